From an optimization exercise on the open Yosys and OpenROAD flow, aimed at small area, a short achievable clock period and few clock cycles; shortcuts taken in it are not production practice. In this exercise RTL edits were held to simulation tests only and were not proved equivalent to the original. Order is by start time. A run may have started before the one above it ended, and the first run may already hold edits. The series may have gaps, and a smaller design here may also do less where the tests do not look. No activity file was given, so power comes from the tool's default toggle rates.

==> flow/design.v <==
`timescale 1ns / 1ps
`default_nettype none
package mpt_pkg;
    localparam int OP_W      = 2;
    localparam int CHAN_W    = 2;
    localparam int CAPTURE_W = 16;
    localparam int NOW_W     = 32;
    localparam int NUM_W     = 20;
    localparam int WEIGHT_W  = 17;
    localparam int TIMEOUT_W = 16;
    localparam int CFG_IDX_W = 2;
    localparam int CFG_DAT_W = 20;
    localparam int OVF_W     = 8;
    localparam int PERIOD_W  = 25;
    localparam int FRAC_W    = 8;
    localparam int FREQ_W    = 28;
    localparam int DIVD_W    = NUM_W + FRAC_W + 1;
    localparam int DCNT_W    = $clog2(DIVD_W + 1);
    localparam logic [OVF_W-1:0]  OVF_MAX  = '1;
    localparam logic [FREQ_W-1:0] FREQ_MAX = '1;
    localparam logic [OP_W-1:0] OP_CAPTURE  = 2'd0;
    localparam logic [OP_W-1:0] OP_OVERFLOW = 2'd1;
    localparam logic [OP_W-1:0] OP_SAMPLE   = 2'd2;
    localparam logic [OP_W-1:0] OP_NOP      = 2'd3;
    localparam logic [CFG_IDX_W-1:0] REG_FREQ_NUM   = 2'd0;
    localparam logic [CFG_IDX_W-1:0] REG_OVF_WEIGHT = 2'd1;
    localparam logic [CFG_IDX_W-1:0] REG_TIMEOUT    = 2'd2;
    localparam logic [NUM_W-1:0]     RST_FREQ_NUM   = 20'd100000;
    localparam logic [WEIGHT_W-1:0]  RST_OVF_WEIGHT = 17'd65535;
    localparam logic [TIMEOUT_W-1:0] RST_TIMEOUT    = 16'd40;
endpackage
`default_nettype wire
`timescale 1ns / 1ps
`default_nettype none
module multichannel_period_tachometer #(
    parameter int NUM_CHANNELS = 4
) (
    input  wire                                i_clk,
    input  wire                                i_rst_n,
    input  wire                                i_in_valid,
    output logic                               o_in_stall,
    input  wire  [mpt_pkg::OP_W-1:0]           i_op,
    input  wire  [mpt_pkg::CHAN_W-1:0]         i_channel,
    input  wire  [mpt_pkg::CAPTURE_W-1:0]      i_capture_value,
    input  wire  [mpt_pkg::NOW_W-1:0]          i_now_ms,
    output logic                               o_out_valid,
    input  wire                                i_out_stall,
    output logic [mpt_pkg::CHAN_W-1:0]         o_out_channel,
    output logic [mpt_pkg::FREQ_W-1:0]         o_frequency_q8,
    output logic                               o_is_stale,
    output logic                               o_last,
    input  wire                                i_cfg_we,
    input  wire  [mpt_pkg::CFG_IDX_W-1:0]      i_cfg_index,
    input  wire  [mpt_pkg::CFG_DAT_W-1:0]      i_cfg_data
);
    localparam int CH_W = (NUM_CHANNELS > 1) ? $clog2(NUM_CHANNELS) : 1;
    localparam int PW   = mpt_pkg::PERIOD_W;
    localparam int DW   = mpt_pkg::DIVD_W;
    localparam logic [2:0] S_IDLE  = 3'd0;
    localparam logic [2:0] S_CAPT  = 3'd1;
    localparam logic [2:0] S_SCAN  = 3'd2;
    localparam logic [2:0] S_DIV   = 3'd3;
    localparam logic [2:0] S_FIN   = 3'd4;
    localparam logic [2:0] S_CHECK = 3'd5;
    localparam logic [2:0] S_EMIT  = 3'd6;
    logic [2:0] r_state;
    logic [mpt_pkg::NUM_W-1:0]     r_freq_num;
    logic [mpt_pkg::WEIGHT_W-1:0]  r_ovf_weight;
    logic [mpt_pkg::TIMEOUT_W-1:0] r_timeout;
    logic [mpt_pkg::CAPTURE_W-1:0] r_prev   [NUM_CHANNELS];
    logic [mpt_pkg::OVF_W-1:0]     r_ovf    [NUM_CHANNELS];
    logic [PW-1:0]                 r_period [NUM_CHANNELS];
    logic [NUM_CHANNELS-1:0]       r_fresh;
    logic [mpt_pkg::NOW_W-1:0]     r_stamp  [NUM_CHANNELS];
    logic [mpt_pkg::FREQ_W-1:0]    r_freq   [NUM_CHANNELS];
    logic [CH_W-1:0]               r_ch;
    logic [CH_W-1:0]               r_idx;
    logic [mpt_pkg::CAPTURE_W-1:0] r_cur;
    logic [mpt_pkg::NOW_W-1:0]     r_now;
    logic [PW-1:0]                 r_div;
    logic [PW-1:0]                 r_rem;
    logic [DW-1:0]                 r_quo;
    logic [mpt_pkg::DCNT_W-1:0]    r_cnt;
    logic                          r_out_valid;
    logic [mpt_pkg::CHAN_W-1:0]    r_out_channel;
    logic [mpt_pkg::FREQ_W-1:0]    r_out_freq;
    logic                          r_out_stale;
    logic                          r_out_last;
    logic                          in_acc;
    logic                          ch_ok;
    logic                          idx_last;
    logic [mpt_pkg::CAPTURE_W-1:0] prev_sel;
    logic [mpt_pkg::OVF_W-1:0]     ovf_sel;
    logic                          cap_take;
    logic [PW:0]                   cap_prod;
    logic [PW:0]                   cap_sum;
    logic [PW-1:0]                 n_period;
    logic [PW-1:0]                 per_sel;
    logic [DW-1:0]                 div_dividend;
    logic [PW:0]                   n_rem_sh;
    logic [PW:0]                   n_rem_sub;
    logic                          n_ge;
    logic [mpt_pkg::FREQ_W-1:0]    n_freq;
    logic [mpt_pkg::NOW_W-1:0]     age;
    logic                          n_stale;
    assign o_in_stall     = (r_state != S_IDLE);
    assign in_acc         = i_in_valid && !o_in_stall;
    assign ch_ok          = (int'(i_channel) < NUM_CHANNELS);
    assign idx_last       = (int'(r_idx) == NUM_CHANNELS - 1);
    assign o_out_valid    = r_out_valid;
    assign o_out_channel  = r_out_channel;
    assign o_frequency_q8 = r_out_freq;
    assign o_is_stale     = r_out_stale;
    assign o_last         = r_out_last;
    always_comb begin
        prev_sel = r_prev[r_ch];
        ovf_sel  = r_ovf[r_ch];
        cap_take = (prev_sel != '0) && (r_cur > prev_sel);
        cap_prod = (PW+1)'(r_ovf_weight) * (PW+1)'(ovf_sel);
        cap_sum  = cap_prod + (PW+1)'(r_cur - prev_sel);
        n_period = cap_sum[PW-1:0];
    end
    always_comb begin
        per_sel      = r_period[r_idx];
        div_dividend = DW'({r_freq_num, {mpt_pkg::FRAC_W{1'b0}}})
                     + DW'(per_sel >> 1);
        n_rem_sh     = {r_rem, r_quo[DW-1]};
        n_ge         = (n_rem_sh >= {1'b0, r_div});
        n_rem_sub    = n_rem_sh - {1'b0, r_div};
        n_freq       = r_quo[DW-1] ? mpt_pkg::FREQ_MAX : r_quo[mpt_pkg::FREQ_W-1:0];
    end
    always_comb begin
        age     = r_now - r_stamp[r_idx];
        n_stale = (age > mpt_pkg::NOW_W'(r_timeout));
    end
    always_ff @(posedge i_clk) begin
        if (!i_rst_n) begin
            r_state      <= S_IDLE;
            r_freq_num   <= mpt_pkg::RST_FREQ_NUM;
            r_ovf_weight <= mpt_pkg::RST_OVF_WEIGHT;
            r_timeout    <= mpt_pkg::RST_TIMEOUT;
            r_fresh      <= '0;
            r_out_valid  <= 1'b0;
            r_idx        <= '0;
            r_cnt        <= '0;
            for (int i = 0; i < NUM_CHANNELS; i++) begin
                r_prev[i]   <= '0;
                r_ovf[i]    <= '0;
                r_period[i] <= '0;
                r_stamp[i]  <= '0;
                r_freq[i]   <= '0;
            end
        end else begin
            if (i_cfg_we) begin
                unique case (i_cfg_index)
                    mpt_pkg::REG_FREQ_NUM:   r_freq_num   <= i_cfg_data[mpt_pkg::NUM_W-1:0];
                    mpt_pkg::REG_OVF_WEIGHT: r_ovf_weight <= i_cfg_data[mpt_pkg::WEIGHT_W-1:0];
                    mpt_pkg::REG_TIMEOUT:    r_timeout    <= i_cfg_data[mpt_pkg::TIMEOUT_W-1:0];
                    default: ;
                endcase
            end
            unique case (r_state)
                S_IDLE: begin
                    if (in_acc) begin
                        case (i_op)
                            mpt_pkg::OP_CAPTURE: begin
                                if (ch_ok) r_state <= S_CAPT;
                            end
                            mpt_pkg::OP_OVERFLOW: begin
                                for (int i = 0; i < NUM_CHANNELS; i++) begin
                                    if (r_ovf[i] != mpt_pkg::OVF_MAX)
                                        r_ovf[i] <= r_ovf[i] + 1'b1;
                                end
                            end
                            mpt_pkg::OP_SAMPLE: begin
                                r_idx   <= '0;
                                r_state <= S_SCAN;
                            end
                            default: ;
                        endcase
                    end
                end
                S_CAPT: begin
                    if (cap_take) begin
                        r_period[r_ch] <= n_period;
                        r_fresh[r_ch]  <= 1'b1;
                    end
                    r_prev[r_ch] <= r_cur;
                    r_ovf[r_ch]  <= '0;
                    r_state      <= S_IDLE;
                end
                S_SCAN: begin
                    if (r_fresh[r_idx]) begin
                        if (per_sel == '0) begin
                            r_freq[r_idx]  <= '0;
                            r_stamp[r_idx] <= r_now;
                            r_fresh[r_idx] <= 1'b0;
                            r_state        <= S_CHECK;
                        end else begin
                            r_cnt   <= mpt_pkg::DCNT_W'(DW);
                            r_state <= S_DIV;
                        end
                    end else begin
                        r_state <= S_CHECK;
                    end
                end
                S_DIV: begin
                    r_cnt <= r_cnt - 1'b1;
                    if (r_cnt == mpt_pkg::DCNT_W'(1)) r_state <= S_FIN;
                end
                S_FIN: begin
                    r_freq[r_idx]  <= n_freq;
                    r_stamp[r_idx] <= r_now;
                    r_fresh[r_idx] <= 1'b0;
                    r_state        <= S_CHECK;
                end
                S_CHECK: begin
                    if (n_stale) r_freq[r_idx] <= '0;
                    r_out_valid <= 1'b1;
                    r_state     <= S_EMIT;
                end
                S_EMIT: begin
                    if (!i_out_stall) begin
                        r_out_valid <= 1'b0;
                        if (idx_last) begin
                            r_state <= S_IDLE;
                        end else begin
                            r_idx   <= r_idx + 1'b1;
                            r_state <= S_SCAN;
                        end
                    end
                end
                default: r_state <= S_IDLE;
            endcase
        end
    end
    always_ff @(posedge i_clk) begin
        if (r_state == S_IDLE && in_acc) begin
            r_ch  <= CH_W'(i_channel);
            r_cur <= i_capture_value;
            r_now <= i_now_ms;
        end
        if (r_state == S_SCAN) begin
            r_div <= per_sel;
            r_rem <= '0;
            r_quo <= div_dividend;
        end else if (r_state == S_DIV) begin
            r_rem <= n_ge ? n_rem_sub[PW-1:0] : n_rem_sh[PW-1:0];
            r_quo <= {r_quo[DW-2:0], n_ge};
        end
        if (r_state == S_CHECK) begin
            r_out_channel <= mpt_pkg::CHAN_W'(r_idx);
            r_out_freq    <= n_stale ? '0 : r_freq[r_idx];
            r_out_stale   <= n_stale;
            r_out_last    <= idx_last;
        end
    end
endmodule
`default_nettype wire
==> flow/run.sh <==
#!/bin/bash
# synth_recipe.tcl (not shown) runs the flow's synth.tcl, then flattens the netlist and writes it again
# the make line also repeats each setting of config.mk as NAME=value (left out here)
make -C /OpenROAD-flow-scripts/flow DESIGN_CONFIG=/design/flow/config.mk WORK_HOME=/design/flow/orfs CLKGATE_MAP_FILE= SYNTH_SCRIPT=/design/flow/synth_recipe.tcl finish
==> flow/config.mk <==
export PLATFORM = sky130hd
export DESIGN_NAME = multichannel_period_tachometer
export DESIGN_NICKNAME = multichannel_period_tachometer
export VERILOG_FILES = /design/flow/design.v
export SDC_FILE = /design/flow/constraint.sdc
export NUM_CORES = 4
export LEC_CHECK = 0
export CAP_MARGIN = 20
export CORE_MARGIN = 2
export CORE_UTILIZATION = 40
export SLEW_MARGIN = 20
==> flow/constraint.sdc <==
create_clock -name core_clock -period 8.0 [get_ports {i_clk}]
set_input_delay 1.6000 -clock core_clock [delete_from_list [all_inputs] [get_ports {i_clk}]]
set_output_delay 1.6000 -clock core_clock [all_outputs]
set_load 0.01 [all_outputs]
==> results list, run 1 <==
- Run status: finished clean
* Data arrival, critical path: 7.75 ns
- Cells with a size suffix above 1 make up 8.80% of the layout.
* Slowest Stage Delay on Critical Path: 0.54 ns
- Wire length reported by the detailed router: 90.8 mm
* Post-Synthesis Cell Area: 37100 µm²
* Sw Ratio: 27.8%
* First-pass GRT wire length: 143 mm
- # Max-Cap Violations: 0
* Final max-slew violation count: 0
- The worst setup path is of the flip-flop to flip-flop kind.
- Proportion of power drawn by flip-flops and latches: 43.8%
- Syn Inst Count: 3294
- The H-tree was split into 3 levels.
- Counting stages on the worst path, the most repeated cell is fa_1.
- Net count of the finished layout: 3737
* Library cell with the highest instance count after synthesis: edfxtp_1
- The cell family contributing the most delay on the critical path is adder cells.
- Root Driver: clkbuf_16
- Y dimension of the die: 308 µm
* P per Cell Area: 218 nW/µm²
* Post-synthesis to final-layout area growth: 13.3%
- Clk Latency, worst-skew pair: 0.64 ns
- Cell with the largest stage delay on the worst path: fa_1
- Clk pwr share: 38.3%
- The clock net in this run drives a total of 669 sinks.
- Vias per std cell: 5.30
* CTS Buf Count: 75
- F_max: 0.135 GHz
- Final clock period utilization by the worst path: 92.3%
- Kind of end point of the critical path: flip-flop
* Predominant post-synthesis flop cell: edfxtp_1
- Total internal power: 6.59 mW
- Number of violations reported at the end of detailed-routing iteration 0: 1772
- After synthesis the netlist holds a flip-flop and latch count of 669.
* EDFF count, synth: 540
- The worst setup path is launched from a flip-flop.
* Final number of hold-violating endpoints: 0
- The analysis attributes to cell leakage a power of 16.4 nW.
- Per report_power, the combinational group accounts for 17.9% of the total.
* Setup TNS Final: 0 ns
- Clock tree from TritonCTS: done
- Hold_buf cts: 0
- Reg clk slew, reported paths: 0.06 ns
- For the worst setup path, the data required time is 8.37 ns.
* Worst supply voltage drop on vdd: 0.000184 V
* Count of final setup violators: 0
* Number of port buffers: 112
* Global route overflow: 0
- Detailed placement ended at an HPWL of 63.5 mm.
- Clock skew on the completed layout was measured at 0.0336 ns.
- The number of global-route vias before repair is 24700.
- Warning count from the yosys run: 1
* Synth unique cells: 78
- Setup repair after global routing left no endpoint under its margin.
* Final weighted congestion in routability-driven placement: 0.886
* Mean post-synth cell area: 11.2 µm²
- DRT Pass-1 Iters: 5
- Footprint of the multi-input gates: 16500 µm²
- Transition time at the pin with the least slew margin: 1.04 ns
* Overall die width: 308 µm
- Relative slew slack: 30.5%
* Largest net degree at the start of global routing: 70
- Utilization of the core after routing: 45.8%
- The worst hold path begins at r_fresh[1].
* Core area: 91700 µm²
* Fraction of synthesized cell area taken by the top area cell type: 43.8%
- DRC: 0
- For this design the top-level I/O count stands at 113.
- In the synthesized netlist, the cells that appear most often are edfxtp_1, nand2_1, nor2_1, inv_1, and2_1.
* Starting utilization of the core area: 40.4%
* Overall Global Routing Usage: 19.3%
- No sink is reached through more buffers than the 3 on the longest clock path.
- Area occupied by registers: 18800 µm²
- Of all nets on the critical path, the largest fanout is 5.
* Number of rows created at floorplan: 111
- Avg WL per Cell: 19.6 µm
- Post-synthesis async set-or-reset flop share: 0%
* Portion of the post-synthesis area used by sequential elements: 50.7%
- The die covers 95100 µm².
- Number of nets still failing antenna checks after routing: 0
- HP Class: flip-flop to flip-flop
- Vias after detailed routing: 24500
- Net count after synthesis: 3649
- Yosys attributes the largest share of cell area to edfxtp_1, dfxtp_1, mux4_2.
- Counting the fill cells in the layout gives 8423.
* Number of antenna violations at the first check in global routing: 3
- Worst path buffer plus inverter count: 4
* Post-synth top area cell: edfxtp_1
* Net load switching power: 2.54 mW
- Post-layout min period: 7.39 ns
## logic make-up (layout without fill, tap and decap cells)
group	count (synthesis)	after routing	synth area share [%]
compound gates	454	454	7.93
fa+ha+maj	276	276	11.7
other cells	0	1	0
xor+xnor	106	106	2.51
buf+inv	468	616	4.79
flops	669	669	50.7
simple gates	1195	1195	15.2
mux	126	126	7.13
## layout by cell type, fill, tap and decap left out, types with 9 or more instances in the layout
cell type        instances
nor2b_1                 47
ha_1                   159
edfxtp_1               540
buf_4                   47
fa_1                   117
clkbuf_1                11
mux2i_1                 13
nor4_1                  13
dfxtp_1                125
nand4_1                 25
clkdlybuf4s50_1        111
xor2_1                  53
a31oi_1                 21
nor3_1                  33
a21boi_0                37
xnor2_1                 52
o211ai_1                10
nand2_1                367
nand2b_1                18
o21bai_1                15
nor2_1                 348
o21a_1                  23
o21ai_0                120
nand3_1                 69
mux4_2                 110
a211oi_1                10
or3_1                   16
inv_1                  318
a21o_1                  35
and2_1                 164
clkbuf_16               76
o2111ai_1                9
clkinv_1                17
a21oi_1                 98
and3_1                  48
## sequential cells by signal (all words and copies together) (netlist names), 3 cells and up, named ones only
| register | count |
|---|---|
| r_ovf | 32 |
| r_out_freq | 28 |
| r_state | 3 |
| r_stamp | 128 |
| r_rem | 25 |
| r_cur | 16 |
| r_ovf_weight | 17 |
| r_fresh | 4 |
| r_period | 100 |
| r_div | 25 |
| r_prev | 64 |
| r_freq | 112 |
| r_quo | 29 |
| r_timeout | 16 |
| r_cnt | 5 |
| r_freq_num | 20 |
| r_now | 32 |
## metrics by stage
step	instance area, µm²	hold WS, ns	std cells	power, mW	setup slack (ns)
after floorplan	37100	0.431	3294	5.20	0.310
final	42000	0.456	4629	9.14	0.614
after global placement	39500	0.445	4490	5.68	0.392
after CTS	41900	0.460	4627	9.20	0.324
after global routing	42000	0.491	4628	9.54	0.108
after detailed placement	39500	0.452	4490	5.70	0.333
## power by group through the flow
stage | combinational [mW] | clock, mW | sequential [mW]
after detailed placement | 1.63 | 0 | 4.07
after global routing | 1.83 | 3.70 | 4.01
after global placement | 1.61 | 0 | 4.07
final | 1.64 | 3.50 | 4.00
after floorplan | 1.17 | 0 | 4.03
after CTS | 1.64 | 3.57 | 4.00
## path summary, 6_finish.rpt
| path | endpoint | slack, ns | depth (start not counted) |
|---|---|---|---|
| max reg2reg | r_period[2][21] | 0.61 | 27 |
| max | r_period[2][21] | 0.61 | 27 |
| min | r_fresh[1] | 0.46 | 2 |
| min reg2reg | r_fresh[1] | 0.46 | 2 |
## per-layer routing
layer  share of wire [%]  track usage, %
met1                  45            26.4
met2                  47            31.9
met3                 5.8            3.15
met4                 2.1            4.81
met5               0.014               0
## worst min-delay path: stages (launching register included)
cell and delay, ns:
dfxtp_1 0.31, nand3_1 0.06, nand2_1 0.04
## timing repair
item	4_1_cts	5_1_grt
endpoints found under the hold margin	0	0
setup endpoints to repair	0	16
gates resized for setup	0	3
setup buffers	0	0
## final cells by class
cell class,instances,share of cell area [%]
multi-input cells,2157,39.4
inverters,319,2.85
well taps,1186,3.54
diodes,1,0.00596
flip-flops and latches,669,44.8
clock inverters,44,1.12
repair buffers,160,3.54
clock buffers,93,4.78
Testbench counts, summed over its fixed seeds: cycles 135,824.
==> inputs of run 2 (changes only) <==
==> flow/design.v (replaced) <==
`timescale 1ns / 1ps
`default_nettype none
package mpt_pkg;
    localparam int OP_W      = 2;
    localparam int CHAN_W    = 2;
    localparam int CAPTURE_W = 16;
    localparam int NOW_W     = 32;
    localparam int NUM_W     = 20;
    localparam int WEIGHT_W  = 17;
    localparam int TIMEOUT_W = 16;
    localparam int CFG_IDX_W = 2;
    localparam int CFG_DAT_W = 20;
    localparam int OVF_W     = 8;
    localparam int PERIOD_W  = 25;
    localparam int FRAC_W    = 8;
    localparam int FREQ_W    = 28;
    localparam int DIVD_W    = NUM_W + FRAC_W + 1;
    localparam int DCNT_W    = $clog2(DIVD_W + 1);
    localparam logic [OVF_W-1:0]  OVF_MAX  = '1;
    localparam logic [FREQ_W-1:0] FREQ_MAX = '1;
    localparam logic [OP_W-1:0] OP_CAPTURE  = 2'd0;
    localparam logic [OP_W-1:0] OP_OVERFLOW = 2'd1;
    localparam logic [OP_W-1:0] OP_SAMPLE   = 2'd2;
    localparam logic [OP_W-1:0] OP_NOP      = 2'd3;
    localparam logic [CFG_IDX_W-1:0] REG_FREQ_NUM   = 2'd0;
    localparam logic [CFG_IDX_W-1:0] REG_OVF_WEIGHT = 2'd1;
    localparam logic [CFG_IDX_W-1:0] REG_TIMEOUT    = 2'd2;
    localparam logic [NUM_W-1:0]     RST_FREQ_NUM   = 20'd100000;
    localparam logic [WEIGHT_W-1:0]  RST_OVF_WEIGHT = 17'd65535;
    localparam logic [TIMEOUT_W-1:0] RST_TIMEOUT    = 16'd40;
endpackage
`default_nettype wire
`timescale 1ns / 1ps
`default_nettype none
module multichannel_period_tachometer #(
    parameter int NUM_CHANNELS = 4
) (
    input  wire                                i_clk,
    input  wire                                i_rst_n,
    input  wire                                i_in_valid,
    output logic                               o_in_stall,
    input  wire  [mpt_pkg::OP_W-1:0]           i_op,
    input  wire  [mpt_pkg::CHAN_W-1:0]         i_channel,
    input  wire  [mpt_pkg::CAPTURE_W-1:0]      i_capture_value,
    input  wire  [mpt_pkg::NOW_W-1:0]          i_now_ms,
    output logic                               o_out_valid,
    input  wire                                i_out_stall,
    output logic [mpt_pkg::CHAN_W-1:0]         o_out_channel,
    output logic [mpt_pkg::FREQ_W-1:0]         o_frequency_q8,
    output logic                               o_is_stale,
    output logic                               o_last,
    input  wire                                i_cfg_we,
    input  wire  [mpt_pkg::CFG_IDX_W-1:0]      i_cfg_index,
    input  wire  [mpt_pkg::CFG_DAT_W-1:0]      i_cfg_data
);
    localparam int NC   = 4;
    localparam int PW   = mpt_pkg::PERIOD_W;
    localparam int FW   = mpt_pkg::FREQ_W;
    localparam int TW   = mpt_pkg::NOW_W;
    localparam int VW   = mpt_pkg::CAPTURE_W;
    localparam int K    = 2;                        
    localparam int XW   = ((mpt_pkg::DIVD_W + K - 1) / K) * K;   
    localparam int CW   = $clog2(XW / K + 1);
    localparam int AW   = PW + XW;                  
    localparam logic [1:0] R_CAP = 2'd0;
    localparam logic [1:0] R_OVF = 2'd1;
    localparam logic [1:0] R_SMP = 2'd2;
    localparam logic [1:0] R_CFG = 2'd3;
    logic [mpt_pkg::NUM_W-1:0]     r_num;
    logic [mpt_pkg::WEIGHT_W-1:0]  r_w;
    logic [mpt_pkg::TIMEOUT_W-1:0] r_t;
    logic [VW-1:0]                 r_prev  [NC];
    logic [mpt_pkg::OVF_W-1:0]     r_ovf   [NC];
    logic [PW-1:0]                 r_per   [NC];
    logic [NC-1:0]                 r_fresh;
    logic [TW-1:0]                 r_stamp [NC];
    logic [XW-1:0]                 r_fq    [NC];    
    logic [PW-1:0]                 r_rem   [NC];
    logic [CW-1:0]                 r_cnt   [NC];    
    logic [NC-1:0]                 r_ini;           
    logic                          r_v;
    logic [1:0]                    r_op;
    logic [1:0]                    r_ch;
    logic [VW-1:0]                 r_cap;
    logic [TW-1:0]                 r_now;
    logic                          e_v;
    logic [1:0]                    e_ch;
    logic [PW-1:0]                 e_prod;
    logic [VW-1:0]                 e_diff;
    logic                          g_act;
    logic [1:0]                    g_ch;
    logic [TW-1:0]                 g_now;
    logic                          q_v;
    logic [1:0]                    q_ch;
    logic [FW-1:0]                 q_freq;
    logic                          q_stale;
    logic                          q_last;
    assign o_out_valid    = q_v;
    assign o_out_channel  = q_ch;
    assign o_frequency_q8 = q_freq;
    assign o_is_stale     = q_stale;
    assign o_last         = q_last;
    logic r_go;
    always_comb begin
        unique case (r_op)
            R_CAP:   r_go = !(g_act && (r_ch >= g_ch));
            R_OVF:   r_go = 1'b1;
            R_SMP:   r_go = !g_act;
            default: r_go = (r_ch == mpt_pkg::REG_OVF_WEIGHT) || !g_act;
        endcase
    end
    assign o_in_stall = r_v && !r_go;
    logic acc;
    logic cfg_take;
    assign acc      = i_in_valid && !o_in_stall;
    assign cfg_take = i_cfg_we && !o_in_stall && (i_cfg_index != 2'd3);
    logic [VW-1:0]                 prev_s;
    logic [mpt_pkg::OVF_W-1:0]     ovf_s;
    logic                          cap_take;
    logic [PW-1:0]                 cap_prod;
    logic [VW-1:0]                 cap_diff;
    always_comb begin
        prev_s   = r_prev[r_ch];
        ovf_s    = r_ovf[r_ch];
        cap_take = (prev_s != '0) && (r_cap > prev_s);
        cap_prod = PW'(r_w) * PW'(ovf_s);
        cap_diff = r_cap - prev_s;
    end
    logic [1:0]                    i_sel;
    logic                          i_any;
    logic [PW-1:0]                 i_per;
    logic [XW-1:0]                 i_x;
    logic [4:0]                    i_s;
    logic [AW-1:0]                 i_a;
    logic [CW-1:0]                 i_n;
    always_comb begin
        i_any = |r_ini;
        i_sel = 2'd0;
        for (int c = NC - 1; c >= 0; c--)
            if (r_ini[c]) i_sel = 2'(c);
        i_per = r_per[i_sel];
        i_x   = XW'({r_num, {mpt_pkg::FRAC_W{1'b0}}}) + XW'(i_per >> 1);
        i_s   = '0;
        for (int b = 1; b < PW; b++)
            if (i_per[b]) i_s = 5'(b);
        i_s   = i_s - 5'((XW - int'(i_s)) % K);
        i_a   = AW'(i_x) << i_s;
        i_n   = CW'((XW - int'(i_s)) / K);
        if (i_per == '0) begin
            i_a = '0;
            i_n = '0;
        end
    end
    logic [AW-1:0]                 d_a   [NC];
    always_comb begin
        for (int c = 0; c < NC; c++) begin
            logic [AW-1:0] a;
            logic [PW:0]   r2;
            logic [PW+1:0] df;
            a = {r_rem[c], r_fq[c]};
            for (int k = 0; k < K; k++) begin
                r2 = a[AW-1:XW-1];
                df = {1'b0, r2} - {2'b00, r_per[c]};
                if (!df[PW+1]) a = {df[PW-1:0], a[XW-2:0], 1'b1};
                else           a = {r2[PW-1:0], a[XW-2:0], 1'b0};
            end
            d_a[c] = a;
        end
    end
    logic                          g_ready;
    logic                          g_emit;
    logic [TW-1:0]                 g_age;
    logic                          g_stale;
    logic [XW-1:0]                 g_fq;
    logic [FW-1:0]                 g_freq;
    always_comb begin
        g_ready = !(e_v && (e_ch == g_ch)) && !r_ini[g_ch] && (r_cnt[g_ch] == '0);
        g_emit  = g_act && g_ready && (!q_v || !i_out_stall);
        g_age   = g_now - r_stamp[g_ch];
        g_stale = !r_fresh[g_ch] && (g_age > TW'(r_t));
        g_fq    = r_fq[g_ch];
        g_freq  = g_fq[FW] ? mpt_pkg::FREQ_MAX : g_fq[FW-1:0];
    end
    always_ff @(posedge i_clk) begin
        if (!i_rst_n) begin
            r_num   <= mpt_pkg::RST_FREQ_NUM;
            r_w     <= mpt_pkg::RST_OVF_WEIGHT;
            r_t     <= mpt_pkg::RST_TIMEOUT;
            r_v     <= 1'b0;
            e_v     <= 1'b0;
            g_act   <= 1'b0;
            q_v     <= 1'b0;
            r_fresh <= '0;
            r_ini   <= '0;
            for (int c = 0; c < NC; c++) begin
                r_prev[c]  <= '0;
                r_ovf[c]   <= '0;
                r_per[c]   <= '0;
                r_stamp[c] <= '0;
                r_fq[c]    <= '0;
                r_cnt[c]   <= '0;
            end
        end else begin
            if (acc && (i_op != mpt_pkg::OP_NOP)) begin
                r_v <= 1'b1;
                r_op <= i_op;
                r_ch <= i_channel;
                r_cap <= i_capture_value;
                r_now <= i_now_ms;
            end else if (cfg_take) begin
                r_v <= 1'b1;
                r_op <= R_CFG;
                r_ch <= i_cfg_index;
                r_now <= TW'(i_cfg_data);
            end else if (r_go) begin
                r_v <= 1'b0;
            end
            for (int c = 0; c < NC; c++) begin
                if (r_cnt[c] != '0) begin
                    r_rem[c] <= d_a[c][AW-1:XW];
                    r_fq[c]  <= d_a[c][XW-1:0];
                    r_cnt[c] <= r_cnt[c] - 1'b1;
                end
            end
            if (i_any) begin
                r_rem[i_sel] <= i_a[AW-1:XW];
                r_fq[i_sel]  <= i_a[XW-1:0];
                r_cnt[i_sel] <= i_n;
                r_ini[i_sel] <= 1'b0;
            end
            e_v <= 1'b0;
            if (e_v) begin
                r_per[e_ch]   <= e_prod + PW'(e_diff);
                r_fresh[e_ch] <= 1'b1;
                r_ini[e_ch]   <= 1'b1;
            end
            if (r_v && r_go) begin
                unique case (r_op)
                    R_CAP: begin
                        r_prev[r_ch] <= r_cap;
                        r_ovf[r_ch]  <= '0;
                        e_v    <= cap_take;
                        e_ch   <= r_ch;
                        e_prod <= cap_prod;
                        e_diff <= cap_diff;
                    end
                    R_OVF: begin
                        for (int c = 0; c < NC; c++)
                            if (r_ovf[c] != mpt_pkg::OVF_MAX)
                                r_ovf[c] <= r_ovf[c] + 1'b1;
                    end
                    R_SMP: begin
                        g_act <= 1'b1;
                        g_ch  <= '0;
                        g_now <= r_now;
                    end
                    default: begin
                        unique case (r_ch)
                            mpt_pkg::REG_FREQ_NUM: begin
                                r_num <= r_now[mpt_pkg::NUM_W-1:0];
                                for (int c = 0; c < NC; c++)
                                    if (r_fresh[c]) r_ini[c] <= 1'b1;
                            end
                            mpt_pkg::REG_OVF_WEIGHT: r_w <= r_now[mpt_pkg::WEIGHT_W-1:0];
                            default:                 r_t <= r_now[mpt_pkg::TIMEOUT_W-1:0];
                        endcase
                    end
                endcase
            end
            if (g_emit) begin
                q_v     <= 1'b1;
                q_ch    <= g_ch;
                q_freq  <= g_stale ? '0 : g_freq;
                q_stale <= g_stale;
                q_last  <= (g_ch == 2'd3);
                if (r_fresh[g_ch]) begin
                    r_fresh[g_ch] <= 1'b0;
                    r_stamp[g_ch] <= g_now;
                end
                if (g_stale) r_fq[g_ch] <= '0;
                g_ch <= g_ch + 1'b1;
                if (g_ch == 2'd3) g_act <= 1'b0;
            end else if (!i_out_stall) begin
                q_v <= 1'b0;
            end
        end
    end
endmodule
`default_nettype wire
==> run 2 against run 1 <==
Effect of this change:
- clock power rose by 25%
- design area grew 48%
- die area rose by 49%
- flip-flop and latch count is 121 higher
- highest routed layer unchanged
- synthesized cell count increased by 77%
- global-route usage increased by 6.4 points
- combinational power rose to 8.5 times the previous value
- fmax down 0.82%
- sequential share of layout area fell by 10 points
- critical path depth increased by 2
- setup slack got worse by 0.061 ns
- still clean
==> results list, run 2 <==
- Run status: finished clean
* Y dimension of the die: 377 µm
* P per Cell Area: 391 nW/µm²
* Warning count from the yosys run: 2
- CTS Buffer Depth: 3
- Final max-slew violation count: 0
- In the final design database the tool counted 6411 nets.
- After global routing the overflow that remains totals 0.
* HP Class: flip-flop to flip-flop
* Flip-flop count of the largest register, all copies and words added: 128
- Met3 usage: 3.73%
- Count of final setup violators: 0
- Among cell families on the critical path, the largest total delay comes from compound AO/OA/AOI/OAI gates.
- At the end of routability-driven placement, the weighted congestion stood at 0.986.
- F_max: 0.134 GHz
- Post-layout min period: 7.45 ns
- At the pin with the least slew margin, the transition time is 1.10 ns.
- Setup repair after global routing missed its margin: false
- Number of filler instances in the final layout: 13100
- In this run the tool buffered the top-level ports with 112 buffer cells.
- Summing all multi-input logic gate instances after layout gives 31800 µm².
- In this design, the critical path's most frequently occurring cell is buf_4.
* Area contributors post-synth: edfxtp_1, ha_1, dfxtp_1
- Commonest cells after routing, fill and taps aside: edfxtp_1, nor2_1, nand2_1
- Using the TritonRoute via totals, the vias-per-cell ratio works out to 5.94.
- # Max-Cap Violations: 0
* Number of violations reported at the end of detailed-routing iteration 0: 4446
* Fraction of synthesized cell area taken by the top area cell type: 30.7%
* Final number of hold-violating endpoints: 0
- Synth unique cells: 96
- The startpoint identified for the worst register-to-register timing path is r_per[0][2].
* Clock tree from TritonCTS: done
* Busiest layer in global routing: met2
* Number of antenna violations at the first check in global routing: 5
- Non-filler instance count after layout: 7751
- IR analysis of the VDD net gives a maximum drop of 0.000261 V.
- After synthesis, the mean cell area works out to 9.57 µm².
- The number of setup buffers added after CTS is 0.
* Relative slew slack: 26.6%
- Standby leakage power: 24.7 nW
* Number of storage elements in the synthesis netlist: 790
- Full die area: 142000 µm²
* Vias after detailed routing: 46100
* Final clock period utilization by the worst path: 93.1%
- Ranking of synthesized cells by instance count: edfxtp_1, nor2_1, nand2_1, inv_1, a21oi_1
- STA puts the critical path data arrival time at 7.90 ns.
- In this run the worst path has a maximum fanout of 29.
- Clock-pin slew was measured on the worst setup and hold paths at 0.06 ns.
- The worst register-to-register path ends at r_rem[0][11].
- Global routing consumed, on the met2 layer, 41.2% of the routing resources.
- Entering global routing, the biggest net connects 62 pins.
- After detailed placement, the design holds a cell count of 7577.
- Total of cells resized after clock tree synthesis: 0
- The number of global-route vias before repair is 44600.
- For flop-to-flop paths, the worst setup slack is 0.55 ns.
* Slowest Stage Delay on Critical Path: 0.46 ns
- Of all flip-flops after synthesis, the portion carrying an async set or reset was 0%.
- Utilization of the core after routing: 45.1%
* Worst Hold Endpoint: g_now[31]
- Net load switching power: 10.2 mW
- CTS Buf Count: 91
- Tot Pwr: 24.3 mW
- The clock drives 790 sinks.
- Number of rows created at floorplan: 136
* Hold_buf cts: 0
- Clk Latency, worst-skew pair: 0.71 ns
* Overall Global Routing Usage: 25.7%
- Overall die width: 377 µm
- Across the routed clock network, the largest skew measured is 0.0252 ns.
- Fraction of power consumed by combinational cells: 57.0%
- Post-synthesis to final-layout area growth: 11.9%
- EDFF count, synth: 569
- Leaving out fill and tap cells, the most frequent cell in the layout is edfxtp_1.
- Adding up every negative setup slack in the final design gives 0 ns.
* Starting utilization of the core area: 40.4%
- Pin placement for this block handled 113 I/O pins.
- The final layout contains routed wiring with a total length of 186 mm.
* Post-route cell area: 62200 µm²
- DRT Pass-1 Iters: 8
- Counting every net in the synthesized netlist gives 6351.
- Area occupied by registers: 21500 µm²
- Critical Setup Path Class: flip-flop to flip-flop
* Total internal power: 14.1 mW
- In this run the remaining antenna-violating nets after routing total 0.
* Sw Ratio: 41.9%
- Largest registers in the final layout: r_stamp: 128 flops, r_fq: 120 flops
* Worst path buffer plus inverter count: 6
- The worst hold path was traced through 0 stages.
* Syn Inst Count: 5816
- Predominant post-synthesis flop cell: edfxtp_1
- The floorplan step defined a core boundary enclosing 138000 µm².
- In the routed design, unresolved DRC markers number 0.
* Portion of the post-synthesis area used by sequential elements: 38.7%
* Depth of the most critical reg-to-reg path: 29
- More flip-flops sit in one register than any other, and that register is r_stamp.
- STA classifies the critical path startpoint as a flip-flop.
* Global routing met1 resource utilization: 35.2%
- Hold Crit Start: r_now[31]
* H-tree levels: 3
- Placed cell areas: 59100 µm²
- Post-Synthesis Cell Area: 55600 µm²
- Avg WL per Cell: 24.0 µm
- Library cell with the highest instance count after synthesis: edfxtp_1
- Proportion of power drawn by flip-flops and latches: 25.0%
- The post-route netlist has 9.43% of its cells at a drive strength greater than 1.
- The worst setup path is captured at a flip-flop.
- Clk pwr share: 18.0%
- The tree is rooted in a clkbuf_16.
* First-pass GRT wire length: 278 mm
- HPWL after DPL: 136 mm
* Post-synth top area cell: edfxtp_1
- Crit path required time: 8.46 ns
- The slowest stage of the critical path is the a221oi_1 cell.
[run 2: cell count changes in the layout (fill, tap and decap cells not counted), sizes merged, moves of 91 or more]
cell    previous run  this run
a21oi            101       359
nor2             349       561
ha               159       354
o21ai            123       266
nand2            368       509
a211oi            11       121
mux2i             13       111
dfxtp            129       221
xnor2             53       144
[run 2: metrics by stage]
step	hold WS, ns	setup slack (ns)
after CTS	0.430	0.611
after global routing	0.434	0.0152
final	0.425	0.553
after detailed placement	0.412	0.704
after floorplan	0.400	1.60
after global placement	0.405	0.825
[run 2: kinds of logic (layout without fill, tap and decap cells)]
family / after synthesis / in the layout / synth area share [%]
compound gates: 1391 / 1391 / 16.5
xor+xnor: 254 / 254 / 4.00
buf+inv: 648 / 782 / 4.51
simple gates: 1993 / 1993 / 17.4
flops: 790 / 790 / 38.7
other cells: 0 / 7 / 0
fa+ha+maj: 456 / 456 / 11.6
mux: 284 / 284 / 7.35
[run 2: power by group through the flow]
stage                     Combinational, mW  Clock [mW]  Sequential, mW
after CTS                              13.7        4.43            6.06
final                                  13.9        4.38            6.08
after detailed placement               13.6           0            6.14
after global routing                   15.4        4.59            6.14
after global placement                 13.5           0            6.13
after floorplan                        10.6           0            5.94
[run 2: worst max-delay path by stage]
stage,startpoint,to,slack [ns],cells past startpoint
3_5_place_dp,r_per[0][2],r_rem[0][22],0.70,27
3_3_place_gp,r_per[0][2],r_rem[0][22],0.82,27
2_1_floorplan,flip-flop,e_prod[24],1.60,22
4_1_cts,r_per[2][0],r_rem[2][21],0.61,26
5_1_grt,r_per[2][0],r_rem[2][15],0.02,26
6_report,r_per[0][2],r_rem[0][11],0.55,29
[run 2: final cells by class]
class / instances / share of cell area (%)
multi-input combinational: 4378 / 51.1
sequential: 790 / 34.6
clock buffer: 124 / 4.19
tap: 1794 / 3.61
timing repair buffer: 246 / 3.45
inverter: 369 / 2.23
clock inverter: 43 / 0.786
antenna: 7 / 0.0281
[run 2: layer usage]
metal | vias up | part of all wire, %
met5 | - | 0.034
met4 | 2 | 3.7
met3 | 318 | 7.8
met2 | 1844 | 45
met1 | 22600 | 43
li1 | 21300 | -
[run 2: worst register-to-register path: cells and delay by family, from the launching register on]
kind	cells	cell delay (ns)
buffers and inverters	6	1.04
flip-flops	1	0.40
AO/OA/AOI/OAI	16	4.02
adder cells (fa/ha/maj)	2	0.76
AND/OR/NAND/NOR	5	1.00
Testbench counts for the RTL of run 2, summed over its fixed seeds: cycles 25,488.
==> inputs of run 3 (changes only) <==
==> flow/design.v (replaced) <==
`timescale 1ns / 1ps
`default_nettype none
package mpt_pkg;
    localparam int OP_W      = 2;
    localparam int CHAN_W    = 2;
    localparam int CAPTURE_W = 16;
    localparam int NOW_W     = 32;
    localparam int NUM_W     = 20;
    localparam int WEIGHT_W  = 17;
    localparam int TIMEOUT_W = 16;
    localparam int CFG_IDX_W = 2;
    localparam int CFG_DAT_W = 20;
    localparam int OVF_W     = 8;
    localparam int PERIOD_W  = 25;
    localparam int FRAC_W    = 8;
    localparam int FREQ_W    = 28;
    localparam int DIVD_W    = NUM_W + FRAC_W + 1;
    localparam int DCNT_W    = $clog2(DIVD_W + 1);
    localparam logic [OVF_W-1:0]  OVF_MAX  = '1;
    localparam logic [FREQ_W-1:0] FREQ_MAX = '1;
    localparam logic [OP_W-1:0] OP_CAPTURE  = 2'd0;
    localparam logic [OP_W-1:0] OP_OVERFLOW = 2'd1;
    localparam logic [OP_W-1:0] OP_SAMPLE   = 2'd2;
    localparam logic [OP_W-1:0] OP_NOP      = 2'd3;
    localparam logic [CFG_IDX_W-1:0] REG_FREQ_NUM   = 2'd0;
    localparam logic [CFG_IDX_W-1:0] REG_OVF_WEIGHT = 2'd1;
    localparam logic [CFG_IDX_W-1:0] REG_TIMEOUT    = 2'd2;
    localparam logic [NUM_W-1:0]     RST_FREQ_NUM   = 20'd100000;
    localparam logic [WEIGHT_W-1:0]  RST_OVF_WEIGHT = 17'd65535;
    localparam logic [TIMEOUT_W-1:0] RST_TIMEOUT    = 16'd40;
endpackage
`default_nettype wire
`timescale 1ns / 1ps
`default_nettype none
module multichannel_period_tachometer #(
    parameter int NUM_CHANNELS = 4
) (
    input  wire                                i_clk,
    input  wire                                i_rst_n,
    input  wire                                i_in_valid,
    output logic                               o_in_stall,
    input  wire  [mpt_pkg::OP_W-1:0]           i_op,
    input  wire  [mpt_pkg::CHAN_W-1:0]         i_channel,
    input  wire  [mpt_pkg::CAPTURE_W-1:0]      i_capture_value,
    input  wire  [mpt_pkg::NOW_W-1:0]          i_now_ms,
    output logic                               o_out_valid,
    input  wire                                i_out_stall,
    output logic [mpt_pkg::CHAN_W-1:0]         o_out_channel,
    output logic [mpt_pkg::FREQ_W-1:0]         o_frequency_q8,
    output logic                               o_is_stale,
    output logic                               o_last,
    input  wire                                i_cfg_we,
    input  wire  [mpt_pkg::CFG_IDX_W-1:0]      i_cfg_index,
    input  wire  [mpt_pkg::CFG_DAT_W-1:0]      i_cfg_data
);
    localparam int NC   = 4;
    localparam int PW   = mpt_pkg::PERIOD_W;
    localparam int FW   = mpt_pkg::FREQ_W;
    localparam int TW   = mpt_pkg::NOW_W;
    localparam int VW   = mpt_pkg::CAPTURE_W;
    localparam int OW   = mpt_pkg::OVF_W;
    localparam int K    = 2;                        
    localparam int XW   = ((mpt_pkg::DIVD_W + K - 1) / K) * K;   
    localparam int CW   = $clog2(XW / K + 1);
    localparam int AW   = PW + XW;                  
    localparam logic [1:0] R_CAP = 2'd0;
    localparam logic [1:0] R_OVF = 2'd1;
    localparam logic [1:0] R_SMP = 2'd2;
    localparam logic [1:0] R_CFG = 2'd3;
    logic [mpt_pkg::NUM_W-1:0]     r_num;
    logic [mpt_pkg::WEIGHT_W-1:0]  r_w;
    logic [mpt_pkg::TIMEOUT_W-1:0] r_t;
    logic [VW-1:0]                 r_prev  [NC];
    logic [OW-1:0]                 r_ovf   [NC];
    logic [PW-1:0]                 r_per   [NC];
    logic [NC-1:0]                 r_fresh;
    logic [TW-1:0]                 r_stamp [NC];
    logic [XW-1:0]                 r_fq    [NC];    
    logic [PW-1:0]                 r_rem   [NC];
    logic [PW+1:0]                 r_per3  [NC];    
    logic [CW-1:0]                 r_cnt   [NC];    
    logic [NC-1:0]                 r_ini;           
    logic [PW-1:0]                 r_pper  [NC];    
    logic [NC-1:0]                 r_pv;            
    logic                          r_v;
    logic [1:0]                    r_op;
    logic [1:0]                    r_ch;
    logic [TW-1:0]                 r_pay;
    logic [VW-1:0]                 r_prev_s;
    logic [OW-1:0]                 r_ovf_s;
    logic                          e_v;
    logic                          e_re;            
    logic [1:0]                    e_ch;
    logic [PW-1:0]                 e_pa;            
    logic [PW-1:0]                 e_pb;
    logic                          s_v;
    logic [1:0]                    s_ch;
    logic [XW-1:0]                 s_x;
    logic [4:0]                    s_s;
    logic                          s_z;
    logic                          g_act;
    logic [1:0]                    g_ch;
    logic [1:0]                    g_p;             
    logic [NC-1:0]                 g_old;           
    logic [TW-1:0]                 g_now;
    logic                          q_v;
    logic [1:0]                    q_ch;
    logic [FW-1:0]                 q_freq;
    logic                          q_stale;
    logic                          q_last;
    assign o_out_valid    = q_v;
    assign o_out_channel  = q_ch;
    assign o_frequency_q8 = q_freq;
    assign o_is_stale     = q_stale;
    assign o_last         = q_last;
    logic r_go;
    logic r_ex;
    always_comb begin
        unique case (r_op)
            R_CAP:   r_go = 1'b1;
            R_OVF:   r_go = 1'b1;
            R_SMP:   r_go = !g_act && !(|r_pv);
            default: r_go = (r_ch == mpt_pkg::REG_OVF_WEIGHT) || !g_act;
        endcase
        r_ex = r_v && r_go;
    end
    assign o_in_stall = r_v && !r_go;
    logic acc;
    logic cfg_take;
    assign acc      = i_in_valid && !o_in_stall && (i_op != mpt_pkg::OP_NOP);
    assign cfg_take = i_cfg_we && !o_in_stall && (i_cfg_index != 2'd3);
    logic [VW-1:0]                 nx_prev [NC];
    logic [OW-1:0]                 nx_ovf  [NC];
    always_comb begin
        for (int c = 0; c < NC; c++) begin
            nx_prev[c] = r_prev[c];
            nx_ovf[c]  = r_ovf[c];
            if (r_ex && (r_op == R_CAP) && (r_ch == 2'(c))) begin
                nx_prev[c] = r_pay[VW-1:0];
                nx_ovf[c]  = '0;
            end else if (r_ex && (r_op == R_OVF) && (r_ovf[c] != mpt_pkg::OVF_MAX)) begin
                nx_ovf[c]  = r_ovf[c] + 1'b1;
            end
        end
    end
    logic [VW-1:0]                 cap_v;
    logic                          cap_take;
    logic [VW-1:0]                 cap_diff;
    logic [PW-1:0]                 cap_pa;
    logic [PW-1:0]                 cap_pb;
    always_comb begin
        logic [PW-1:0] pp [8];
        logic [PW-1:0] a1, b1, a2, b2, a3, b3, a4, b4, a5, b5, a6, b6;
        cap_v    = r_pay[VW-1:0];
        cap_take = (r_prev_s != '0) && (cap_v > r_prev_s);
        cap_diff = cap_v - r_prev_s;
        for (int i = 0; i < 8; i++)
            pp[i] = r_ovf_s[i] ? (PW'(r_w) << i) : '0;
        a1 = (pp[0]) ^ (pp[1]) ^ (pp[2]); 
        b1 = (((pp[0]) & (pp[1])) | ((pp[0]) & (pp[2])) | ((pp[1]) & (pp[2]))) << 1;
        a2 = (pp[3]) ^ (pp[4]) ^ (pp[5]); 
        b2 = (((pp[3]) & (pp[4])) | ((pp[3]) & (pp[5])) | ((pp[4]) & (pp[5]))) << 1;
        a3 = (a1) ^ (b1) ^ (a2); 
        b3 = (((a1) & (b1)) | ((a1) & (a2)) | ((b1) & (a2))) << 1;
        a4 = (b2) ^ (pp[6]) ^ (pp[7]); 
        b4 = (((b2) & (pp[6])) | ((b2) & (pp[7])) | ((pp[6]) & (pp[7]))) << 1;
        a5 = (a3) ^ (b3) ^ (a4); 
        b5 = (((a3) & (b3)) | ((a3) & (a4)) | ((b3) & (a4))) << 1;
        a6 = (a5) ^ (b5) ^ (b4); 
        b6 = (((a5) & (b5)) | ((a5) & (b4)) | ((b5) & (b4))) << 1;
        cap_pa = (a6) ^ (b6) ^ (PW'(cap_diff)); 
        cap_pb = (((a6) & (b6)) | ((a6) & (PW'(cap_diff))) | ((b6) & (PW'(cap_diff)))) << 1;
    end
    logic [NC-1:0]                 i_req;
    logic [NC-1:0]                 p_req;           
    logic [1:0]                    p_sel;
    logic                          p_any;
    logic [1:0]                    i_sel;
    logic                          i_any;
    logic                          x_v;
    logic                          e_park;
    logic [PW-1:0]                 x_opa;
    logic [PW-1:0]                 x_opb;
    logic [PW-1:0]                 x_per;
    logic [XW:0]                   x_x2;
    logic [4:0]                    x_s;
    always_comb begin
        e_park = e_v && !e_re && g_act && (e_ch >= g_ch);
        x_v   = e_v && !e_park;
        i_req = r_ini;
        if (e_v && !e_re && !e_park) i_req[e_ch] = 1'b0;
        i_any = |i_req;
        i_sel = 2'd0;
        for (int c = NC - 1; c >= 0; c--)
            if (i_req[c]) i_sel = 2'(c);
        for (int c = 0; c < NC; c++)
            p_req[c] = r_pv[c] && !(g_act && (2'(c) >= g_ch));
        if (e_v && !e_re && !e_park) p_req[e_ch] = 1'b0;
        p_any = |p_req;
        p_sel = 2'd0;
        for (int c = NC - 1; c >= 0; c--)
            if (p_req[c]) p_sel = 2'(c);
        x_opa = e_pa;
        x_opb = e_pb;
        x_per = x_opa + x_opb;
        begin
            logic [XW:0] n2, sa, sb;
            n2 = (XW+1)'({r_num, {(mpt_pkg::FRAC_W + 1){1'b0}}});
        sa = (n2) ^ ((XW+1)'(x_opa)) ^ ((XW+1)'(x_opb)); 
        sb = (((n2) & ((XW+1)'(x_opa))) | ((n2) & ((XW+1)'(x_opb))) | (((XW+1)'(x_opa)) & ((XW+1)'(x_opb)))) << 1;
            x_x2 = sa + sb;
        end
        begin
            logic [31:0] v;
            logic [15:0] y1;
            logic [7:0]  y2;
            logic [3:0]  y3;
            logic [1:0]  y4;
            v      = 32'(x_opa | x_opb);    
            x_s[4] = |v[31:16];
            y1     = x_s[4] ? v[31:16] : v[15:0];
            x_s[3] = |y1[15:8];
            y2     = x_s[3] ? y1[15:8] : y1[7:0];
            x_s[2] = |y2[7:4];
            y3     = x_s[2] ? y2[7:4] : y2[3:0];
            x_s[1] = |y3[3:2];
            y4     = x_s[1] ? y3[3:2] : y3[1:0];
            x_s[0] = y4[1];
        end
    end
    logic [AW-1:0]                 s_a;
    logic [CW-1:0]                 s_n;
    logic [5:0]                    s_sh;
    logic [PW+1:0]                 s_per3;
    always_comb begin
        s_per3 = (PW+2)'(r_per[s_ch]) + ((PW+2)'(r_per[s_ch]) << 1);
        s_sh = 6'(s_s) + 6'(!s_x[XW-1]) + 6'(!s_x[XW-1] && !s_x[XW-2]);
        s_sh = 6'((int'(s_sh) / K) * K);    
        s_a  = AW'(s_x) << s_sh;
        s_n  = CW'((XW - int'(s_sh)) / K);
        if (s_z) begin
            s_a = '0;
            s_n = '0;
        end
    end
    logic [AW-1:0]                 d_a   [NC];
    always_comb begin
        for (int c = 0; c < NC; c++) begin
            logic [PW+1:0] r4;
            logic [PW+2:0] d1, d2, d3;
            logic [1:0]    q;
            logic [PW-1:0] rn;
            r4 = {r_rem[c], r_fq[c][XW-1:XW-2]};
            d1 = {1'b0, r4} - {3'b000, r_per[c]};
            d2 = {1'b0, r4} - {2'b00, r_per[c], 1'b0};
            d3 = {1'b0, r4} - {1'b0, r_per3[c]};
            if (!d3[PW+2])      begin q = 2'd3; rn = d3[PW-1:0]; end
            else if (!d2[PW+2]) begin q = 2'd2; rn = d2[PW-1:0]; end
            else if (!d1[PW+2]) begin q = 2'd1; rn = d1[PW-1:0]; end
            else                begin q = 2'd0; rn = r4[PW-1:0]; end
            d_a[c] = {rn, r_fq[c][XW-3:0], q};
        end
    end
    logic [TW-1:0]                 t_now;
    logic [1:0]                    t_ch;
    logic                          t_old;
    always_comb begin
        t_now = g_act ? g_now : r_pay;
        t_ch  = g_act ? g_p : 2'd0;
        begin
            logic [TW-1:0] st, nst, ntm;
            logic          ge;
            logic [TW+1:0] sa, sb, sm;
            st  = r_stamp[t_ch];
            nst = ~st;
            ntm = ~(TW'(r_t));
            ge  = (t_now >= st);
        sa = ((TW+2)'(t_now)) ^ ((TW+2)'(nst)) ^ ((TW+2)'(ntm)); 
        sb = ((((TW+2)'(t_now)) & ((TW+2)'(nst))) | (((TW+2)'(t_now)) & ((TW+2)'(ntm))) | (((TW+2)'(nst)) & ((TW+2)'(ntm)))) << 1;
            sm = sa + (sb | (TW+2)'(1));
            t_old = ge ? sm[TW+1] : (sm[TW+1] | sm[TW]);
        end
    end
    logic                          g_ready;
    logic                          g_emit;
    logic                          g_stale;
    logic [XW-1:0]                 g_fq;
    logic [FW-1:0]                 g_freq;
    always_comb begin
        g_ready = !r_ini[g_ch] && !(e_v && e_re && (e_ch == g_ch))
               && !(s_v && (s_ch == g_ch)) && (r_cnt[g_ch] == '0);
        g_emit  = g_act && g_ready && (!q_v || !i_out_stall);
        g_stale = !r_fresh[g_ch] && g_old[g_ch];
        g_fq    = r_fq[g_ch];
        g_freq  = g_fq[FW] ? mpt_pkg::FREQ_MAX : g_fq[FW-1:0];
    end
    always_ff @(posedge i_clk) begin
        if (!i_rst_n) begin
            r_num   <= mpt_pkg::RST_FREQ_NUM;
            r_w     <= mpt_pkg::RST_OVF_WEIGHT;
            r_t     <= mpt_pkg::RST_TIMEOUT;
            r_v     <= 1'b0;
            e_v     <= 1'b0;
            s_v     <= 1'b0;
            g_act   <= 1'b0;
            q_v     <= 1'b0;
            r_fresh <= '0;
            r_ini   <= '0;
            r_pv    <= '0;
            for (int c = 0; c < NC; c++) begin
                r_prev[c]  <= '0;
                r_ovf[c]   <= '0;
                r_per[c]   <= '0;
                r_stamp[c] <= '0;
                r_fq[c]    <= '0;
                r_cnt[c]   <= '0;
            end
        end else begin
            if (acc) begin
                r_v      <= 1'b1;
                r_op     <= i_op;
                r_ch     <= i_channel;
                r_pay    <= (i_op == mpt_pkg::OP_SAMPLE) ? i_now_ms : TW'(i_capture_value);
                r_prev_s <= nx_prev[i_channel];
                r_ovf_s  <= nx_ovf[i_channel];
            end else if (cfg_take) begin
                r_v      <= 1'b1;
                r_op     <= R_CFG;
                r_ch     <= i_cfg_index;
                r_pay    <= TW'(i_cfg_data);
            end else if (r_go) begin
                r_v      <= 1'b0;
            end
            for (int c = 0; c < NC; c++) begin
                r_prev[c] <= nx_prev[c];
                r_ovf[c]  <= nx_ovf[c];
            end
            for (int c = 0; c < NC; c++) begin
                if (r_cnt[c] != '0) begin
                    r_rem[c] <= d_a[c][AW-1:XW];
                    r_fq[c]  <= d_a[c][XW-1:0];
                    r_cnt[c] <= r_cnt[c] - 1'b1;
                end
            end
            if (s_v) begin
                r_per3[s_ch] <= s_per3;
                r_rem[s_ch] <= s_a[AW-1:XW];
                r_fq[s_ch]  <= s_a[XW-1:0];
                r_cnt[s_ch] <= s_n;
            end
            e_v <= 1'b0;
            if (r_ex && (r_op == R_CAP)) begin
                e_v  <= cap_take;
                e_re <= 1'b0;
                e_ch <= r_ch;
                e_pa <= cap_pa;
                e_pb <= cap_pb;
            end
            if (!(r_ex && (r_op == R_CAP) && cap_take) && p_any) begin
                e_v  <= 1'b1;
                e_re <= 1'b1;
                e_ch <= p_sel;
                e_pa <= r_pper[p_sel];
                e_pb <= '0;
                r_per[p_sel]   <= r_pper[p_sel];
                r_fresh[p_sel] <= 1'b1;
                r_pv[p_sel]    <= 1'b0;
            end else if (!(r_ex && (r_op == R_CAP) && cap_take) && i_any) begin
                e_v  <= 1'b1;
                e_re <= 1'b1;
                e_ch <= i_sel;
                e_pa <= r_per[i_sel];
                e_pb <= '0;
                r_ini[i_sel] <= 1'b0;
            end
            s_v <= x_v;
            if (x_v) begin
                s_ch <= e_ch;
                s_x  <= x_x2[XW:1];
                s_s  <= x_s;
                s_z  <= ((x_opa | x_opb) == '0);
            end
            if (e_v && e_park) begin
                r_pper[e_ch] <= x_per;
                r_pv[e_ch]   <= 1'b1;
            end else if (e_v && !e_re) begin
                r_per[e_ch]   <= x_per;
                r_fresh[e_ch] <= 1'b1;
                r_ini[e_ch]   <= 1'b0;
                r_pv[e_ch]    <= 1'b0;
            end
            if (r_ex) begin
                unique case (r_op)
                    R_CAP: ;
                    R_OVF: ;
                    R_SMP: begin
                        g_act    <= 1'b1;
                        g_ch     <= '0;
                        g_now    <= r_pay;
                    end
                    default: begin
                        unique case (r_ch)
                            mpt_pkg::REG_FREQ_NUM: begin
                                r_num <= r_pay[mpt_pkg::NUM_W-1:0];
                                for (int c = 0; c < NC; c++)
                                    if (r_fresh[c] || (e_v && (e_ch == 2'(c))))
                                        r_ini[c] <= 1'b1;
                            end
                            mpt_pkg::REG_OVF_WEIGHT: r_w <= r_pay[mpt_pkg::WEIGHT_W-1:0];
                            default:                 r_t <= r_pay[mpt_pkg::TIMEOUT_W-1:0];
                        endcase
                    end
                endcase
            end
            g_old[t_ch] <= t_old;
            g_p <= g_act ? g_p + 1'b1 : 2'd1;
            if (g_act && g_ready) begin
                if (r_fresh[g_ch]) r_stamp[g_ch] <= g_now;
                if (g_stale)       r_fq[g_ch]    <= '0;
            end
            if (g_emit) begin
                q_v     <= 1'b1;
                q_ch    <= g_ch;
                q_freq  <= g_stale ? '0 : g_freq;
                q_stale <= g_stale;
                q_last  <= (g_ch == 2'd3);
                r_fresh[g_ch] <= 1'b0;
                g_ch <= g_ch + 1'b1;
                if (g_ch == 2'd3) g_act <= 1'b0;
            end else if (!i_out_stall) begin
                q_v <= 1'b0;
            end
        end
    end
endmodule
`default_nettype wire
--- a/flow/config.mk
+++ b/flow/config.mk
@@ -8,4 +8,5 @@
 export CAP_MARGIN = 20
 export CORE_MARGIN = 2
 export CORE_UTILIZATION = 40
+export SETUP_SLACK_MARGIN = 4.0
 export SLEW_MARGIN = 20
==> run 3 against run 2 <==
Effect of this change:
- combinational power decreased by 12%
- wire length increased by 38%
- sequential share of layout area decreased by 0.87 points
- clock power increased by 34%
- non-clock buffer count increased by 133
- clock skew increased by 0.014 ns
- design area increased by 38%
- count of clock-buffer cells in the layout increased by 45
- power increased by 5.3%
- via count increased by 34%
==> results list, run 3 <==
- The run finished with no timing, DRC or antenna violations.
- Setup repair after global routing missed its margin: true
- At the pin with the least slew margin, the transition time is 1.20 ns.
- Mean post-synth cell area: 9.55 µm²
* Warning count from the yosys run: 7
- Library cell with the highest instance count after synthesis: edfxtp_1
- In this run the worst path has a maximum fanout of 5.
- Via count of the first global-routing pass: 59500
- Detailed-routed wire length on met3: 17.6 mm
- DRT Pass-1 Iters: 8
- The biggest area contributor in the post-synthesis netlist is edfxtp_1.
* Clk Latency, worst-skew pair: 0.79 ns
* Proportion of layout cells with a drive suffix above 1: 11.3%
* Number of antenna violations at the first check in global routing: 7
* Post-Synthesis Cell Area: 75400 µm²
- The clock drives 1063 sinks.
* Wire length reported by the detailed router: 257 mm
* Crit path required time: 8.58 ns
* Vias per std cell: 5.79
* Non-filler instance count after layout: 10600
- The final route contains 61600 vias.
- OpenSTA, run right after detailed placement, puts the worst setup slack at 2.71 ns.
- The hold violation count in the final report is 0.
* Critical Setup Path Class: flip-flop to flip-flop
- Reg clk slew, reported paths: 0.06 ns
- Including well taps, the total number of placed cells is 10200.
* Overall die width: 438 µm
- Routed met1 length: 109 mm
* Root Driver: clkbuf_16
- Hold is met by 0.451 ns.
* Post-synthesis to final-layout area growth: 14.2%
* Area contributors post-synth: edfxtp_1, ha_1, dfxtp_1
- Worst supply voltage drop on vdd: 0.000265 V
- For this design the ratio of total power to cell area is 298 nW/µm².
- Yosys mapped a number of flops with a built-in enable equal to 773.
* Setup crit start kind: flip-flop
- In this run, the number of DRC markers left after iteration 0 of detailed routing was 6153.
- Post-route cell area: 86100 µm²
- Full die area: 192000 µm²
- Starting utilization of the core area: 40.2%
* Syn Inst Count: 7901
- Post-layout min period: 3.95 ns
- CTS Buffer Depth: 3
* Avg WL per Cell: 24.1 µm
- Hold_buf cts: 0
- # Max-Cap Violations: 0
- Met2 wire len: 118 mm
- Sequential elements use 38.5% of the synthesized area.
- For this run the aggregate overflow at the end of global routing stands at 0.
- Number of rows created at floorplan: 159
- Entering global routing, the biggest net connects 81 pins.
* CTS Buf Count: 121
- Largest registers in the final layout: r_stamp: 128 flops, r_fq: 120 flops, r_per3: 108 flops
* DRC: 0
- The floorplan step set the die height to 438 µm.
- On the final layout, the worst clock skew is 0.0396 ns.
- 113 I/O pins were placed.
- Once detailed placement completed, the half-perimeter wirelength came to 187 mm.
* Core area: 188000 µm²
* Uppermost layer routed: met5
* Final clock period utilization by the worst path: 49.3%
* Standby leakage power: 34.4 nW
- Data arrival, critical path: 4.52 ns
* HP Class: flip-flop to flip-flop
- More flip-flops sit in one register than any other, and that register is r_stamp.
* Most common cell after layout, fill and taps aside: edfxtp_1
* Kind of end point of the critical path: flip-flop
- Final max-slew violation count: 0
- Commonest cells after routing, fill and taps aside: edfxtp_1, nand2_1, nor2_1
* Synth unique cells: 121
- Overall Global Routing Usage: 25.9%
- For this run, asynchronously set or reset flops after synthesis account for 0%.
- The register with the most flip-flops in the layout has 128 of them.
* First-pass GRT wire length: 380 mm
* Tot Pwr: 25.6 mW
- The final layout contains 8813 nets.
- Relative slew slack: 19.6%
- Once layout is complete, the utilization of the core stands at 45.9%.
- H-tree levels: 3
- Based on the critical path, the design can be clocked at up to 0.253 GHz.
* Count of final setup violators: 0
- Among all flip-flop cells after synthesis, the most frequent one is edfxtp_1.
- Input and output buffers added on the ports amount to 112.
- After routing, the total negative slack on setup checks comes to 0 ns.
- Routability-driven placement finished with a final weighted congestion of 0.973.
- TritonCTS built the clock tree.
* Number of storage elements in the synthesis netlist: 1063
- Number of nets still failing antenna checks after routing: 0
- Once placement finished, the instance area stood at 79300 µm².
* Fraction of synthesized cell area taken by the top area cell type: 30.8%
- Setup slack closes at 4.05 ns.
- The commonest cells after synthesis are edfxtp_1, nand2_1, nor2_1, a21oi_1, inv_1.
- Net count after synthesis: 8685
[run 3: changes by cell type in the layout (fill, tap and decap cells not counted), moves of 59 or more]
cell and change:
nand2_1 +248, a21oi_1 +219, edfxtp_1 +204, inv_1 +204
ha_1 +180, mux2i_1 +169, and3_1 -88, buf_4 +82
o22a_1 +72, nand3_1 +71, a21o_1 +67, dfxtp_1 +66
a211oi_1 -59, o22ai_1 +59
[run 3: critical path, cell delays in order (launching register included)]
cell and delay, ns:
edfxtp_1 0.52, mux4_2 0.54, ha_2 0.42, and3_4 0.22
nand3_1 0.09, nor3_2 0.25, o31a_1 0.23, a311o_1 0.23
a21o_1 0.14, a21oi_2 0.07, o21ai_2 0.20, nand2b_1 0.10
a311o_1 0.41, o21bai_1 0.31
[run 3: worst paths after layout]
kind / start / endpoint / slack [ns] / cells past startpoint
worst max-delay path: r_per[3][8] / r_per3[0][26] / 4.05 / 13
worst min register to register: r_prev[1][12] / r_prev[1][12] / 0.45 / 2
worst min-delay path: r_prev[1][12] / r_prev[1][12] / 0.45 / 2
worst max register to register: r_per[3][8] / r_per3[0][26] / 4.05 / 13
[run 3: cell type report]
class | count | area [µm²]
diodes | 6 | 15.0
clock buffers | 169 | 3440
clock inverters | 61 | 742
fillers | 17600 | 101000
inverters | 588 | 2240
multi-input cells | 5875 | 43900
flip-flops and latches | 1063 | 29000
well taps | 2495 | 3120
repair buffers | 379 | 3630
repair inverters | 1 | 16.3
[run 3: cells by family after synthesis]
kind of cell	after synthesis	share of synthesized area, %
compound gates	2002	17.4
xor+xnor	350	4.07
fa+ha+maj	706	13.3
buf+inv	968	5.07
flops	1063	38.5
mux	422	6.79
simple gates	2390	14.9
[run 3: what timing repair did]
item | CTS | global route
setup buffers | 76 | 61
resized for setup | 131 | 178
hold endpoints to repair | 0 | 0
setup endpoints to repair | 523 | 330
pin swaps | 28 | 88
gates cloned | 12 | 2
[run 3: power breakdown]
group	switching, mW	leakage [nW]	internal, mW	total, mW
clock network	2.43	2.05	3.43	5.85
registers	0.662	9.74	6.78	7.44
logic	7.18	22.6	5.15	12.3
total	10.3	34.4	15.4	25.6
[run 3: routing by layer]
layer  global-route usage [%]  up-vias
met1                     34.5    30200
li1                         -    28700
met2                     42.1     2270
met3                     3.74      426
met4                     10.4        2
met5                        0        -
Testbench counts for the RTL of run 3, summed over its fixed seeds: cycles 20,061.
==> inputs of run 4 (changes only) <==
--- a/flow/design.v
+++ b/flow/design.v
@@ -82,6 +82,7 @@
     logic [NC-1:0]                 r_ini;           
     logic [PW-1:0]                 r_pper  [NC];    
     logic [NC-1:0]                 r_pv;            
+    logic [NC-1:0]                 r_pe;            
     logic                          r_v;
     logic [1:0]                    r_op;
     logic [1:0]                    r_ch;
@@ -103,6 +104,8 @@
     logic [1:0]                    g_p;             
     logic [NC-1:0]                 g_old;           
     logic [TW-1:0]                 g_now;
+    logic                          w_v;             
+    logic [TW-1:0]                 w_now;
     logic                          q_v;
     logic [1:0]                    q_ch;
     logic [FW-1:0]                 q_freq;
@@ -115,14 +118,16 @@
     assign o_last         = q_last;
     logic r_go;
     logic r_ex;
+    logic e_cap;                                    
     always_comb begin
         unique case (r_op)
-            R_CAP:   r_go = 1'b1;
+            R_CAP:   r_go = !(w_v && r_pv[r_ch] && !r_pe[r_ch]);
             R_OVF:   r_go = 1'b1;
-            R_SMP:   r_go = !g_act && !(|r_pv);
-            default: r_go = (r_ch == mpt_pkg::REG_OVF_WEIGHT) || !g_act;
+            R_SMP:   r_go = !w_v;
+            default: r_go = (r_ch == mpt_pkg::REG_OVF_WEIGHT) || (!g_act && !w_v);
         endcase
         r_ex = r_v && r_go;
+        e_cap = r_ex && (r_op == R_CAP) && cap_take;
     end
     assign o_in_stall = r_v && !r_go;
     logic acc;
@@ -185,7 +190,7 @@
     logic [XW:0]                   x_x2;
     logic [4:0]                    x_s;
     always_comb begin
-        e_park = e_v && !e_re && g_act && (e_ch >= g_ch);
+        e_park = e_v && !e_re && ((g_act && (e_ch >= g_ch)) || w_v);
         x_v   = e_v && !e_park;
         i_req = r_ini;
         if (e_v && !e_re && !e_park) i_req[e_ch] = 1'b0;
@@ -194,7 +199,7 @@
         for (int c = NC - 1; c >= 0; c--)
             if (i_req[c]) i_sel = 2'(c);
         for (int c = 0; c < NC; c++)
-            p_req[c] = r_pv[c] && !(g_act && (2'(c) >= g_ch));
+            p_req[c] = r_pv[c] && !r_pe[c] && !(g_act && (2'(c) >= g_ch));
         if (e_v && !e_re && !e_park) p_req[e_ch] = 1'b0;
         p_any = |p_req;
         p_sel = 2'd0;
@@ -265,8 +270,8 @@
     logic [1:0]                    t_ch;
     logic                          t_old;
     always_comb begin
-        t_now = g_act ? g_now : r_pay;
-        t_ch  = g_act ? g_p : 2'd0;
+        t_now = (g_p != 2'd0) ? g_now : w_v ? w_now : r_pay;
+        t_ch  = g_p;
         begin
             logic [TW-1:0] st, nst, ntm;
             logic          ge;
@@ -282,6 +287,10 @@
         end
     end
     logic                          g_ready;
+    logic                          g_smp;           
+    logic                          g_start;         
+    logic                          g_free;
+    logic                          g_clear;
     logic                          g_emit;
     logic                          g_stale;
     logic [XW-1:0]                 g_fq;
@@ -291,6 +300,10 @@
                && !(s_v && (s_ch == g_ch)) && (r_cnt[g_ch] == '0);
         g_emit  = g_act && g_ready && (!q_v || !i_out_stall);
         g_stale = !r_fresh[g_ch] && g_old[g_ch];
+        g_smp   = r_ex && (r_op == R_SMP);
+        g_free  = !g_act || (g_emit && (g_ch == 2'd3));
+        g_clear = !(|(r_pv & ~r_pe)) && !(e_v && !e_re && !w_v && g_act && (e_ch >= g_ch));
+        g_start = g_free && g_clear && (w_v || g_smp);
         g_fq    = r_fq[g_ch];
         g_freq  = g_fq[FW] ? mpt_pkg::FREQ_MAX : g_fq[FW-1:0];
     end
@@ -303,10 +316,13 @@
             e_v     <= 1'b0;
             s_v     <= 1'b0;
             g_act   <= 1'b0;
+            w_v     <= 1'b0;
+            g_p     <= 2'd0;
             q_v     <= 1'b0;
             r_fresh <= '0;
             r_ini   <= '0;
             r_pv    <= '0;
+            r_pe    <= '0;
             for (int c = 0; c < NC; c++) begin
                 r_prev[c]  <= '0;
                 r_ovf[c]   <= '0;
@@ -348,29 +364,20 @@
                 r_fq[s_ch]  <= s_a[XW-1:0];
                 r_cnt[s_ch] <= s_n;
             end
-            e_v <= 1'b0;
-            if (r_ex && (r_op == R_CAP)) begin
-                e_v  <= cap_take;
-                e_re <= 1'b0;
-                e_ch <= r_ch;
-                e_pa <= cap_pa;
-                e_pb <= cap_pb;
-            end
-            if (!(r_ex && (r_op == R_CAP) && cap_take) && p_any) begin
+            e_v  <= 1'b0;
+            e_re <= !e_cap;
+            e_ch <= e_cap ? r_ch : p_any ? p_sel : i_sel;
+            e_pa <= e_cap ? cap_pa : p_any ? r_pper[p_sel] : r_per[i_sel];
+            e_pb <= e_cap ? cap_pb : '0;
+            if (e_cap) begin
+                e_v  <= 1'b1;
+            end else if (p_any) begin
                 e_v  <= 1'b1;
-                e_re <= 1'b1;
-                e_ch <= p_sel;
-                e_pa <= r_pper[p_sel];
-                e_pb <= '0;
                 r_per[p_sel]   <= r_pper[p_sel];
                 r_fresh[p_sel] <= 1'b1;
                 r_pv[p_sel]    <= 1'b0;
-            end else if (!(r_ex && (r_op == R_CAP) && cap_take) && i_any) begin
+            end else if (i_any) begin
                 e_v  <= 1'b1;
-                e_re <= 1'b1;
-                e_ch <= i_sel;
-                e_pa <= r_per[i_sel];
-                e_pb <= '0;
                 r_ini[i_sel] <= 1'b0;
             end
             s_v <= x_v;
@@ -380,7 +387,9 @@
                 s_s  <= x_s;
                 s_z  <= ((x_opa | x_opb) == '0);
             end
+            if (w_v && g_start) r_pe <= '0;
             if (e_v && e_park) begin
+                r_pe[e_ch]   <= w_v && !g_start;
                 r_pper[e_ch] <= x_per;
                 r_pv[e_ch]   <= 1'b1;
             end else if (e_v && !e_re) begin
@@ -393,11 +402,7 @@
                 unique case (r_op)
                     R_CAP: ;
                     R_OVF: ;
-                    R_SMP: begin
-                        g_act    <= 1'b1;
-                        g_ch     <= '0;
-                        g_now    <= r_pay;
-                    end
+                    R_SMP: ;    
                     default: begin
                         unique case (r_ch)
                             mpt_pkg::REG_FREQ_NUM: begin
@@ -412,8 +417,12 @@
                     end
                 endcase
             end
-            g_old[t_ch] <= t_old;
-            g_p <= g_act ? g_p + 1'b1 : 2'd1;
+            if ((g_p != 2'd0) || g_start)
+                g_old[t_ch] <= t_old;
+            if (g_start)
+                g_p <= 2'd1;
+            else if (g_p != 2'd0)
+                g_p <= g_p + 1'b1;
             if (g_act && g_ready) begin
                 if (r_fresh[g_ch]) r_stamp[g_ch] <= g_now;
                 if (g_stale)       r_fq[g_ch]    <= '0;
@@ -430,6 +439,17 @@
             end else if (!i_out_stall) begin
                 q_v <= 1'b0;
             end
+            if (g_start) begin
+                g_act <= 1'b1;
+                g_ch  <= '0;
+                g_now <= w_v ? w_now : r_pay;
+            end
+            if (w_v && g_start) begin
+                w_v <= 1'b0;
+            end else if (g_smp && !(g_start && !w_v)) begin
+                w_v   <= 1'b1;
+                w_now <= r_pay;
+            end
         end
     end
 endmodule
==> run 4 against run 3 <==
Effect of this change:
- cell count up 1.2%
- critical path depth fell by 1
- largest cell class unchanged
- critical path type unchanged
- global-route usage rose by 0.91 points
- clock skew fell by 0.0061 ns
- largest power group unchanged
==> results list, run 4 <==
* Run status: finished clean
* Cell with the largest stage delay on the worst path: mux4_2
* Hold Crit Start: r_prev[2][15]
- Number of storage elements in the synthesis netlist: 1100
* Count of boundary I/O pins: 113
* Worst supply voltage drop on vdd: 0.000233 V
- Together, buffers and inverters on the worst path number 0.
- Ranked by flip-flop count, first place goes to r_stamp.
- For the final routed database, the setup TNS stands at 0 ns.
* Count of final setup violators: 0
* Y dimension of the die: 443 µm
- Starting utilization of the core area: 40.2%
* TritonCTS sink count: 1100
- TritonCTS built the clock tree.
- CTS Buffer Depth: 3
- CTS Buf Count: 133
- Setup slack on the worst reg-to-reg path comes out at 4.00 ns.
- Full die area: 197000 µm²
- The routed design could run at a clock period as short as 4.00 ns.
- Post-synthesis async set-or-reset flop share: 0%
- In this run the worst path has a maximum fanout of 4.
- The worst path uses 50.0% of the clock period.
- The first detailed-routing pass ran for 6 iterations.
- The congestion estimate from routability-driven global placement came to 0.982.
* Mean post-synth cell area: 9.63 µm²
- Global routing used 26.8% of the available tracks across all layers.
* Library cell with the highest instance count after synthesis: edfxtp_1
- HPWL after DPL: 198 mm
* Hold Path Depth: 2
- After the first detailed-routing iteration, the DRC count stood at 6060.
- Among cell families on the critical path, the largest total delay comes from compound AO/OA/AOI/OAI gates.
* Depth of the most critical reg-to-reg path: 12
- F_max: 0.250 GHz
- Final number of hold-violating endpoints: 0
* Final max-slew violation count: 0
* Hold_buf cts: 0
- In this run the worst setup path begins at r_per[0][4].
- Summing over every cut layer, the via total after detailed routing is 63800.
- The netlist uses 108 different library cells.
* # Max-Cap Violations: 0
- For the pin with the worst max-slew slack, the measured transition is 1.20 ns.
- Counting flops with a built-in enable in the synthesized netlist gives 803.
- Standby leakage power: 34.8 nW
* Net count of the finished layout: 8917
- Post-synth top area cell: edfxtp_1
- After detailed routing, the number of remaining DRC violations is 0.
- The die is 443 µm wide.
- Net count after synthesis: 8800
- Placed instance count: 10400
- Syn Inst Count: 8012
- After floorplanning, the core was sized to cover 192000 µm².
- The number of global-route vias before repair was 62600.
- Root Driver: clkbuf_16
- The most used flip-flop cell after synthesis is edfxtp_1.
* Vias per std cell: 5.92
- Largest net degree at the start of global routing: 82
- Leaving out fill and tap cells, the most frequent cells in the layout are edfxtp_1, nand2_1, a21oi_1.
- Flip-flop count of the largest register, all copies and words added: 128
- Global route overflow: 0
* Crit path cell chain: mux4_2 > ha_1 > o21a_1 > o31a_1 > o311a_1 > o21a_1 > o31a_1 > o41a_1 > a41o_1 > nor2_4 > a21oi_2 > xor2_2
* Area occupied by registers: 30100 µm²
* Relative slew slack: 19.4%
- In the final layout, the multi-input gates occupy 44600 µm².
* Setup crit start kind: flip-flop
* Clk Latency, worst-skew pair: 0.80 ns
- Data arrival, critical path: 4.53 ns
- The clock tree synthesis step divided the H-tree into 4 levels.
- The critical path is of the flip-flop to flip-flop type.
* Tot Pwr: 27.5 mW
- The area growth from synthesis to layout is 14.3%.
- Post-Synthesis Cell Area: 77200 µm²
- P per Cell Area: 312 nW/µm²
- Post-Route Skew: 0.0335 ns
- STA classifies the critical path endpoint as a flip-flop.
* HP Class: flip-flop to flip-flop
- The finished layout holds 10800 standard cells, fillers aside.
* Crit path required time: 8.53 ns
- The worst register-to-register path begins at r_per[0][4].
- Number of port buffers: 112
- The number of antenna violations at the first check in global routing was 5.
- Dividing the detail-routed wire length by the instance count gives 25.2 µm.
- Largest registers in the final layout: r_stamp: 128 flops, r_fq: 120 flops, r_per3: 108 flops
- In the post-synthesis netlist, the biggest area contributors are edfxtp_1, ha_1, dfxtp_1.
- First-pass GRT wire length: 399 mm
* Proportion of layout cells with a drive suffix above 1: 10.7%
- Of the post-synthesis cell area, the dominant cell type holds 31.2%.
- The worst hold path terminates at r_prev[2][15].
* Reg clk slew, reported paths: 0.06 ns
- Hold WS: 0.451 ns
- The Yosys step of the flow raised 7 warnings.
- Most common cell after layout, fill and taps aside: edfxtp_1
* Number of filler instances in the final layout: 18200
* Number of nets still failing antenna checks after routing: 0
* Setup repair after global routing missed its margin: true
- Portion of the post-synthesis area used by sequential elements: 38.9%
- The floorplan has 161 rows.
- After detailed routing, the total wire length is 271 mm.
- The commonest cells after synthesis are edfxtp_1, nand2_1, a21oi_1, inv_1, nor2_1.
- Terminus of the critical flop-to-flop path: r_per3[3][25]
* Slowest Stage Delay on Critical Path: 0.57 ns
## run 4: cell count changes after synthesis, moves of 30 or more
| cell | before | now |
|---|---|---|
| edfxtp_1 | 773 | 803 |
| a21o_1 | 161 | 193 |
| o21ai_0 | 347 | 272 |
| o22ai_1 | 112 | 143 |
| buf_2 | 65 | 23 |
| mux2i_1 | 280 | 206 |
| mux2_2 | 78 | 41 |
| a211oi_1 | 64 | 117 |
| mux4_2 | 64 | 99 |
| clkbuf_1 | 254 | 315 |
| a21oi_1 | 584 | 638 |
| and3_1 | 41 | 76 |
| inv_1 | 580 | 626 |
## run 4: final cells by class
type,count,area share (%)
Multi-Input combinational cell,5916,50.6
Sequential cell,1100,34.1
Clock buffer,165,4.05
Timing Repair Buffer,349,3.98
Tap cell,2526,3.58
Inverter,629,2.68
Clock inverter,79,1.04
Antenna cell,1,0.00284
## run 4: worst max-delay path by stage
stage                     depth (start not counted)       endpoint
after global placement                           11   r_per[2][22]
after CTS                                        15  r_per3[3][25]
final                                            12  r_per3[3][25]
after detailed placement                         11   r_per[2][20]
after floorplan                                   4    r_rem[2][0]
after global routing                             15  r_per3[2][25]
## run 4: cell families (layout without fill, tap and decap cells)
| group | after synthesis | in the layout | share of synthesized area [%] |
|---|---|---|---|
| simple gates | 2445 | 2450 | 15.0 |
| flops | 1100 | 1100 | 38.9 |
| compound gates | 2083 | 2084 | 18.2 |
| other cells | 0 | 1 | 0 |
| fa+ha+maj | 710 | 710 | 13.0 |
| mux | 346 | 346 | 6.16 |
| xor+xnor | 326 | 326 | 3.71 |
| buf+inv | 1002 | 1222 | 4.97 |
## run 4: routing by layer
| layer | part of all wire, % | vias up | track usage [%] |
|---|---|---|---|
| met1 | 41 | 31300 | 34.3 |
| li1 | - | 29300 | - |
| met2 | 47 | 2542 | 44.5 |
| met5 | 0.0092 | - | 0 |
| met4 | 5.2 | 4 | 12.7 |
| met3 | 7.0 | 557 | 3.87 |
## run 4: worst min-delay path, cell delays in order (launching register included)
cell and delay [ns]:
dfxtp_1 0.30, nand2_1 0.05, a21oi_1 0.05
## run 4: power by group
| group | total [mW] | switching (mW) | internal (mW) |
|---|---|---|---|
| Combinational | 13.6 | 7.90 | 5.67 |
| Sequential | 7.64 | 0.671 | 6.97 |
| Clock | 6.30 | 2.61 | 3.69 |
| Total | 27.5 | 11.2 | 16.3 |
## run 4: per-stage QoR
step           instance area (µm²)  util [%]  setup WS (ns)
2_1_floorplan                77300         -           3.58
3_3_place_gp                 81300      42.3           2.81
3_5_place_dp                 81300      42.3           2.82
4_1_cts                      87300      45.4           3.86
5_1_grt                      88300      45.9           3.94
6_report                     88300      45.9           4.00
## run 4: what timing repair did
item,4_1_cts,5_1_grt
setup endpoints to repair,545,275
cloned,12,2
pin swaps,27,66
setup buffers,56,40
resized for setup,143,123
Testbench counts for the RTL of run 4, summed over its fixed seeds: cycles 18,859.
==> inputs of run 5 (changes only) <==
--- a/flow/design.v
+++ b/flow/design.v
@@ -99,6 +99,7 @@
     logic [XW-1:0]                 s_x;
     logic [4:0]                    s_s;
     logic                          s_z;
+    logic [PW-1:0]                 s_per;           
     logic                          g_act;
     logic [1:0]                    g_ch;
     logic [1:0]                    g_p;             
@@ -238,7 +239,7 @@
     logic [5:0]                    s_sh;
     logic [PW+1:0]                 s_per3;
     always_comb begin
-        s_per3 = (PW+2)'(r_per[s_ch]) + ((PW+2)'(r_per[s_ch]) << 1);
+        s_per3 = (PW+2)'(s_per) + ((PW+2)'(s_per) << 1);
         s_sh = 6'(s_s) + 6'(!s_x[XW-1]) + 6'(!s_x[XW-1] && !s_x[XW-2]);
         s_sh = 6'((int'(s_sh) / K) * K);    
         s_a  = AW'(s_x) << s_sh;
@@ -386,6 +387,7 @@
                 s_x  <= x_x2[XW:1];
                 s_s  <= x_s;
                 s_z  <= ((x_opa | x_opb) == '0);
+            s_per <= x_per;
             end
             if (w_v && g_start) r_pe <= '0;
             if (e_v && e_park) begin
==> run 5 against run 4 <==
Effect of this change:
- count of clock-buffer cells in the layout rose by 8
- setup slack got worse by 0.011 ns
- clock skew rose by 0.021 ns
- flip-flop and latch count rose by 21
- non-clock buffer count rose by 43
- first-iteration DRC count rose by 23%
- wire length fell by 2.4%
- design area rose by 0.19%
- critical path depth fell by 1
- sequential share of layout area rose by 0.67 points
- sequential power rose by 2%
- combinational power rose by 4%
- largest cell class unchanged
==> results list, run 5 <==
- Final clock period utilization by the worst path: 50.1%
- EDFF count, synth: 826
- Root Driver: clkbuf_16
- Post-Synthesis Cell Area: 77000 µm²
- Relative slew slack: 13.4%
- Via count of the first global-routing pass: 61100
- The die is 443 µm tall.
- The largest registers in the layout are r_stamp: 128 flops, r_fq: 120 flops, r_per3: 108 flops.
* Starting utilization of the core area: 40.1%
- Area contributors post-synth: edfxtp_1, ha_1, dfxtp_1
- Number of storage elements in the synthesis netlist: 1121
- The most used flip-flop cell after synthesis is edfxtp_1.
- Based on the critical path, the design can be clocked at up to 0.249 GHz.
- Most common cell after layout, fill and taps aside: edfxtp_1
- The number of max-slew violations in the final report came to 0.
* Utilization of the core after routing: 46.1%
- Post-synth top area cell: edfxtp_1
* Warning count from the yosys run: 7
- Across every metal layer, demand over resource in global routing totals 25.8%.
- Setup repair after global routing could not meet its margin everywhere.
* Count of final setup violators: 0
- DRC: 0
* # Max-Cap Violations: 0
- H-tree levels: 4
- The finished cells cover 88400 µm².
- The startpoint identified for the worst register-to-register timing path is r_ovf_s[0].
* Largest fanout of any net on the critical path: 6
- Entering global routing, the biggest net connects 71 pins.
- Core area: 192000 µm²
* Hold Crit Start: r_prev[1][0]
* Number of violations reported at the end of detailed-routing iteration 0: 7474
* Overall die width: 443 µm
* Depth of the most critical reg-to-reg path: 11
- Number of nets still failing antenna checks after routing: 0
- In the routed layout, each cell is associated on average with a via count of 5.95.
- The hold violation count in the final report was 0.
* Kind of end point of the critical path: flip-flop
- Placed cell areas: 81300 µm²
- Transition time at the pin with the least slew margin: 1.30 ns
- The routed design has 264 mm of wire.
- Final weighted congestion in routability-driven placement: 0.984
* Flip-flop count of the largest register, all copies and words added: 128
* Post-synthesis async set-or-reset flop share: 0%
- CTS Buffer Depth: 3
* Setup TNS Final: 0 ns
* Ranking of synthesized cells by instance count: edfxtp_1, nand2_1, inv_1, nor2_1, a21oi_1
- The top cell types in the final layout, fill and taps aside, are edfxtp_1, nand2_1, inv_1.
- Standby leakage power: 35.0 nW
- Synthesis produced a netlist with a net count of 8750.
- The first global-routing pass estimated 388 mm of wire.
- Clock tree from TritonCTS: done
* Setup slack on the worst flop-to-flop path: 3.99 ns
- Full die area: 196000 µm²
* Crit path required time: 8.49 ns
* Number of rows created at floorplan: 161
* Count of boundary I/O pins: 113
* DRT Pass-1 Iters: 6
- Cells with a size suffix above 1 make up 10.8% of the layout.
* Library cell with the highest instance count after synthesis: edfxtp_1
- Run status: finished clean
* Register with the most flip-flops: r_stamp
* Pre-CTS setup slack: 2.49 ns
- Port buffering added 112 buffers.
* CTS Buf Count: 131
* Reg clk slew, reported paths: 0.07 ns
- Net count of the finished layout: 8925
* HP Class: flip-flop to flip-flop
- Vias after detailed routing: 64100
* Final worst slack: 3.99 ns
- Data arrival, critical path: 4.50 ns
- Hold WS: 0.451 ns
* Clk Latency, worst-skew pair: 0.81 ns
- The worst hold path passes through 2 cells.
- Mean post-synth cell area: 9.67 µm²
- Setup crit start kind: flip-flop
- Worst supply voltage drop on vdd: 0.000161 V
* P per Cell Area: 317 nW/µm²
- Portion of the post-synthesis area used by sequential elements: 39.9%
- In this run the biggest area consumer among cell types represents 32.2% of the synthesized area.
- TritonCTS sink count: 1121
- Post-layout min period: 4.01 ns
- Worst Hold Endpoint: r_prev[1][0]
- HPWL after DPL: 192 mm
* Post-Route Skew: 0.0545 ns
- Terminus of the critical flop-to-flop path: e_pa[11]
- The number of different library cells used by synthesis comes to 101.
* Number of antenna violations at the first check in global routing: 7
* Syn Inst Count: 7961
- Dividing the detail-routed wire length by the instance count gives 24.5 µm.
* Global route overflow: 0
* Post-synthesis to final-layout area growth: 14.9%
* Critical Setup Path Class: flip-flop to flip-flop
## run 5: repair_timing
action                                 4_1_cts  5_1_grt
pin swaps                                   24       81
resized for setup                          136      161
cloned                                      13       13
setup endpoints to repair                  587      478
hold buffers                                 0        0
setup buffers                               81       32
endpoints found under the hold margin        0        0
## run 5: how the worst max path moves through the flow
stage / startpoint / end / cells past startpoint / slack [ns]
floorplan: i_rst_n / r_rem[0][0] / 5 / 3.35
global placement: r_pay[0] / r_per[0][19] / 15 / 2.62
detailed placement: r_pay[0] / r_per[0][19] / 15 / 2.49
CTS: r_pay[0] / r_per[0][0] / 16 / 3.96
global route: g_p[0] / g_old[3] / 16 / 3.84
finish: r_ovf_s[0] / e_pa[11] / 11 / 3.99
## run 5: cell type report
| type | instances | area [µm²] |
|---|---|---|
| fillers | 18000 | 103000 |
| repair buffers | 392 | 3770 |
| well taps | 2526 | 3160 |
| flip-flops and latches | 1121 | 30700 |
| clock buffers | 173 | 3570 |
| multi-input cells | 5855 | 43900 |
| clock inverters | 68 | 855 |
| inverters | 635 | 2400 |
| diodes | 1 | 2.50 |
## run 5: cells by family (layout without fill, tap and decap cells)
logic type	after synthesis	after routing	synth area share [%]
buf+inv	1002	1268	4.98
fa+ha+maj	710	710	13.1
mux	349	349	5.69
simple gates	2350	2364	14.6
other cells	0	1	0
compound gates	2117	2119	18.2
flops	1121	1121	39.9
xor+xnor	312	313	3.56
## run 5: per-layer routing
layer	track usage (%)	share of wire [%]
met4	10.7	4.9
met5	0	0.0095
met1	35.4	42
met2	40.5	45
met3	4.17	8.3
## run 5: report_power, final
part / switching, mW / leakage (nW) / internal (mW)
logic: 8.12 / 22.6 / 5.96
clock network: 2.62 / 2.12 / 3.52
registers: 0.696 / 10.3 / 7.08
total: 11.4 / 35.0 / 16.6
## run 5: stage by stage
stage | std cells | total power [mW]
CTS | 10700 | 27.4
global placement | 10400 | 20.6
global route | 10800 | 29.7
detailed placement | 10400 | 20.9
floorplan | 7961 | 17.4
finish | 10800 | 28.0
## run 5: critical path: stages, from the launching register on
cell,delay [ns]
edfxtp_1,0.47
buf_6,0.19
and2_1,0.17
fa_1,0.53
inv_1,0.06
fa_1,0.55
fa_1,0.45
fa_1,0.54
inv_1,0.06
fa_1,0.49
nand2_1,0.09
o21ai_0,0.09
Testbench counts for the RTL of run 5, summed over its fixed seeds: cycles 18,859.

[re-timing with driven ports]
How much do the figures lean on ideal ports? The routed layouts below were timed once more, with nothing changed but the port constraints.
Step 1 sets driving cells, clkbuf_16 on the clock port and buf_2 on the other inputs (assumed; they add their load-dependent delay and slew).
Step 2 also shifts input and output timing later by t, the mid clock arrival at the registers, as if the neighbouring blocks saw the same clock.
Three values: ideal, step 1, step 2; two values: the first two.
| run | t (ns) | setup slack, ns | hold slack, ns | latest minus earliest clock arrival (ns) | worst data-port slew with drivers (ns) |
|---|---|---|---|---|---|
| run 1 | 0.695 | 0.614 / 0.614 / 0.614 | 0.456 / 0.456 / 0.456 | 0.034 / 0.034 | 0.10 |
| run 2 | 0.770 | 0.553 / 0.553 / 0.553 | 0.425 / 0.425 / 0.425 | 0.025 / 0.025 | 0.13 |
| run 3 | 0.854 | 4.054 / 4.045 / 3.409 | 0.451 / 0.451 / 0.451 | 0.041 / 0.040 | 0.04 |
| run 4 | 0.869 | 4.001 / 3.991 / 3.280 | 0.451 / 0.451 / 0.451 | 0.038 / 0.038 | 0.06 |
| run 5 | 0.872 | 3.990 / 3.940 / 3.352 | 0.451 / 0.451 / 0.451 | 0.062 / 0.062 | 0.05 |
After both steps every run listed still meets setup and hold. For run 4, which loses most, drivers alone change the setup slack by -0.010 ns; drivers and shift together by -0.721 ns.
